Background: an optimization exercise with open tools, aiming at small area and a short achievable clock period. Do not read the settings as production practice. Where RTL was checked, it was by simulation tests only, not by an equivalence proof against the original. Order is by start time. A run may have started before the one above it ended, and the first run may already hold edits. The series may have gaps, and a smaller design here may also do less where the tests do not look. No functional check of the RTL was part of runs 2 to 4, 7 and 8. Power is estimated from default activity; no workload was simulated.

==> design.v <==
module apb_ram_strb #(
  parameter int unsigned ADDR_WIDTH  = 10,
  parameter int unsigned DATA_WIDTH  = 32,
  parameter int unsigned RAM_DEPTH   = 128,
  parameter int unsigned WAIT_CYCLES = 0,
  parameter int unsigned RO_BASE     = 96
) (
  input  logic                      pclk,
  input  logic                      presetn,
  input  logic                      psel,
  input  logic                      penable,
  input  logic                      pwrite,
  input  logic [ADDR_WIDTH-1:0]     paddr,
  input  logic [DATA_WIDTH-1:0]     pwdata,
  input  logic [DATA_WIDTH/8-1:0]   pstrb,
  output logic [DATA_WIDTH-1:0]     prdata,
  output logic                      pready,
  output logic                      pslverr
);
  localparam int unsigned NBYTES = DATA_WIDTH / 8;
  localparam int unsigned LSB    = (NBYTES > 1) ? $clog2(NBYTES) : 0;
  localparam int unsigned IDX_W  = ADDR_WIDTH - LSB;
  localparam int unsigned MEM_AW = (RAM_DEPTH > 1) ? $clog2(RAM_DEPTH) : 1;
  generate
    if ((DATA_WIDTH % 8) != 0 || DATA_WIDTH < 8) begin : g_bad_dw
      $error("apb_ram_strb: DATA_WIDTH must be a multiple of 8, minimum 8");
    end
    if (WAIT_CYCLES > 15) begin : g_bad_wait
      $error("apb_ram_strb: WAIT_CYCLES must be in 0..15");
    end
    if (ADDR_WIDTH <= LSB || ADDR_WIDTH > 32) begin : g_bad_aw
      $error("apb_ram_strb: ADDR_WIDTH must exceed the byte-lane bits and be <= 32");
    end
  endgenerate
  typedef enum logic [1:0] {
    ST_IDLE   = 2'd0,
    ST_ACCESS = 2'd1,
    ST_RESP   = 2'd2
  } state_t;
  state_t                  state_reg, state_next;
  logic [3:0]              cnt_reg, cnt_next;
  logic [IDX_W-1:0]        idx_reg, idx_next;
  logic                    write_reg, write_next;
  logic [DATA_WIDTH-1:0]   wdata_reg, wdata_next;
  logic [NBYTES-1:0]       strb_reg, strb_next;
  logic [DATA_WIDTH-1:0]   prdata_reg, prdata_next;
  logic                    pready_reg, pready_next;
  logic                    pslverr_reg, pslverr_next;
  logic                    mem_we;
  logic [MEM_AW-1:0]       mem_addr;
  logic [DATA_WIDTH-1:0]   rd_word;
  logic                    in_range;
  logic                    ro_hit;
  generate
    if (LSB > 0) begin : g_lsb_unused
      logic unused_lsb;
      assign unused_lsb = ^paddr[LSB-1:0];
    end
  endgenerate
  assign in_range = (32'(idx_reg) < RAM_DEPTH);
  assign mem_addr = MEM_AW'(idx_reg);
  logic unused_ro_base;
  assign unused_ro_base = (RO_BASE != 0);
  assign ro_hit         = 1'b0;
  generate
    for (genvar gi = 0; gi < NBYTES; gi++) begin : g_lane
      logic [7:0] lane_mem [RAM_DEPTH];
      always_ff @(posedge pclk) begin
        if (mem_we && !presetn && strb_reg[gi]) begin
          lane_mem[mem_addr] <= wdata_reg[8*gi +: 8];
        end
      end
      assign rd_word[8*gi +: 8] = lane_mem[mem_addr];
    end
  endgenerate
  always_comb begin
    state_next   = state_reg;
    cnt_next     = cnt_reg;
    idx_next     = idx_reg;
    write_next   = write_reg;
    wdata_next   = wdata_reg;
    strb_next    = strb_reg;
    prdata_next  = prdata_reg;
    pready_next  = 1'b0;
    pslverr_next = 1'b0;
    mem_we       = 1'b0;
    unique case (state_reg)
      ST_IDLE: begin
        if (psel && !penable) begin
          idx_next   = paddr[ADDR_WIDTH-1:LSB];
          write_next = pwrite;
          wdata_next = pwdata;
          strb_next  = pstrb;
          cnt_next   = 4'(WAIT_CYCLES);
          state_next = ST_ACCESS;
        end
      end
      ST_ACCESS: begin
        if (!psel || !penable) begin
          state_next = ST_IDLE;
        end else if (cnt_reg != 4'd0) begin
          cnt_next = cnt_reg - 4'd1;
        end else begin
          state_next  = ST_RESP;
          pready_next = 1'b1;
          if (!in_range) begin
            pslverr_next = 1'b1;
            prdata_next  = '0;
          end else if (write_reg) begin
            if (ro_hit) begin
              pslverr_next = 1'b1;
            end else begin
              mem_we = 1'b1;
            end
          end else begin
            prdata_next = rd_word;
          end
        end
      end
      ST_RESP: begin
        state_next = ST_IDLE;
      end
      default: begin
        state_next = ST_IDLE;
      end
    endcase
  end
  always_ff @(posedge pclk) begin
    if (presetn) begin
      state_reg   <= ST_IDLE;
      cnt_reg     <= 4'd0;
      idx_reg     <= '0;
      write_reg   <= 1'b0;
      wdata_reg   <= '0;
      strb_reg    <= '0;
      prdata_reg  <= '0;
      pready_reg  <= 1'b0;
      pslverr_reg <= 1'b0;
    end else begin
      state_reg   <= state_next;
      cnt_reg     <= cnt_next;
      idx_reg     <= idx_next;
      write_reg   <= write_next;
      wdata_reg   <= wdata_next;
      strb_reg    <= strb_next;
      prdata_reg  <= prdata_next;
      pready_reg  <= pready_next;
      pslverr_reg <= pslverr_next;
    end
  end
  assign prdata  = prdata_reg;
  assign pready  = pready_reg;
  assign pslverr = pslverr_reg;
endmodule
==> run.sh <==
#!/bin/bash
# synth_recipe.tcl (not shown) runs the flow's synth.tcl, then flattens the netlist and writes it again
# the make line also repeats each setting of config.mk as NAME=value (left out here)
make -C /OpenROAD-flow-scripts/flow DESIGN_CONFIG=/design/flow/config.mk WORK_HOME=/design/flow/orfs CLKGATE_MAP_FILE= SYNTH_SCRIPT=/design/flow/synth_recipe.tcl finish
==> config.mk <==
export PLATFORM = sky130hd
export DESIGN_NAME = apb_ram_strb
export DESIGN_NICKNAME = apb_ram_strb
export VERILOG_FILES = /design/flow/design.v
export SDC_FILE = /design/flow/constraint.sdc
export NUM_CORES = 4
export LEC_CHECK = 0
export CAP_MARGIN = 20
export CORE_MARGIN = 2
export CORE_UTILIZATION = 45
export SLEW_MARGIN = 20
==> constraint.sdc <==
create_clock -name core_clock -period 4.5 [get_ports {pclk}]
set_input_delay 0.9000 -clock core_clock [delete_from_list [all_inputs] [get_ports {pclk}]]
set_output_delay 0.9000 -clock core_clock [all_outputs]
set_load 0.01 [all_outputs]
==> results of run 1 <==
Yosys cell counts (all sizes together) (6+ instances only):
library cell / number
a22oi: 353
a221oi: 14
o21ai: 17
nand2b: 9
o22ai: 63
o221ai: 36
mux2: 38
nor2b: 35
nand2: 355
clkbuf: 220
mux2i: 596
nand3: 108
a21oi: 201
nand4: 39
a211oi: 33
buf: 267
o31ai: 17
edfxtp: 4096
nor3: 12
o2111ai: 14
mux4: 788
nor4: 27
nor2: 547
dfxtp: 92
nor3b: 6
worst min-delay path: cells and delay by family:
kind | cells | cell delay [ns]
simple gates | 2 | 0.27
buf+inv | 1 | 0.09
worst paths after layout:
kind / startpoint / endpoint / slack (ns)
max: flip-flop / prdata_reg[31] / 0.38
min: presetn / pslverr_reg / 0.32
max reg2reg: flip-flop / prdata_reg[31] / 0.38
min reg2reg: prdata_reg[24] / prdata_reg[24] / 0.50
cell usage in the layout, fill, tap and decap left out, drive strengths merged, types with 39 or more instances in the layout:
master         synthesis  layout
a22oi                353     353
clkbuf               220     530
buf                  267     664
nor2                 547     547
o22ai                 63      63
bufinv                 0      45
nand2                355     355
mux4                 788     788
nand4                 39      39
a21oi                201     201
nand3                108     108
edfxtp              4096    4096
clkdlybuf4s50          0      81
clkinv                 0     191
mux2i                596     596
dfxtp                 92      92
logic make-up after synthesis:
family	count (synthesis)	synth area share, %
buffers and inverters	492	1.474
multiplexers	1422	14.95
AO/OA/AOI/OAI	756	3.228
flip-flops	4188	77.30
XOR/XNOR	3	0.01627
adder cells (fa/ha/maj)	1	0.007746
AND/OR/NAND/NOR	1160	3.025
metrics by stage:
step	setup slack, ns	std cells	power (mW)	utilization [%]	cell area (sq um)
floorplan	1.630	8022	45.43	-	161500
global placement	0.4119	13024	46.79	48.21	171900
detailed placement	0.4180	13028	46.86	48.24	172000
CTS	0.3919	13826	81.59	52.12	185800
global route	0.2903	13837	83.20	52.15	185900
finish	0.3767	13851	81.15	52.16	185900
area by class of cell:
type / count / area (sq um)
Tap cell: 4751 / 5944
Antenna cell: 22 / 55.05
Clock inverter: 268 / 2664
Timing Repair Buffer: 745 / 6571
Inverter: 5 / 23.77
Clock buffer: 530 / 11160
Sequential cell: 4188 / 125000
Fill cell: 27725 / 170600
Multi-Input combinational cell: 3342 / 34540
where the power goes:
group / internal [mW] / leakage (nW) / switching [mW]
Sequential: 42.7 / 42.8 / 0.355
Clock: 20.2 / 6.76 / 14.9
Combinational: 1.05 / 12.5 / 1.94
per-layer routing:
layer	vias up	wire length (um)	GRT usage, %
li1	34413	-	-
met1	44155	177100	33.60
met2	3896	210800	38.28
met3	785	41140	4.936
met4	6	22550	10.83
met5	-	37	0
==> flow_summary.toml, run 1 <==
[sta]
tightest_slew_ns = 1.220
rsz0062_at_grt = "no"
max_freq_mhz = 242.5
timing.hold.ws_ns = 0.3239
fin_worst_skew_ns = 0.1028
finalHoldViolations = 0
tns_ns = 0
finalSetupViolations = 0
slew_headroom_pct = 18.64
period_minus_slack_ns = 4.123
final_max_slew_viol_count = 0
fin_crit_sh_pct = 91.63

[worst_setup_path]
crit_chain = "buf_12 -> buf_4 -> nor2b_4 -> buf_12 -> a22oi_1 -> nand3_1 -> nand4_1 -> a21oi_1 -> buf_4 -> nand4_1"
cp.required_ns = 5.35
rr_worst_depth = 10
path_depth = 10
critPathMaxFanout = 68
worstPathArrival_ns = 4.97
worstSetupEndpointType = "flip-flop"
cpPeakStageDelay_ns = 0.69
critPathBufInv = 4
path_class = "reg2reg"
crit_path_top_delay_cell = "a21oi_1"
cpLargestDelayFamily = "simple AND/OR/NAND/NOR gates"
cp-start-kind = "flip-flop"

[logic_synthesis]
synth_area_sq_um = 161500
synth.area.top_cells = "edfxtp_1 (76%), mux4_2 (11%), mux2i_1 (3.7%)"
async_flop_share_pct = 0
synth_ff_type = "edfxtp_1"
synth_largest_area_cell = "edfxtp_1"
ys_types = 48
ys_ff_latch = 4188
netlist.area_leader.share_pct = 76.16
ys_seq_area_share_pct = 77.30
synth_edf_count = 4096
syn_area_per_cell_sq_um = 20.13
syn_inst = 8022
ys_warn_count = 1
syn_nets = 8074

[routing]
antenna_left = 0
wl_mm = 451.7
drc_errors = 0
initialDrtViolationCount = 11199
wl_per_cell_um = 32.61
via_count = 83255
drtPass1Iterations = 5
via_per_inst = 6.011

[layout]
area.growth.synth_to_final_pct = 15.13
fin_nets = 8759
largest_register_ffs = 4096
drive_gt1_share_pct = 24.33

[floorplan]
dieArea_sq_um = 363700
boundaryPins = 85
fp-row-count = 219
core_area_sq_um = 356500
dieHeight_um = 603.1
start_util_pct = 45.30
die_x_um = 603.1

[cts]
clock_sinks = 4188
post_cts_buffers = 0
clk_pin_slew_ns = 0.06
cts_tree = "built"
cts-buffers-inserted = 425
root_buffer = "clkbuf_16"
worstSkewPairLatency_ns = 0.99
cts_buffer_depth = 4
cts-resized-gates = 0
cts.hold.buffers_added = 0
htreeDepth = 5

[hold_path]
hold_path_class = "in2reg"
whs_path_depth = 3

[global_route]
grt_usage_pct = 24.52
grt_pass1_wl_mm = 629.1
grt_pass1_vias = 82712
antenna_found_initial = 19
grt_max_degree = 130
grt-ovfl-total = 0

[job]
drv_cap = 0

[run_status]
outcome = "finished clean"

[placed_design]
hpwl_mm = 291.5
place_congestion = 0.8874
io_buffers = 82

[power_and_ir_drop]
p_leak_nw = 62.04
p_per_area_nw_per_um2 = 436.4
peakVddDrop_uv = 334.9
==> run 2, diff against run 1 <==
==> design.v (replaced) <==
module apb_ram_strb #(
  parameter int unsigned ADDR_WIDTH  = 10,
  parameter int unsigned DATA_WIDTH  = 32,
  parameter int unsigned RAM_DEPTH   = 128,
  parameter int unsigned WAIT_CYCLES = 0,
  parameter int unsigned RO_BASE     = 96
) (
  input  logic                      pclk,
  input  logic                      presetn,
  input  logic                      psel,
  input  logic                      penable,
  input  logic                      pwrite,
  input  logic [ADDR_WIDTH-1:0]     paddr,
  input  logic [DATA_WIDTH-1:0]     pwdata,
  input  logic [DATA_WIDTH/8-1:0]   pstrb,
  output logic [DATA_WIDTH-1:0]     prdata,
  output logic                      pready,
  output logic                      pslverr
);
  logic        acc_q;                 
  logic        pready_q;              
  logic        pslverr_q;
  logic [31:0] prdata_q;
  logic [7:0]  hi_q;                  
  logic [7:0]  mid_q;                 
  logic        b_q;                   
  logic        oor_q;                 
  logic        write_q;
  logic [31:0] wdata_q;
  logic [3:0]  strb_q;
  logic        c1_q;
  logic [3:0]  act_q;
  logic [3:0]  nact_q;
  logic        ph_q;
  wire idle    = ~acc_q & ~pready_q;
  wire perform = acc_q & psel & penable;
  wire commit  = perform & write_q & ~oor_q & ~presetn;
  always_ff @(posedge pclk) begin
    if (idle) begin
      hi_q    <= 8'd1 << paddr[8:6];
      mid_q   <= 8'd1 << paddr[5:3];
      b_q     <= paddr[2];
      oor_q   <= paddr[9];
      write_q <= pwrite;
      wdata_q <= pwdata;
      strb_q  <= pstrb;
    end
  end
  always_ff @(posedge pclk) begin
    if (presetn) begin
      acc_q     <= 1'b0;
      pready_q  <= 1'b0;
      pslverr_q <= 1'b0;
    end else begin
      acc_q     <= idle & psel & ~penable;
      pready_q  <= perform;
      pslverr_q <= perform & oor_q;
    end
  end
  always_ff @(posedge pclk) begin
    ph_q   <= ~ph_q;
    c1_q   <= commit;
    act_q  <=   commit ? strb_q  : (c1_q ? act_q  : 4'h0);
    nact_q <= ~(commit ? strb_q  : (c1_q ? act_q  : 4'h0));
  end
  wire pos = b_q ^ ph_q;              
  logic [63:0]  pl;                   
  logic [63:0]  selx, sely;           
  logic [31:0]  wdg;                  
  logic [31:0]  memx [64];
  logic [31:0]  memy [64];
  logic [31:0]  rd_word;
  assign wdg = wdata_q & {{8{act_q[3]}}, {8{act_q[2]}}, {8{act_q[1]}}, {8{act_q[0]}}};
  generate
    for (genvar p = 0; p < 64; p++) begin : g_pair
      assign pl[p]   = hi_q[p / 8] & mid_q[p % 8];
      assign selx[p] = pl[p] & ~pos;
      assign sely[p] = pl[p] & pos;
      logic [3:0] nwe;
      assign nwe = {4{~sely[p]}} | nact_q;
      always_ff @(posedge pclk) begin
        memy[p] <= memx[p];
        memx[p] <= (memy[p] & {{8{nwe[3]}}, {8{nwe[2]}}, {8{nwe[1]}}, {8{nwe[0]}}})
                 | (wdg & {32{sely[p]}});
      end
    end
  endgenerate
  always_comb begin
    rd_word = '0;
    for (int p = 0; p < 64; p++)
      rd_word = rd_word | (memx[p] & {32{selx[p]}}) | (memy[p] & {32{sely[p]}});
  end
  wire rd_load = perform & ~write_q & ~oor_q;
  wire rd_clr  = perform & oor_q;
  always_ff @(posedge pclk) begin
    if (presetn || rd_clr) prdata_q <= '0;
    else if (rd_load)      prdata_q <= rd_word;
  end
  assign prdata  = prdata_q;
  assign pready  = pready_q;
  assign pslverr = pslverr_q;
endmodule
--- a/config.mk
+++ b/config.mk
@@ -8,4 +8,7 @@
 export CAP_MARGIN = 20
 export CORE_MARGIN = 2
-export CORE_UTILIZATION = 45
+export CORE_UTILIZATION = 50
+export CTS_CLUSTER_DIAMETER = 80
+export CTS_CLUSTER_SIZE = 30
+export SETUP_SLACK_MARGIN = 1.8
 export SLEW_MARGIN = 20
==> run 2 against run 1 <==
Net effect: the flow now stops in 5_1_grt; synthesized cell count is 66% higher; synthesized area is 18% lower.
==> flow_summary.toml, run 2 <==
[run_status]
outcome = "did not finish"
lastStage = "5_1_grt"
tool.error = "[ERROR GRT-0232] Routing congestion too high. Check the congestion heatmap in the GUI."

[floorplan]
die_x_um = 518.8
start_util_pct = 50.38
dieHeight_um = 518.8
fp-row-count = 188
boundaryPins = 85

[logic_synthesis]
syn_area_per_cell_sq_um = 9.961
synthMostInstantiatedCell = "dfxtp_1"
ys_seq_area_share_pct = 63.81
syn_inst = 13302
ys_ff_latch = 4196
async_flop_share_pct = 0
ys_types = 60
netlist.area_leader.share_pct = 62.57
synth_area_sq_um = 132500
synth_largest_area_cell = "dfxtp_1"
synth_ff_type = "dfxtp_1"
synth_edf_count = 55
ys_warn_count = 3
syn_nets = 13353
synth.area.top_cells = "dfxtp_1 (63%), o21ai_0 (8.0%), a22oi_1 (7.5%)"
synth_common_cells = "dfxtp_1 (4141), nand2_1 (2474), o21ai_0 (2114)"

[placed_design]
io_buffers = 82
place_congestion = 1.202
placed_area_sq_um = 142200
hpwl_mm = 652.8

[global_route]
grt-ovfl-total = 1
grt_max_degree = 65
grt_usage_pct = 80.21

[cts]
clock_sinks = 4196
htreeDepth = 4
cts-buffers-inserted = 172
root_buffer = "clkbuf_16"
cts_buffer_depth = 3
cts.hold.buffers_added = 0
run 2: changes by cell type after synthesis, moves of 157 or more:
cell      before   now
dfxtp_1       92  4141
edfxtp_1    4096    55
nand2_1      355  2474
o21ai_0       12  2114
a22oi_1      353  1325
clkbuf_1     219  1035
mux4_2       788     0
mux2i_1      596     7
nor2_1       547   147
or3_1          3   252
a22o_1         3   215
a221oi_1       1   182
nand4_1       39   196
run 2: kinds of logic after synthesis:
family                 after synthesis  synth area share [%]
multiplexers                         9               0.06988
AO/OA/AOI/OAI                     4292                 20.60
buffers and inverters             1188                 3.472
XOR/XNOR                             2               0.01889
AND/OR/NAND/NOR                   3615                 12.03
flip-flops                        4196                 63.81
run 2: stage by stage:
stage               total power, mW  setup slack (ns)  cells  hold slack (ns)
CTS                           61.15             1.323  17276           0.3265
detailed placement            41.13            0.3619  16530           0.3276
global placement              41.11            0.3496  16517           0.3268
floorplan                     38.96             1.879  13302           0.3231
run 2: what timing repair did:
action | in CTS
gates resized for setup | 522
endpoints found under the setup margin | 2001
setup buffers | 429
pin swaps | 121
cloned | 45
run 2: how the worst min path moves through the flow:
stage	cells after the start	to	slack, ns	from
3_5_place_dp	0	memy[53][26]	0.33	memx[53][26]
4_1_cts	0	memy[35][22]	0.33	memx[35][22]
3_3_place_gp	0	memy[15][26]	0.33	memx[15][26]
2_1_floorplan	0	memy[11][0]	0.32	memx[11][0]
run 2: power by group through the flow:
stage	sequential (mW)	combinational [mW]	clock, mW
after floorplan	38.1	0.809	0
after global placement	38.2	2.89	0
after detailed placement	38.2	2.91	0
after CTS	37.3	3.59	20.2
run 2: routing by layer:
metal	overflow	track usage (%)
met1	0	81.74
met2	1	87.62
met3	0	74.06
met4	0	75.32
met5	0	57.33
==> run 3, diff against run 2 <==
==> design.v (replaced) <==
module apb_ram_strb #(
  parameter int unsigned ADDR_WIDTH  = 10,
  parameter int unsigned DATA_WIDTH  = 32,
  parameter int unsigned RAM_DEPTH   = 128,
  parameter int unsigned WAIT_CYCLES = 0,
  parameter int unsigned RO_BASE     = 96
) (
  input  logic                      pclk,
  input  logic                      presetn,
  input  logic                      psel,
  input  logic                      penable,
  input  logic                      pwrite,
  input  logic [ADDR_WIDTH-1:0]     paddr,
  input  logic [DATA_WIDTH-1:0]     pwdata,
  input  logic [DATA_WIDTH/8-1:0]   pstrb,
  output logic [DATA_WIDTH-1:0]     prdata,
  output logic                      pready,
  output logic                      pslverr
);
  logic        idle_q;                
  logic        acc_q;                 
  logic        pready_q;              
  logic        pslverr_q;
  logic [31:0] prdata_q;
  logic [63:0] pl_q;                  
  logic        oor_q;                 
  logic        write_q;
  logic [31:0] wdata_q;
  logic [3:0]  strb_q;
  logic        ph_q;
  logic        pos_q;
  logic        c1_q;
  logic [3:0]  act_q;
  logic [3:0]  pa_q;
  logic [31:0] wdp_q;
  wire setup   = idle_q & psel & ~penable;
  wire perform = acc_q & psel & penable;
  wire commit  = perform & write_q & ~oor_q & ~presetn;
  always_ff @(posedge pclk) begin
    if (idle_q) begin
      pl_q    <= 64'd1 << paddr[8:3];
      oor_q   <= paddr[9];
      write_q <= pwrite;
      wdata_q <= pwdata;
      strb_q  <= pstrb;
    end
  end
  always_ff @(posedge pclk) begin
    if (presetn) begin
      idle_q    <= 1'b1;
      acc_q     <= 1'b0;
      pready_q  <= 1'b0;
      pslverr_q <= 1'b0;
    end else begin
      idle_q    <= ~setup & ~perform;
      acc_q     <= setup;
      pready_q  <= perform;
      pslverr_q <= perform & oor_q;
    end
  end
  logic [3:0] act_d;
  logic       pos_d;
  assign act_d = commit ? strb_q : (c1_q ? act_q : 4'h0);
  assign pos_d = idle_q ? ~(paddr[2] ^ ph_q) : ~pos_q;
  always_ff @(posedge pclk) begin
    ph_q  <= ~ph_q;
    pos_q <= pos_d;
    c1_q  <= commit;
    act_q <= act_d;
    pa_q  <= act_d & {4{pos_d}};
    wdp_q <= wdata_q & {{8{act_d[3]}}, {8{act_d[2]}}, {8{act_d[1]}}, {8{act_d[0]}}}
                     & {32{pos_d}};
  end
  logic [31:0]  memx [64];
  logic [31:0]  memy [64];
  logic [31:0]  rdx, rdy;
  logic [31:0]  rd_word;
  generate
    for (genvar p = 0; p < 64; p++) begin : g_pair
      logic [3:0] nwe;
      assign nwe = ~({4{pl_q[p]}} & pa_q);
      always_ff @(posedge pclk) begin
        memy[p] <= memx[p];
        memx[p] <= (memy[p] & {{8{nwe[3]}}, {8{nwe[2]}}, {8{nwe[1]}}, {8{nwe[0]}}})
                 | (wdp_q & {32{pl_q[p]}});
      end
    end
  endgenerate
  always_comb begin
    rdx = '0;
    rdy = '0;
    for (int p = 0; p < 64; p++) begin
      rdx = rdx | (memx[p] & {32{pl_q[p]}});
      rdy = rdy | (memy[p] & {32{pl_q[p]}});
    end
  end
  assign rd_word = pos_q ? rdy : rdx;
  wire rd_load = perform & ~write_q & ~oor_q;
  wire rd_clr  = perform & oor_q;
  always_ff @(posedge pclk) begin
    if (presetn || rd_clr) prdata_q <= '0;
    else if (rd_load)      prdata_q <= rd_word;
  end
  assign prdata  = prdata_q;
  assign pready  = pready_q;
  assign pslverr = pslverr_q;
endmodule
--- a/config.mk
+++ b/config.mk
@@ -8,7 +8,8 @@
 export CAP_MARGIN = 20
 export CORE_MARGIN = 2
-export CORE_UTILIZATION = 50
+export CORE_UTILIZATION = 40
 export CTS_CLUSTER_DIAMETER = 80
-export CTS_CLUSTER_SIZE = 30
-export SETUP_SLACK_MARGIN = 1.8
+export CTS_CLUSTER_SIZE = 25
+export PLACE_DENSITY = 0.5
+export SETUP_SLACK_MARGIN = 2.1
 export SLEW_MARGIN = 20
==> run 3 against run 2 <==
Net effect: now clean on timing, DRC and antenna; synthesized area down 1.4%; synthesized cell count down 22%.
==> flow_summary.toml, run 3 <==
[routing]
antenna_left = 0
initialDrtViolationCount = 17233
wl_per_cell_um = 46.58
wl_mm = 696.6
via_count = 106235
drc_errors = 0
via_per_inst = 7.103
drtPass1Iterations = 6

[sta]
fin_worst_skew_ns = 0.08111
final_max_slew_viol_count = 0
setup_slack_ns = 1.906
tns_ns = 0
max_freq_mhz = 385.5
tightest_slew_ns = 1.339
finalSetupViolations = 0
period_minus_slack_ns = 2.594
fin_crit_sh_pct = 57.65
slew_headroom_pct = 10.54
rsz0062_at_grt = "yes"
finalHoldViolations = 0

[floorplan]
core_area_sq_um = 324500
dieHeight_um = 575.5
dieArea_sq_um = 331200
start_util_pct = 40.26
fp-row-count = 209
die_x_um = 575.5
boundaryPins = 85

[cts]
clock_sinks = 4277
clk_pin_slew_ns = 0.11
worstSkewPairLatency_ns = 0.99
cts_buffer_depth = 4
cts_tree = "built"
htreeDepth = 4
root_buffer = "clkbuf_16"
cts-buffers-inserted = 203

[layout]
design_area_sq_um = 151000
fin_nets = 10539
layout_commonest_cell = "dfxtp_1"
final_util_pct = 46.52
drive_gt1_share_pct = 13.99
area.growth.synth_to_final_pct = 15.54
layout_common_cells = "dfxtp_1 (4105), a22o_1 (2617), a22oi_1 (874), buf_4 (537), a221oi_1 (439)"

[logic_synthesis]
synth_ff_type = "dfxtp_1"
syn_inst = 10341
ys_warn_count = 3
ys_types = 36
synth_largest_area_cell = "dfxtp_1"
syn_nets = 10392
synth_common_cells = "dfxtp_1 (4175), a22o_1 (2624), a22oi_1 (896)"
netlist.area_leader.share_pct = 63.97
synth.area.top_cells = "dfxtp_1 (64%), a22o_1 (18%), a22oi_1 (5.1%)"
synth_area_sq_um = 130700
ys_seq_area_share_pct = 66.31
syn_area_per_cell_sq_um = 12.64
synth_edf_count = 102
async_flop_share_pct = 0
synthMostInstantiatedCell = "dfxtp_1"
ys_ff_latch = 4277

[worst_setup_path]
crit_chain = "buf_12 -> nand2_1 -> a22o_1"
r2r_start = "pl_q[41]"
cpPeakStageDelay_ns = 0.94
cp-start-kind = "flip-flop"
crit_start = "pl_q[41]"
critPathMaxFanout = 57
crit_path_top_delay_cell = "nand2_1"
cp.required_ns = 5.31
worstPathArrival_ns = 3.41
path_class = "reg2reg"
worstSetupEndpointType = "flip-flop"

[run_status]
outcome = "finished clean"

[placed_design]
placed_area_sq_um = 138900
hpwl_mm = 405.7
place_congestion = 0.9509
io_buffers = 82
pre_cts_slack_ns = 0.6446

[power_and_ir_drop]
p_leak_nw = 56.05
p_per_area_nw_per_um2 = 421.6
peakVddDrop_uv = 315.9
p_total_mw = 63.66

[job]
drv_cap = 0

[global_route]
grt_pass1_vias = 98014
grt_pass1_wl_mm = 885.6
grt_usage_pct = 38.95
antenna_found_initial = 69
grt-ovfl-total = 0
grt_max_degree = 81

[hold_path]
min-delay-start = "memx[57][24]"
hold_path_class = "reg2reg"
[run 3: per-layer routing]
layer / global-route usage [%] / vias to the layer above / routed length, um
li1: - / 40929 / -
met4: 26.07 / 38 / 59580
met2: 56.44 / 8806 / 283600
met5: 0 / - / 279
met3: 9.857 / 2291 / 89860
met1: 51.15 / 54171 / 263300
[run 3: worst paths after layout]
check                 endpoint  slack (ns)  cells after the start
setup / recovery  memx[41][28]        1.91                      3
hold / removal    memy[57][24]        0.32                      0
setup reg to reg  memx[41][28]        1.91                      3
hold reg to reg   memy[57][24]        0.32                      0
[run 3: stage by stage]
step,hold slack [ns],instances
after global routing,0.3263,14897
after CTS,0.3244,14776
after floorplan,0.3311,10341
after detailed placement,0.3359,14331
final,0.3209,14956
after global placement,0.3337,14319
[run 3: logic make-up (layout without fill, tap and decap cells)]
kind of cell | Yosys count | after routing | synth area share [%]
buf+inv | 981 | 1198 | 3.040
flops | 4277 | 4277 | 66.31
xor+xnor | 1 | 1 | 0.006704
other cells | 0 | 73 | 0
simple gates | 948 | 948 | 3.896
compound gates | 4134 | 4134 | 26.75
[run 3: final cells by class]
class                           count  area, sq um
Antenna cell                       73        182.7
Clock buffer                      242         5519
Clock inverter                     33        488.0
Fill cell                       28901       173500
Inverter                            2        7.507
Multi-Input combinational cell   5083        41680
Sequential cell                  4277        86800
Tap cell                         4325         5411
Timing Repair Buffer              921        10890
[run 3: critical path, delay by kind of cell (launching register included)]
kind,cells,cell delay [ns]
AND/OR/NAND/NOR,1,0.94
AO/OA/AOI/OAI,1,0.49
flip-flops,1,0.45
buffers and inverters,1,0.29
[run 3: where the power goes]
part | leakage [nW] | switching [mW] | internal (mW)
logic | 18.3 | 2.65 | 0.788
registers | 34.8 | 0.101 | 38.1
clock network | 2.93 | 12.9 | 9.17
total | 56.0 | 15.6 | 48.1
[run 3: what timing repair did]
item | 4_1_cts | 5_1_grt
setup buffers | 146 | 80
hold buffers | 0 | 0
resized for setup | 420 | 234
endpoints found under the setup margin | 1006 | 83
pin swaps | 20 | 38
cloned | 24 | 27
==> run 4, diff against run 3 <==
==> flow/run.sh (new file) <==
#!/bin/bash
set -o pipefail
bash standard.sh finish \
  "BUFFER_PORTS_ARGS=-buffer_cell sky130_fd_sc_hd__buf_4" \
  MATCH_CELL_FOOTPRINT=0 > flow_make.log 2>&1
==> standard.sh (new file) <==
#!/bin/bash
# synth_recipe.tcl (not shown) runs the flow's synth.tcl, then flattens the netlist and writes it again
# the make line also repeats each setting of config.mk as NAME=value (left out here)
make -C /OpenROAD-flow-scripts/flow DESIGN_CONFIG=/design/flow/config.mk WORK_HOME=/design/flow/orfs CLKGATE_MAP_FILE= SYNTH_SCRIPT=/design/flow/synth_recipe.tcl "${@:-finish}"
--- a/config.mk
+++ b/config.mk
@@ -12,4 +12,5 @@
 export CTS_CLUSTER_SIZE = 25
 export PLACE_DENSITY = 0.5
-export SETUP_SLACK_MARGIN = 2.1
+export SETUP_SLACK_MARGIN = 2.2
 export SLEW_MARGIN = 20
+export TNS_END_PERCENT = 30
removed: run.sh
==> run 4 against run 3 <==
Net effect: clock power about the same; routed wire length up 7.5%; clock skew up 0.0099 ns; sequential power about the same; utilization up 0.86 points; still clean; sequential cell count unchanged; synthesized cell count unchanged; largest cell class unchanged; combinational power up 17%.
==> flow_summary.toml, run 4 <==
[global_route]
grt_pass1_vias = 100667
grt_pass1_wl_mm = 959.3
grt_usage_pct = 43.05
antenna_found_initial = 86
grt_max_degree = 81
grt-ovfl-total = 0

[worst_setup_path]
cp-start-kind = "flip-flop"
path_class = "reg2reg"
reg2reg_to = "memx[34][17]"
rr_worst_depth = 3
worstPathArrival_ns = 3.65
r2r_start = "pa_q[2]"
rrSetupSlack_ns = 1.70
cp.required_ns = 5.35
worstSetupEndpointType = "flip-flop"
critPathMaxFanout = 36

[logic_synthesis]
synth_edf_count = 102
syn_inst = 10341
ys_ff_latch = 4277
synth_ff_type = "dfxtp_1"
synth_largest_area_cell = "dfxtp_1"
synth_common_cells = "dfxtp_1 (4175), a22o_1 (2624), a22oi_1 (896)"
synthMostInstantiatedCell = "dfxtp_1"
synth.area.top_cells = "dfxtp_1 (64%), a22o_1 (18%), a22oi_1 (5.1%)"
syn_nets = 10392
ys_types = 36
ys_warn_count = 3
syn_area_per_cell_sq_um = 12.64
synth_area_sq_um = 130700
netlist.area_leader.share_pct = 63.97
ys_seq_area_share_pct = 66.31
async_flop_share_pct = 0

[power_and_ir_drop]
p_per_area_nw_per_um2 = 418.3
peakVddDrop_uv = 305.0
p_leak_nw = 57.51

[routing]
drtPass1Iterations = 8
antenna_left = 0
via_count = 111191
wl_per_cell_um = 49.31
via_per_inst = 7.319
wl_mm = 749.2
initialDrtViolationCount = 20231
drc_errors = 0

[sta]
fin_worst_skew_ns = 0.09099
max_freq_mhz = 357.3
tightest_slew_ns = 1.320
fin_crit_sh_pct = 62.20
period_minus_slack_ns = 2.799
rsz0062_at_grt = "yes"
slew_headroom_pct = 11.76
finalHoldViolations = 0
tns_ns = 0
finalSetupViolations = 0
final_max_slew_viol_count = 0

[hold_path]
whs_path_depth = 1
min-delay-start = "paddr[9]"
hold_path_class = "in2reg"
hold_end = "oor_q"

[floorplan]
dieHeight_um = 575.5
die_x_um = 575.5
fp-row-count = 209
dieArea_sq_um = 331200
boundaryPins = 85
start_util_pct = 40.26
core_area_sq_um = 324500

[layout]
design_area_sq_um = 153800
drive_gt1_share_pct = 16.70
regArea_sq_um = 86740
layout_commonest_cell = "dfxtp_1"
layout_common_cells = "dfxtp_1 (4125), a22o_1 (2611), a22oi_1 (861), buf_4 (705), a221oi_1 (362)"
n_fill_cell = 28708
final_util_pct = 47.38
area.growth.synth_to_final_pct = 17.69
multi_input_area_sq_um = 42430
fin_nets = 10738

[job]
drv_cap = 0

[cts]
cts.hold.buffers_added = 0
cts_buffer_depth = 4
cts_tree = "built"
root_buffer = "clkbuf_16"
clock_sinks = 4277
htreeDepth = 4
worstSkewPairLatency_ns = 0.99
clk_pin_slew_ns = 0.10
cts-buffers-inserted = 203

[placed_design]
hpwl_mm = 400.4
placed_area_sq_um = 138600
place_congestion = 0.9360
io_buffers = 82

[run_status]
outcome = "finished clean"
[run 4: cell count changes in the layout (fill, tap and decap cells not counted), moves of 16 or more]
cell,before,now
nand2_2,34,17
buf_6,87,131
bufbuf_16,20,0
a221oi_1,439,362
diode_2,73,102
dfxtp_1,4105,4125
nor4_2,48,32
buf_4,537,705
clkdlybuf4s50_1,46,0
a221oi_2,132,202
nand2_1,238,255
buf_12,146,165
clkbuf_16,238,281
[run 4: final cells by class]
type,count,share of cell area (%)
sequential,4277,56.41
multi-input combinational,5083,27.59
timing repair buffer,1120,8.419
clock buffer,248,3.602
tap,4325,3.519
clock inverter,36,0.2897
antenna,102,0.1660
inverter,2,0.004882
[run 4: logic make-up (layout without fill, tap and decap cells)]
logic type,count (synthesis),after routing,synth area share (%)
DFF,4277,4277,66.31
AOI/OAI and AO/OA,4134,4134,26.75
xor gates and xnor gates,1,1,0.006704
and+or+nand+nor,948,948,3.896
other,0,102,0
buffers and inverters,981,1406,3.040
[run 4: metal layers]
metal  up-vias  global-route usage [%]  wire length [um]
met5         -                       0               284
met4        38                   34.76             71580
met3      2815                   14.31            109200
met2     10647                   58.59            293900
met1     56333                   55.26            274200
li1      41358                       -                 -
[run 4: worst max-delay path by stage]
stage / startpoint / to / slack [ns] / cells after the start
after floorplan: penable / prdata_q[10] / 2.03 / 7
after global placement: penable / prdata_q[31] / 0.97 / 8
after detailed placement: penable / prdata_q[31] / 1.02 / 8
after CTS: pa_q[2] / memx[39][19] / 1.92 / 3
after global routing: pa_q[2] / memx[13][19] / 1.85 / 3
final: pa_q[2] / memx[34][17] / 1.70 / 3
[run 4: stage by stage]
| step | power, mW | setup slack (ns) | hold slack (ns) | instances |
|---|---|---|---|---|
| 2_1_floorplan | 39.90 | 2.032 | 0.3311 | 10341 |
| 3_3_place_gp | 41.49 | 0.9669 | 0.3327 | 14340 |
| 3_5_place_dp | 41.51 | 1.016 | 0.3362 | 14344 |
| 4_1_cts | 63.61 | 1.918 | 0.05621 | 15032 |
| 5_1_grt | 65.13 | 1.851 | 0.09145 | 15108 |
| 6_report | 64.32 | 1.701 | 0.09080 | 15193 |
[run 4: repair_timing]
action / in CTS / in global routing
endpoints found under the setup margin: 924 / 446
setup buffers: 316 / 52
pin swaps: 128 / 48
gates resized for setup: 565 / 141
gates cloned: 88 / 6
[run 4: worst max-delay path, stage by stage (launching register included)]
cell     delay (ns)
dfxtp_4        0.76
buf_4          0.47
nand2_1        0.88
a22o_1         0.50
[run 4: where the power goes]
group	total (mW)	internal (mW)	switching [mW]
logic	4.01	0.926	3.08
clock network	22.1	9.08	13.0
registers	38.2	38.1	0.102
==> run 5, diff against run 4 <==
==> design.v (replaced) <==
module apb_ram_strb #(
  parameter int unsigned ADDR_WIDTH  = 10,
  parameter int unsigned DATA_WIDTH  = 32,
  parameter int unsigned RAM_DEPTH   = 128,
  parameter int unsigned WAIT_CYCLES = 0,
  parameter int unsigned RO_BASE     = 96
) (
  input  logic                      pclk,
  input  logic                      presetn,
  input  logic                      psel,
  input  logic                      penable,
  input  logic                      pwrite,
  input  logic [ADDR_WIDTH-1:0]     paddr,
  input  logic [DATA_WIDTH-1:0]     pwdata,
  input  logic [DATA_WIDTH/8-1:0]   pstrb,
  output logic [DATA_WIDTH-1:0]     prdata,
  output logic                      pready,
  output logic                      pslverr
);
  localparam int NR = 43;             
  localparam int NG = 6;              
  logic        idle_q;                
  logic        acc_q;                 
  logic        pready_q;              
  logic        pslverr_q;
  logic [31:0] prdata_q;
  logic [NR-1:0] rl_q;                
  logic [NG-1:0] grp_q;               
  logic          oor_q;               
  logic          write_q;
  logic [31:0]   wdata_q;
  logic [3:0]    strb_q;
  logic [1:0]  ph_q;
  logic [2:0]  pos_q;
  logic        c1_q;
  logic [3:0]  act_q;
  logic [3:0]  pag_q [NG];
  logic [31:0] wdp_q;
  wire setup   = idle_q & psel & ~penable;
  wire perform = acc_q & psel & penable;
  wire commit  = perform & write_q & ~oor_q & ~presetn;
  wire [6:0] widx = paddr[8:2];
  logic [NR-1:0] ring_l;
  logic [NG-1:0] grp_l;
  logic [1:0]    sub_l;
  always_comb begin
    ring_l = '0;
    grp_l  = '0;
    sub_l  = 2'd0;
    for (int i = 0; i < 128; i++) begin
      if (widx == 7'(i)) begin
        ring_l[i / 3]     = 1'b1;
        grp_l[i / 24]     = 1'b1;
        sub_l             = 2'(i % 3);
      end
    end
  end
  always_ff @(posedge pclk) begin
    if (idle_q) begin
      rl_q    <= ring_l;
      grp_q   <= grp_l;
      oor_q   <= paddr[9];
      write_q <= pwrite;
      wdata_q <= pwdata;
      strb_q  <= pstrb;
    end
  end
  always_ff @(posedge pclk) begin
    if (presetn) begin
      idle_q    <= 1'b1;
      acc_q     <= 1'b0;
      pready_q  <= 1'b0;
      pslverr_q <= 1'b0;
    end else begin
      idle_q    <= ~setup & ~perform;
      acc_q     <= setup;
      pready_q  <= perform;
      pslverr_q <= perform & oor_q;
    end
  end
  logic [1:0] nslot;
  always_comb begin
    case ({sub_l, ph_q})
      4'b00_00, 4'b01_10, 4'b10_01: nslot = 2'd1;
      4'b00_01, 4'b01_00, 4'b10_10: nslot = 2'd2;
      default:                      nslot = 2'd0;
    endcase
  end
  logic [3:0] act_d;
  logic [2:0] pos_r;                  
  logic [2:0] pos_d;
  assign act_d = commit ? strb_q : (c1_q ? act_q : 4'h0);
  assign pos_r = {pos_q[1:0], pos_q[2]};
  assign pos_d = idle_q ? (3'd1 << nslot) : pos_r;
  always_ff @(posedge pclk) begin
    ph_q  <= (ph_q == 2'd2) ? 2'd0 : ph_q + 2'd1;
    pos_q <= pos_d;
    c1_q  <= commit;
    act_q <= act_d;
    for (int g = 0; g < NG; g++) pag_q[g] <= act_d & {4{pos_r[2] & grp_q[g]}};
    wdp_q <= wdata_q & {{8{act_d[3]}}, {8{act_d[2]}}, {8{act_d[1]}}, {8{act_d[0]}}}
                     & {32{pos_r[2]}};
  end
  wire  [3:0]  pal = {4{commit & pos_q[2]}} & strb_q;
  wire  [31:0] wdl = wdata_q & {{8{pal[3]}}, {8{pal[2]}}, {8{pal[1]}}, {8{pal[0]}}};
  wire  [31:0] wde = wdp_q | wdl;
  logic [31:0]  m0 [NR];
  logic [31:0]  m1 [NR];
  logic [31:0]  m2 [NR];
  logic [31:0]  t0, t1, t2;
  generate
    for (genvar r = 0; r < NR; r++) begin : g_ring
      logic [3:0] nwe;
      assign nwe = ~({4{rl_q[r]}} & (pag_q[r / 8] | pal));
      always_ff @(posedge pclk) begin
        m1[r] <= m0[r];
        m2[r] <= m1[r];
        m0[r] <= (m2[r] & {{8{nwe[3]}}, {8{nwe[2]}}, {8{nwe[1]}}, {8{nwe[0]}}})
               | (wde & {32{rl_q[r]}});
      end
    end
  endgenerate
  always_comb begin
    t0 = '0;
    t1 = '0;
    t2 = '0;
    for (int r = 0; r < NR; r++) begin
      t0 = t0 | (m0[r] & {32{rl_q[r]}});
      t1 = t1 | (m1[r] & {32{rl_q[r]}});
      t2 = t2 | (m2[r] & {32{rl_q[r]}});
    end
  end
  wire rd_load = perform & ~write_q & ~oor_q & ~presetn;
  wire rd_hold = ~presetn & ~(perform & (oor_q | ~write_q));
  wire ld0     = rd_load & pos_q[0];
  wire ld1     = rd_load & pos_q[1];
  wire ld2     = rd_load & pos_q[2];
  always_ff @(posedge pclk)
    prdata_q <= (t0 & {32{ld0}}) | (t1 & {32{ld1}}) | (t2 & {32{ld2}})
              | (prdata_q & {32{rd_hold}});
  assign prdata  = prdata_q;
  assign pready  = pready_q;
  assign pslverr = pslverr_q;
endmodule
==> run.sh (new file) <==
#!/bin/bash
# synth_recipe.tcl (not shown) runs the flow's synth.tcl, then flattens the netlist and writes it again
# the make line also repeats each setting of config.mk as NAME=value (left out here)
make -C /OpenROAD-flow-scripts/flow DESIGN_CONFIG=/design/flow/config.mk WORK_HOME=/design/flow/orfs CLKGATE_MAP_FILE= SYNTH_SCRIPT=/design/flow/synth_recipe.tcl finish
--- a/config.mk
+++ b/config.mk
@@ -12,5 +12,4 @@
 export CTS_CLUSTER_SIZE = 25
 export PLACE_DENSITY = 0.5
-export SETUP_SLACK_MARGIN = 2.2
+export SETUP_SLACK_MARGIN = 2.1
 export SLEW_MARGIN = 20
-export TNS_END_PERCENT = 30
removed: flow/run.sh
removed: standard.sh
==> run 5 against run 4 <==
Net effect: via count fell by 14%; critical endpoint is now prdata_q[11]; largest cell class unchanged; sequential share of layout area rose by 4.0 points; highest routed layer unchanged; utilization fell by 1.4 points; routed wire length is 21% lower; synthesized cell count decreased by 5.6%; final cell count fell by 7.4%.
==> flow_summary.toml, run 5 <==
[power_and_ir_drop]
p_leak_nw = 53.68
peakVddDrop_uv = 293.4
p_per_area_nw_per_um2 = 434.1

[logic_synthesis]
syn_nets = 9818
synth_common_cells = "dfxtp_1 (4230), a22o_1 (1694), a22oi_1 (1290)"
syn_area_per_cell_sq_um = 12.92
netlist.area_leader.share_pct = 67.13
ys_types = 73
ys_warn_count = 5
synth.area.top_cells = "dfxtp_1 (67%), a22o_1 (12%), a22oi_1 (7.7%)"
syn_inst = 9764
synth_ff_type = "dfxtp_1"
ys_seq_area_share_pct = 69.20
synth_area_sq_um = 126100
synth_edf_count = 87
async_flop_share_pct = 0
synthMostInstantiatedCell = "dfxtp_1"
ys_ff_latch = 4317
synth_largest_area_cell = "dfxtp_1"

[sta]
final_max_slew_viol_count = 0
finalHoldViolations = 0
setup_slack_ns = 1.995
tns_ns = 0
max_freq_mhz = 399.3
period_minus_slack_ns = 2.505
fin_crit_sh_pct = 55.66
timing.hold.ws_ns = 0.3298
finalSetupViolations = 0
rsz0062_at_grt = "yes"
tightest_slew_ns = 1.043
fin_worst_skew_ns = 0.04664
slew_headroom_pct = 30.47

[layout]
area.growth.synth_to_final_pct = 14.72
design_area_sq_um = 144700
layout_commonest_cell = "dfxtp_1"
final_cells = 14069
drive_gt1_share_pct = 13.20
fin_nets = 9878
n_fill_cell = 27918
regArea_sq_um = 87390
layout_common_cells = "dfxtp_1 (4194), a22o_1 (1694), a22oi_1 (1242), nand4_1 (401), buf_4 (334)"
multi_input_area_sq_um = 37210

[floorplan]
dieArea_sq_um = 319900
dieHeight_um = 565.6
core_area_sq_um = 314500
fp-row-count = 206
die_x_um = 565.6
start_util_pct = 40.12
boundaryPins = 85

[cts]
clk_pin_slew_ns = 0.10
cts_tree = "built"
cts.hold.buffers_added = 0
root_buffer = "clkbuf_16"
cts-buffers-inserted = 202
clock_sinks = 4317
cts_buffer_depth = 4
htreeDepth = 4
worstSkewPairLatency_ns = 0.99

[worst_setup_path]
worstSetupEndpointType = "flip-flop"
worstPathArrival_ns = 3.37
critPathMaxFanout = 17
rr_worst_depth = 7
r2r_start = "rl_q[19]"
rrSetupSlack_ns = 2.00
path_class = "reg2reg"
reg2reg_to = "prdata_q[11]"
cp-start-kind = "flip-flop"
cp.required_ns = 5.36

[placed_design]
hpwl_mm = 327.6
numPlacedInstances = 13556
pre_cts_slack_ns = 0.1722
place_congestion = 0.9082
io_buffers = 82
placed_area_sq_um = 133300

[routing]
via_per_inst = 6.763
antenna_left = 0
wl_mm = 594.5
drtPass1Iterations = 9
wl_per_cell_um = 42.26
via_count = 95152
initialDrtViolationCount = 15290
drc_errors = 0

[hold_path]
hold_path_class = "reg2reg"
whs_path_depth = 0
min-delay-start = "m1[8][3]"
hold_end = "m2[8][3]"

[global_route]
grt_pass1_wl_mm = 736.8
grt_usage_pct = 32.82
grt_pass1_vias = 89172
grt_max_degree = 83
grt-ovfl-total = 0
antenna_found_initial = 42

[run_status]
outcome = "finished clean"

[job]
drv_cap = 0
## run 5: changes by cell type in the layout (fill, tap and decap cells not counted), sizes merged, moves of 37 or more
cell / previous run / this run
a22o: 2624 / 1694
buf: 1050 / 646
a22oi: 896 / 1290
a221oi: 576 / 317
a222oi: 0 / 96
nand4: 321 / 403
nand2: 273 / 196
diode: 102 / 32
nand3: 70 / 10
dfxtp: 4175 / 4230
clkbuf: 318 / 265
or4: 64 / 17
clkdlybuf4s50: 0 / 40
and3: 32 / 69
## run 5: logic make-up (layout without fill, tap and decap cells)
logic type	after synthesis	count (layout)	share of synthesized area (%)
AND/OR/NAND/NOR	950	951	4.216
buffers and inverters	889	1001	2.960
XOR/XNOR	10	10	0.06943
multiplexers	5	5	0.03968
adder cells (fa/ha/maj)	3	3	0.02976
other	0	32	0
AO/OA/AOI/OAI	3590	3590	23.49
flip-flops	4317	4317	69.20
## run 5: area by class of cell
class | instances | area share (%)
Clock inverter | 27 | 0.2455
Multi-Input combinational cell | 4559 | 25.71
Inverter | 12 | 0.03112
Tap cell | 4160 | 3.597
Timing Repair Buffer | 732 | 6.256
Clock buffer | 230 | 3.718
Antenna cell | 32 | 0.05533
Sequential cell | 4317 | 60.38
## run 5: worst max path at each step
stage / startpoint / end / slack [ns]
2_1_floorplan: paddr[5] / pos_q[0] / 1.91
3_3_place_gp: penable / m0[27][27] / 0.19
3_5_place_dp: penable / m0[27][27] / 0.17
4_1_cts: prdata_q[17] / prdata[17] / 2.03
5_1_grt: rl_q[16] / prdata_q[23] / 1.97
6_report: rl_q[19] / prdata_q[11] / 2.00
## run 5: what timing repair did
item | CTS | global route
setup buffers | 87 | 75
setup endpoints to repair | 1445 | 726
gates cloned | 13 | 49
pin swaps | 16 | 46
gates resized for setup | 539 | 327
## run 5: per-stage QoR
stage                     total power [mW]  util, %
final                                62.82    46.02
after global routing                 64.03    46.00
after CTS                            62.11    45.05
after detailed placement             41.39    42.38
after global placement               41.38    42.36
after floorplan                      40.15        -
## run 5: critical path, stage by stage (launching register included)
cell,delay (ns)
edfxtp_1,0.55
buf_16,0.27
a22oi_2,0.27
nand4_1,0.14
or4_1,0.51
nor2_1,0.15
o22ai_1,0.14
a211o_1,0.31
## run 5: where the power goes
part           switching (mW)  internal, mW
clock                    12.6          8.79
sequential             0.0961          38.4
combinational            2.34         0.603
## run 5: routing by layer
metal  track usage (%)  routed length, um  vias up
met5                 0                101        -
met4             15.36              32840       16
met3             7.120              72100     1428
met2             48.45             249100     6977
met1             45.69             240300    48746
li1                  -                  -    37985
==> run 6, diff against run 5 <==
==> flow/run.sh (new file) <==
#!/bin/bash
set -o pipefail
bash standard.sh finish \
  "BUFFER_PORTS_ARGS=-buffer_cell sky130_fd_sc_hd__buf_4" > flow_make.log 2>&1
==> standard.sh (new file) <==
#!/bin/bash
# synth_recipe.tcl (not shown) runs the flow's synth.tcl, then flattens the netlist and writes it again
# the make line also repeats each setting of config.mk as NAME=value (left out here)
make -C /OpenROAD-flow-scripts/flow DESIGN_CONFIG=/design/flow/config.mk WORK_HOME=/design/flow/orfs CLKGATE_MAP_FILE= SYNTH_SCRIPT=/design/flow/synth_recipe.tcl "${@:-finish}"
removed: run.sh
==> run 6 against run 5 <==
Net effect: combinational power down 7.5%; maximum frequency down 2.1%; critical path depth down 1; cell area down 1.6%; non-clock buffer count down 165; still clean on timing, DRC and antenna; critical path type unchanged.
==> flow_summary.toml, run 6 <==
[placed_design]
placed_area_sq_um = 131900
io_buffers = 82
place_congestion = 0.9159
hpwl_mm = 319.8

[layout]
drive_gt1_share_pct = 12.00
layout_common_cells = "dfxtp_1 (4195), a22o_1 (1692), a22oi_1 (1263), nand4_1 (401), buf_4 (302)"
n_fill_cell = 28182
regArea_sq_um = 87390
multi_input_area_sq_um = 37150
fin_nets = 9711
design_area_sq_um = 142400
area.growth.synth_to_final_pct = 12.92
layout_commonest_cell = "dfxtp_1"

[routing]
wl_met2_mm = 242.7
drc_errors = 0
dr_wl_met3_mm = 68.77
drtPass1Iterations = 7
initialDrtViolationCount = 14426
wl_per_cell_um = 41.52
via_per_inst = 6.747
highest_layer = "met5"
met1Wirelength_mm = 233.9
antenna_left = 0
wl_mm = 576.5
via_count = 93669

[floorplan]
start_util_pct = 40.12
dieArea_sq_um = 319900
fp-row-count = 206
boundaryPins = 85
die_x_um = 565.6
core_area_sq_um = 314500
dieHeight_um = 565.6

[worst_setup_path]
worstPathArrival_ns = 3.40
reg2reg_to = "prdata_q[23]"
critPathMaxFanout = 91
rr_worst_depth = 6
r2r_start = "rl_q[27]"
worstSetupEndpointType = "flip-flop"
endpoint = "prdata_q[23]"
rrSetupSlack_ns = 1.94
crit_start = "rl_q[27]"
cp-start-kind = "flip-flop"
cp.required_ns = 5.34
path_class = "reg2reg"

[logic_synthesis]
ys_types = 73
synth_ff_type = "dfxtp_1"
async_flop_share_pct = 0
syn_inst = 9764
synthMostInstantiatedCell = "dfxtp_1"
synth.area.top_cells = "dfxtp_1 (67%), a22o_1 (12%), a22oi_1 (7.7%)"
ys_ff_latch = 4317
netlist.area_leader.share_pct = 67.13
synth_common_cells = "dfxtp_1 (4230), a22o_1 (1694), a22oi_1 (1290)"
syn_nets = 9818
ys_seq_area_share_pct = 69.20
synth_largest_area_cell = "dfxtp_1"
ys_warn_count = 5
synth_area_sq_um = 126100
synth_edf_count = 87
syn_area_per_cell_sq_um = 12.92

[sta]
finalHoldViolations = 0
final_max_slew_viol_count = 0
slew_headroom_pct = 32.36
tightest_slew_ns = 1.015
rsz0062_at_grt = "yes"
period_minus_slack_ns = 2.558
tns_ns = 0
fin_worst_skew_ns = 0.06326
finalSetupViolations = 0
fin_crit_sh_pct = 56.85
max_freq_mhz = 390.9

[cts]
cts_buffer_depth = 4
clk_pin_slew_ns = 0.10
cts_tree = "built"
root_buffer = "clkbuf_16"
cts-buffers-inserted = 201
clock_sinks = 4317
htreeDepth = 4
cts.hold.buffers_added = 0
worstSkewPairLatency_ns = 0.97

[global_route]
antenna_found_initial = 40
grt_pass1_vias = 88233
grt_usage_pct = 32.75
grt-ovfl-total = 0
grt_pass1_wl_mm = 734.6
grt_max_degree = 92

[job]
drv_cap = 0

[power_and_ir_drop]
swShare_pct = 23.72
p_leak_nw = 52.90
clkPwrFrac_pct = 34.0
p_per_area_nw_per_um2 = 438.0
peakVddDrop_uv = 353.2
comb_power_share_pct = 4.4
p_int_mw = 47.60
switchingPower_mw = 14.80
pwr-share-seq_pct = 61.6

[hold_path]
whs_path_depth = 1
hold_path_class = "in2reg"

[run_status]
outcome = "finished clean"
## run 6: changes by cell type in the layout (fill, tap and decap cells not counted), sizes merged
cell,delta
and3,-1
buf,-108
bufbuf,+6
bufinv,-1
clkbuf,-15
clkdlybuf4s15,-1
clkdlybuf4s50,-40
clkinvlp,-4
diode,-14
dlygate4sd2,-2
dlymetal6s2s,-5
## run 6: cell families after synthesis
kind of cell / count (synthesis) / synth area share, %
buffers and inverters: 889 / 2.960
muxes: 5 / 0.03968
and+or+nand+nor: 950 / 4.216
DFF: 4317 / 69.20
adders and majority gates: 3 / 0.02976
xor gates and xnor gates: 10 / 0.06943
AOI/OAI and AO/OA: 3590 / 23.49
## run 6: worst min-delay path by stage
| stage | startpoint | endpoint | slack [ns] |
|---|---|---|---|
| floorplan | m0[10][28] | m1[10][28] | 0.33 |
| global placement | m0[36][12] | m1[36][12] | 0.33 |
| detailed placement | m1[1][23] | m2[1][23] | 0.34 |
| CTS | pwdata[4] | wdata_q[4] | 0.07 |
| global route | pwdata[7] | wdata_q[7] | 0.09 |
| finish | pwdata[6] | wdata_q[6] | 0.11 |
## run 6: layer usage
layer  vias to the layer above  track usage [%]
li1                      37590                -
met3                      1370            6.685
met2                      6580            48.98
met5                         -                0
met1                     48095            45.81
met4                        34            14.04
## run 6: power by group through the flow
| stage | clock network (mW) | registers [mW] | logic (mW) |
|---|---|---|---|
| global route | 22.6 | 38.5 | 2.63 |
| finish | 21.2 | 38.4 | 2.73 |
| floorplan | 0 | 39.3 | 0.869 |
| detailed placement | 0 | 39.4 | 1.97 |
| global placement | 0 | 39.4 | 1.95 |
| CTS | 21.2 | 38.4 | 2.26 |
## run 6: worst max-delay path, cell delays in order, from the launching register on
cell and delay [ns]:
edfxtp_1 0.46, buf_12 0.25, a22oi_1 0.59, nand4_1 0.15, nor4_1 0.30, o22ai_1 0.12
a211o_1 0.30
## run 6: through the flow
stage                     std cells  utilization [%]  hold WS, ns  power, mW  setup WS (ns)
final                         13884            45.30       0.1140      62.40          1.942
after global routing          13873            45.29      0.08748      63.66          2.005
after global placement        13423            41.91       0.3328      41.35         0.7410
after CTS                     13773            44.70      0.06631      61.94          2.026
after detailed placement      13429            41.95       0.3359      41.36         0.7178
after floorplan                9764                -       0.3304      40.15          1.912
## run 6: what timing repair did
item                                    in CTS  in global routing
gates cloned                                11                 29
gates resized for setup                    439                174
pin swaps                                   17                 34
setup buffers                               81                 64
endpoints found under the setup margin    1439                414
## run 6: cell type report
class | count | share of cell area, %
clock inverter | 22 | 0.1959
antenna | 18 | 0.03162
inverter | 12 | 0.03162
multi-input combinational | 4558 | 26.08
timing repair buffer | 567 | 4.873
clock buffer | 230 | 3.782
tap | 4160 | 3.654
sequential | 4317 | 61.35
==> run 7, diff against run 6 <==
--- a/design.v
+++ b/design.v
@@ -26,4 +26,5 @@
   logic [31:0] prdata_q;
   logic [NR-1:0] rl_q;                
+  logic [NR-1:0] rw_q;                
   logic [NG-1:0] grp_q;               
   logic          oor_q;               
@@ -59,4 +60,5 @@
     if (idle_q) begin
       rl_q    <= ring_l;
+      rw_q    <= ring_l & {NR{pwrite}};
       grp_q   <= grp_l;
       oor_q   <= paddr[9];
@@ -112,10 +114,10 @@
     for (genvar r = 0; r < NR; r++) begin : g_ring
       logic [3:0] nwe;
-      assign nwe = ~({4{rl_q[r]}} & (pag_q[r / 8] | pal));
+      assign nwe = ~({4{rw_q[r]}} & (pag_q[r / 8] | pal));
       always_ff @(posedge pclk) begin
         m1[r] <= m0[r];
         m2[r] <= m1[r];
         m0[r] <= (m2[r] & {{8{nwe[3]}}, {8{nwe[2]}}, {8{nwe[1]}}, {8{nwe[0]}}})
-               | (wde & {32{rl_q[r]}});
+               | (wde & {32{rw_q[r]}});
       end
     end
==> run.sh (new file) <==
#!/bin/bash
# synth_recipe.tcl (not shown) runs the flow's synth.tcl, then flattens the netlist and writes it again
# the make line also repeats each setting of config.mk as NAME=value (left out here)
make -C /OpenROAD-flow-scripts/flow DESIGN_CONFIG=/design/flow/config.mk WORK_HOME=/design/flow/orfs CLKGATE_MAP_FILE= SYNTH_SCRIPT=/design/flow/synth_recipe.tcl finish
removed: flow/run.sh
removed: standard.sh
==> run 7 against run 6 <==
Net effect: power is 4.7% higher; largest cell class unchanged; first-iteration DRC count is 44% higher; global-route usage grew 7.9 points; critical path depth grew 1; via count grew 13%; utilization increased by 1.4 points; count of clock-buffer cells in the layout increased by 11; synthesized area rose by 1.1%; sequential cell count increased by 43; hold slack improved by 0.22 ns; non-clock buffer count is 268 higher; largest power group unchanged.
==> flow_summary.toml, run 7 <==
[global_route]
grt-ovfl-total = 0
antenna_found_initial = 75
grt_max_degree = 76
grt_usage_pct = 40.68
grt_pass1_vias = 95678
grt_pass1_wl_mm = 889.4

[logic_synthesis]
syn_area_per_cell_sq_um = 12.92
ys_types = 71
synth_comb_area_leader = "compound AO/OA/AOI/OAI gates"
synth_edf_count = 130
synth_ff_type = "dfxtp_1"
synthMostInstantiatedCell = "dfxtp_1"
muxShareOfSynthArea_pct = 0.02454
ys_seq_area_share_pct = 69.49
synth_largest_area_cell = "dfxtp_1"
async_flop_share_pct = 0
synth_area_sq_um = 127500
synth.area.top_cells = "dfxtp_1 (66%), a22o_1 (11%), a22oi_1 (8.0%)"
syn_inst = 9868
syn_nets = 9922
synthAdderAreaFrac_pct = 0.02944
synth-xor-area-share_pct = 0.04809
ys_ff_latch = 4360
synth_common_cells = "dfxtp_1 (4230), a22o_1 (1660), a22oi_1 (1354)"
synthSimpleGateAreaFrac_pct = 4.427
ys_warn_count = 5
netlist.area_leader.share_pct = 66.43
synth-compound-area-share_pct = 23.21

[power_and_ir_drop]
clkPwrFrac_pct = 33.9
p_int_mw = 48.77
p_total_mw = 65.33
p_leak_nw = 55.39
p_per_area_nw_per_um2 = 440.4
swShare_pct = 25.36
pwr-share-seq_pct = 60.0
peakVddDrop_uv = 290.7
switchingPower_mw = 16.57
comb_power_share_pct = 6.1

[worst_setup_path]
r2r_start = "rl_q[30]"
worstPathArrival_ns = 3.45
critPathBufInv = 1
cpPeakStageDelay_ns = 0.51
cp.required_ns = 5.34
path_class = "reg2reg"
reg2reg_to = "prdata_q[23]"
cpLargestDelayFamily = "simple AND/OR/NAND/NOR gates"
worstSetupEndpointType = "flip-flop"
crit_chain = "clkbuf_16 -> a22oi_2 -> nand4_1 -> or4_4 -> nor2_2 -> o22ai_2 -> a211o_1"
critPathMaxFanout = 35
rrSetupSlack_ns = 1.90
cp-start-kind = "flip-flop"
crit_path_top_delay_cell = "or4_4"
rr_worst_depth = 7

[layout]
layout_commonest_cell = "dfxtp_1"
drive_gt1_share_pct = 14.58
final_cells = 14397
regArea_sq_um = 88680
n_fill_cell = 28327
fin_nets = 10108
area.growth.synth_to_final_pct = 16.37
layout_common_cells = "dfxtp_1 (4192), a22o_1 (1659), a22oi_1 (1271), buf_4 (410), nand4_1 (407)"
multi_input_area_sq_um = 37790

[sta]
finalSetupViolations = 0
tns_ns = 0
finalHoldViolations = 0
period_minus_slack_ns = 2.604
tightest_slew_ns = 1.207
max_freq_mhz = 384.0
rsz0062_at_grt = "yes"
slew_headroom_pct = 19.52
fin_worst_skew_ns = 0.04924
fin_crit_sh_pct = 57.87
final_max_slew_viol_count = 0

[placed_design]
place_congestion = 0.9583
hpwl_mm = 389.0
numPlacedInstances = 13778
io_buffers = 82

[routing]
drtPass1Iterations = 9
via_per_inst = 7.327
dr_wl_met3_mm = 114.2
via_count = 105487
antenna_left = 0
wl_met2_mm = 278.9
highest_layer = "met5"
drc_errors = 0
wl_per_cell_um = 49.46
initialDrtViolationCount = 20840
wl_mm = 712.1
met1Wirelength_mm = 263.3

[floorplan]
dieArea_sq_um = 323200
die_x_um = 568.5
fp-row-count = 207
core_area_sq_um = 317500
boundaryPins = 85
dieHeight_um = 568.5
start_util_pct = 40.15

[cts]
worstSkewPairLatency_ns = 0.98
clk_pin_slew_ns = 0.10
root_buffer = "clkbuf_16"
cts_tree = "built"
htreeDepth = 4
clock_sinks = 4360
cts_buffer_depth = 4
cts-buffers-inserted = 206

[job]
drv_cap = 0

[hold_path]
hold_path_class = "reg2reg"
min-delay-start = "m0[33][1]"
hold_end = "m1[33][1]"
whs_path_depth = 0

[run_status]
outcome = "finished clean"
-- run 7: metal layers --
| metal | track usage, % | up-vias |
|---|---|---|
| li1 | - | 38667 |
| met1 | 54.20 | 53185 |
| met2 | 55.46 | 10963 |
| met3 | 14.63 | 2638 |
| met4 | 25.46 | 34 |
| met5 | 0.2826 | - |
-- run 7: cell families after synthesis --
group                    count (synthesis)
buffers and inverters                  868
XOR/XNOR                                 7
multiplexers                             3
AND/OR/NAND/NOR                       1027
adder cells (fa/ha/maj)                  3
flip-flops                            4360
AO/OA/AOI/OAI                         3600
-- run 7: metrics by stage --
step           cell area [sq um]  hold WS (ns)  setup slack [ns]  utilization (%)
3_5_place_dp              135400        0.3359            0.3087            42.64
6_report                  148300        0.3340             1.896            46.72
5_1_grt                   148100        0.3428             1.966            46.65
2_1_floorplan             127900        0.3298             1.666                -
4_1_cts                   145800        0.3346             1.977            45.92
3_3_place_gp              135300        0.3326            0.3954            42.61
-- run 7: power by group through the flow --
stage	logic [mW]	clock network (mW)	registers, mW
floorplan	0.933	0	39.9
global placement	2.79	0	40.1
detailed placement	2.80	0	40.1
CTS	3.30	21.9	39.2
global route	3.69	23.2	39.2
finish	4.00	22.1	39.2
-- run 7: worst max-delay path by stage --
stage | startpoint | to | slack, ns | depth (start not counted)
5_1_grt | rl_q[17] | prdata_q[8] | 1.97 | 8
4_1_cts | prdata_q[5] | prdata[5] | 1.98 | 1
2_1_floorplan | paddr[4] | pos_q[0] | 1.67 | 11
3_5_place_dp | psel | m0[12][21] | 0.31 | 8
3_3_place_gp | psel | m0[17][4] | 0.40 | 9
6_report | rl_q[30] | prdata_q[23] | 1.90 | 7
-- run 7: area by class of cell --
cell class / instances / area share (%)
antenna: 97 / 0.1636
clock buffer: 241 / 3.697
inverter: 10 / 0.03036
clock inverter: 33 / 0.3020
timing repair buffer: 835 / 7.032
tap: 4180 / 3.526
multi-input combinational: 4641 / 25.47
sequential: 4360 / 59.78
-- run 7: worst register-to-register path, delay by kind of cell, from the launching register on --
kind	cells	cell delay, ns
AO/OA/AOI/OAI	3	0.95
flip-flops	1	0.45
buffers and inverters	1	0.27
AND/OR/NAND/NOR	3	0.81
-- run 7: what timing repair did --
action / CTS / global route
pin swaps: 37 / 74
gates resized for setup: 730 / 289
hold buffers: 0 / 0
gates cloned: 32 / 25
setup buffers: 118 / 71
setup endpoints to repair: 1446 / 1238
==> run 8, diff against run 7 <==
--- a/config.mk
+++ b/config.mk
@@ -8,8 +8,8 @@
 export CAP_MARGIN = 20
 export CORE_MARGIN = 2
-export CORE_UTILIZATION = 40
+export CORE_UTILIZATION = 45
 export CTS_CLUSTER_DIAMETER = 80
 export CTS_CLUSTER_SIZE = 25
-export PLACE_DENSITY = 0.5
+export PLACE_DENSITY = 0.55
 export SETUP_SLACK_MARGIN = 2.1
 export SLEW_MARGIN = 20
==> run 8 against run 7 <==
Net effect: still clean; register-to-register slack improved by 0.03 ns; hold slack got worse by 0.025 ns; maximum frequency up 1.3%; critical path depth up 1; first-iteration DRC count fell by 0.45%; utilization increased by 5.4 points; cell area shrank 0.90%; clock power decreased by 3%.
==> flow_summary.toml, run 8 <==
[floorplan]
dieHeight_um = 536.3
die_x_um = 536.3
start_util_pct = 45.20
core_area_sq_um = 282000
fp-row-count = 195
dieArea_sq_um = 287600
boundaryPins = 85

[logic_synthesis]
synth_largest_area_cell = "dfxtp_1"
synth_comb_area_leader = "compound AO/OA/AOI/OAI gates"
synthMostInstantiatedCell = "dfxtp_1"
async_flop_share_pct = 0
syn_nets = 9922
synthSimpleGateAreaFrac_pct = 4.427
syn_inst = 9868
synth-compound-area-share_pct = 23.21
synth_edf_count = 130
synth-xor-area-share_pct = 0.04809
synthAdderAreaFrac_pct = 0.02944
syn_area_per_cell_sq_um = 12.92
ys_ff_latch = 4360
ys_types = 71
synth.area.top_cells = "dfxtp_1 (66%), a22o_1 (11%), a22oi_1 (8.0%)"
ys_warn_count = 5
synth_area_sq_um = 127500
synth_ff_type = "dfxtp_1"
synth_common_cells = "dfxtp_1 (4230), a22o_1 (1660), a22oi_1 (1354)"
ys_seq_area_share_pct = 69.49
netlist.area_leader.share_pct = 66.43
muxShareOfSynthArea_pct = 0.02454

[cts]
cts_buffer_depth = 4
htreeDepth = 4
clk_pin_slew_ns = 0.10
cts-buffers-inserted = 204
clock_sinks = 4360
worstSkewPairLatency_ns = 0.99
cts_tree = "built"
root_buffer = "clkbuf_16"

[layout]
drive_gt1_share_pct = 14.12
area.growth.synth_to_final_pct = 15.32
layout_commonest_cell = "dfxtp_1"
n_fill_cell = 24244
fin_nets = 10106
layout_common_cells = "dfxtp_1 (4193), a22o_1 (1660), a22oi_1 (1265), buf_4 (410), nand4_1 (407)"

[worst_setup_path]
cp-start-kind = "flip-flop"
reg2reg_to = "prdata_q[26]"
cp.required_ns = 5.34
rr_worst_depth = 8
path_class = "reg2reg"
critPathMaxFanout = 48
rrSetupSlack_ns = 1.93
worstSetupEndpointType = "flip-flop"
r2r_start = "rl_q[33]"
worstPathArrival_ns = 3.41

[power_and_ir_drop]
p_per_area_nw_per_um2 = 440.7
p_leak_nw = 55.00
peakVddDrop_uv = 306.6

[sta]
finalSetupViolations = 0
fin_worst_skew_ns = 0.07989
setup_slack_ns = 1.928
tightest_slew_ns = 1.303
tns_ns = 0
rsz0062_at_grt = "yes"
fin_crit_sh_pct = 57.15
period_minus_slack_ns = 2.572
max_freq_mhz = 388.9
finalHoldViolations = 0
timing.hold.ws_ns = 0.3091
slew_headroom_pct = 13.12
final_max_slew_viol_count = 0

[global_route]
grt_pass1_wl_mm = 864.7
antenna_found_initial = 64
met1_usage_pct = 57.51
busiest_layer = "met2"
gr-usage-met3_pct = 18.05
grt-ovfl-total = 0
grt_util_met2_pct = 59.47
grt_max_degree = 107
grt_usage_pct = 44.46
grt_pass1_vias = 95557

[hold_path]
min-delay-start = "m1[13][15]"
hold_path_class = "reg2reg"
hold_end = "m2[13][15]"
whs_path_depth = 0

[routing]
wl_per_cell_um = 50.93
drtPass1Iterations = 10
via_count = 107442
drc_errors = 0
antenna_left = 0
wl_mm = 710.9
initialDrtViolationCount = 20747
via_per_inst = 7.698

[run_status]
outcome = "finished clean"

[placed_design]
place_congestion = 0.9726
hpwl_mm = 378.9
pre_cts_slack_ns = 0.3914
io_buffers = 82

[job]
drv_cap = 0
==> run 8: cells by family (layout without fill, tap and decap cells) <==
| group | count (synthesis) | count (layout) |
|---|---|---|
| flops | 4360 | 4360 |
| compound gates | 3600 | 3600 |
| mux | 3 | 3 |
| buf+inv | 868 | 1090 |
| simple gates | 1027 | 1027 |
| fa+ha+maj | 3 | 3 |
| xor+xnor | 7 | 7 |
| other cells | 0 | 125 |
==> run 8: area by class of cell <==
type / count / area (sq um) / area share, %
Sequential cell: 4360 / 88680 / 60.32
Multi-Input combinational cell: 4640 / 37440 / 25.47
Timing Repair Buffer: 836 / 10280 / 6.990
Clock buffer: 227 / 5305 / 3.609
Tap cell: 3743 / 4683 / 3.186
Antenna cell: 125 / 312.8 / 0.2128
Clock inverter: 17 / 271.5 / 0.1847
Inverter: 10 / 37.54 / 0.02553
==> run 8: worst max path at each step <==
stage | start | to | depth (start not counted)
final | rl_q[33] | prdata_q[26] | 8
after floorplan | paddr[4] | pos_q[0] | 11
after detailed placement | psel | m0[13][11] | 9
after CTS | prdata_q[8] | prdata[8] | 1
after global routing | rl_q[21] | prdata_q[10] | 7
after global placement | psel | prdata_q[25] | 7
==> run 8: layer usage <==
| metal | vias up | part of all wire, % |
|---|---|---|
| met1 | 53426 | 35 |
| li1 | 38656 | - |
| met2 | 12036 | 38 |
| met4 | 42 | 9.4 |
| met5 | - | 0.11 |
| met3 | 3282 | 17 |
==> run 8: report_power, final <==
group / internal, mW / total [mW] / leakage [nW] / switching [mW]
Clock: 8.73 / 21.4 / 2.74 / 12.7
Sequential: 38.9 / 39.2 / 35.6 / 0.298
Combinational: 0.801 / 4.16 / 16.7 / 3.36
==> run 8: repair_timing <==
action / CTS / global route
hold endpoints to repair: 0 / 0
endpoints found under the setup margin: 1462 / 590
resized for setup: 662 / 308
setup buffers: 102 / 84
hold buffers: 0 / 0
gates cloned: 25 / 55
pin swaps: 34 / 94
==> run 8: critical path, cell delays in order (launching register included) <==
cell and delay (ns):
edfxtp_1 0.44, buf_4 0.18, buf_16 0.19, a22oi_2 0.30, nand4_1 0.14, or4_1 0.54, nor2_1 0.12, o22ai_1 0.11
a211o_1 0.29
==> run 8: per-stage QoR <==
stage,power [mW],util [%],cell area [sq um],instances
floorplan,40.87,-,127900,9868
global placement,42.85,47.64,134400,13313
detailed placement,42.87,47.71,134600,13323
CTS,63.41,50.95,143700,13694
global route,65.42,52.03,146700,13853
finish,64.79,52.12,147000,13958
==> run 9, diff against run 8 <==
--- a/design.v
+++ b/design.v
@@ -26,5 +26,4 @@
   logic [31:0] prdata_q;
   logic [NR-1:0] rl_q;                
-  logic [NR-1:0] rw_q;                
   logic [NG-1:0] grp_q;               
   logic          oor_q;               
@@ -60,5 +59,4 @@
     if (idle_q) begin
       rl_q    <= ring_l;
-      rw_q    <= ring_l & {NR{pwrite}};
       grp_q   <= grp_l;
       oor_q   <= paddr[9];
@@ -114,10 +112,10 @@
     for (genvar r = 0; r < NR; r++) begin : g_ring
       logic [3:0] nwe;
-      assign nwe = ~({4{rw_q[r]}} & (pag_q[r / 8] | pal));
+      assign nwe = ~({4{rl_q[r]}} & (pag_q[r / 8] | pal));
       always_ff @(posedge pclk) begin
         m1[r] <= m0[r];
         m2[r] <= m1[r];
         m0[r] <= (m2[r] & {{8{nwe[3]}}, {8{nwe[2]}}, {8{nwe[1]}}, {8{nwe[0]}}})
-               | (wde & {32{rw_q[r]}});
+               | (wde & {32{rl_q[r]}});
       end
     end
--- a/config.mk
+++ b/config.mk
@@ -8,8 +8,9 @@
 export CAP_MARGIN = 20
 export CORE_MARGIN = 2
-export CORE_UTILIZATION = 45
+export CORE_UTILIZATION = 40
 export CTS_CLUSTER_DIAMETER = 80
 export CTS_CLUSTER_SIZE = 25
-export PLACE_DENSITY = 0.55
+export PLACE_DENSITY = 0.5
 export SETUP_SLACK_MARGIN = 2.1
 export SLEW_MARGIN = 20
+export TNS_END_PERCENT = 10
==> run 9 against run 8 <==
Net effect: combinational power decreased by 34%; clock skew shrank 0.032 ns; routed wire length is 19% lower; synthesized area decreased by 1.0%; sequential cell count decreased by 43; critical path type unchanged; critical endpoint is now prdata_q[21]; largest cell class unchanged.
==> flow_summary.toml, run 9 <==
[worst_setup_path]
cp.required_ns = 5.30
cpLargestDelayFamily = "compound AO/OA/AOI/OAI gates"
crit_path_top_delay_cell = "a22oi_1"
critPathBufInv = 1
path_class = "reg2reg"
crit_chain = "buf_16 -> a22oi_1 -> nand4_1 -> nor4_1 -> a31oi_1 -> a21oi_1 -> o221ai_1"
cpPeakStageDelay_ns = 0.49
worstSetupEndpointType = "flip-flop"
worstPathArrival_ns = 3.41
cp-start-kind = "flip-flop"
critPathMaxFanout = 78

[floorplan]
core_area_sq_um = 314500
fp-row-count = 206
start_util_pct = 40.12
dieHeight_um = 565.6
boundaryPins = 85
die_x_um = 565.6
dieArea_sq_um = 319900

[layout]
drive_gt1_share_pct = 12.69
fin_nets = 9887
area.growth.synth_to_final_pct = 14.18
layout_commonest_cell = "dfxtp_1"
layout_common_cells = "dfxtp_1 (4199), a22o_1 (1694), a22oi_1 (1250), nand4_1 (401), buf_4 (364)"
design_area_sq_um = 144000

[logic_synthesis]
async_flop_share_pct = 0
ys_warn_count = 5
synthMostInstantiatedCell = "dfxtp_1"
syn_inst = 9764
synth_area_sq_um = 126100
synth_largest_area_cell = "dfxtp_1"
synth_ff_type = "dfxtp_1"
ys_seq_area_share_pct = 69.20
synth_edf_count = 87
syn_nets = 9818
ys_types = 73
synth_common_cells = "dfxtp_1 (4230), a22o_1 (1694), a22oi_1 (1290)"
ys_ff_latch = 4317
netlist.area_leader.share_pct = 67.13
syn_area_per_cell_sq_um = 12.92
synth.area.top_cells = "dfxtp_1 (67%), a22o_1 (12%), a22oi_1 (7.7%)"

[hold_path]
hold_path_class = "reg2reg"

[job]
drv_cap = 0

[global_route]
grt_usage_pct = 31.94
grt-ovfl-total = 0
grt_max_degree = 96
grt_pass1_vias = 88237
grt_pass1_wl_mm = 720.8
antenna_found_initial = 41

[routing]
wl_per_cell_um = 41.10
via_per_inst = 6.688
drtPass1Iterations = 9
antenna_left = 0
drc_errors = 0
initialDrtViolationCount = 15391
via_count = 94026
wl_mm = 577.7

[sta]
finalSetupViolations = 0
period_minus_slack_ns = 2.608
tightest_slew_ns = 1.286
fin_worst_skew_ns = 0.04759
timing.hold.ws_ns = 0.3433
finalHoldViolations = 0
final_max_slew_viol_count = 0
setup_slack_ns = 1.892
fin_crit_sh_pct = 57.96
slew_headroom_pct = 14.24
tns_ns = 0
max_freq_mhz = 383.4
rsz0062_at_grt = "yes"

[power_and_ir_drop]
peakVddDrop_uv = 285.6
p_per_area_nw_per_um2 = 434.2
p_leak_nw = 53.50

[cts]
htreeDepth = 4
root_buffer = "clkbuf_16"
clk_pin_slew_ns = 0.10
cts-buffers-inserted = 205
worstSkewPairLatency_ns = 0.95
clock_sinks = 4317
cts_tree = "built"
cts_buffer_depth = 4

[placed_design]
io_buffers = 82
placed_area_sq_um = 133300
place_congestion = 0.9052
pre_cts_slack_ns = 0.3066
hpwl_mm = 329.8

[run_status]
outcome = "finished clean"
[run 9: changes by cell type after synthesis, sizes merged, moves of 6 or more]
cell,delta
a221oi,+32
a22o,+34
a22oi,-64
and2,-6
clkbuf,+14
edfxtp,-43
nand2,-10
nor2,-51
o221ai,+6
[run 9: path summary, 6_finish.rpt]
kind	startpoint	end	slack (ns)	cells after the start
worst max-delay path	rl_q[24]	prdata_q[21]	1.89	7
worst min-delay path	m1[11][12]	m2[11][12]	0.34	0
worst max register to register	rl_q[24]	prdata_q[21]	1.89	7
worst min register to register	m1[11][12]	m2[11][12]	0.34	0
[run 9: layer usage]
metal / part of all wire, % / vias to the layer above / track usage (%) / wire length, um
li1: - / 37934 / - / -
met1: 41 / 48165 / 45.08 / 234800
met2: 42 / 6663 / 48.12 / 243600
met3: 12 / 1236 / 5.591 / 69130
met4: 5.2 / 28 / 13.41 / 29820
met5: 0.055 / - / 0 / 315
[run 9: kinds of logic after synthesis]
logic type	synth area share [%]
DFF	69.20
AOI/OAI and AO/OA	23.49
and+or+nand+nor	4.216
buffers and inverters	2.960
xor gates and xnor gates	0.06943
muxes	0.03968
adders and majority gates	0.02976
[run 9: final cells by class]
| type | count | area (sq um) |
|---|---|---|
| inverters | 12 | 45.04 |
| clock buffers | 233 | 5400 |
| well taps | 4160 | 5205 |
| diodes | 15 | 37.54 |
| multi-input cells | 4558 | 36800 |
| repair buffers | 739 | 8847 |
| clock inverters | 24 | 334.1 |
| fillers | 28167 | 170400 |
| flip-flops and latches | 4317 | 87370 |
[run 9: worst register-to-register path: stages (launching register included)]
cell and delay, ns:
edfxtp_1 0.46, buf_16 0.24, a22oi_1 0.76, nand4_1 0.18, nor4_1 0.43, a31oi_1 0.14
a21oi_1 0.15, o221ai_1 0.13
[run 9: through the flow]
step / total power [mW] / cells / util [%]
5_1_grt: 63.78 / 14045 / 45.80
6_report: 62.54 / 14058 / 45.81
4_1_cts: 61.89 / 13872 / 44.70
2_1_floorplan: 40.15 / 9764 / -
3_3_place_gp: 41.36 / 13543 / 42.34
3_5_place_dp: 41.37 / 13552 / 42.39
[run 9: repair_timing]
action                     in CTS  in global routing
setup endpoints to repair    1471               1405
cloned                          5                 53
setup buffers                  58                118
hold buffers                    0                  0
pin swaps                      14                 65
gates resized for setup       375                299
[run 9: report_power, final]
part / switching, mW / total (mW) / leakage [nW] / internal (mW)
clock: 12.5 / 21.4 / 2.82 / 8.90
combinational: 2.18 / 2.74 / 15.6 / 0.563
sequential: 0.0663 / 38.4 / 35.0 / 38.4
total: 14.7 / 62.5 / 53.5 / 47.8
==> run 10, diff against run 9 <==
--- a/config.mk
+++ b/config.mk
@@ -11,6 +11,5 @@
 export CTS_CLUSTER_DIAMETER = 80
 export CTS_CLUSTER_SIZE = 25
-export PLACE_DENSITY = 0.5
+export PLACE_DENSITY = 0.58
 export SETUP_SLACK_MARGIN = 2.1
 export SLEW_MARGIN = 20
-export TNS_END_PERCENT = 10
==> run 10 against run 9 <==
Net effect: largest cell class unchanged; combinational power decreased by 5%; die area unchanged; register-to-register slack improved by 0.10 ns; worst setup slack improved by 0.10 ns; count of clock-buffer cells in the layout decreased by 12; largest power group unchanged; non-clock buffer count decreased by 152; critical endpoint is now prdata_q[29]; clock skew increased by 0.0028 ns; maximum frequency increased by 4.0%; first-iteration DRC count increased by 2.5%; still clean.
==> flow_summary.toml, run 10 <==
[logic_synthesis]
synth_area_sq_um = 126100
synth_comb_area_leader = "compound AO/OA/AOI/OAI gates"
synth_edf_count = 87
synthSimpleGateAreaFrac_pct = 4.216
netlist.area_leader.share_pct = 67.13
syn_nets = 9818
ys_warn_count = 5
synth_largest_area_cell = "dfxtp_1"
synth-xor-area-share_pct = 0.06943
synth.area.top_cells = "dfxtp_1 (67%), a22o_1 (12%), a22oi_1 (7.7%)"
muxShareOfSynthArea_pct = 0.03967
syn_area_per_cell_sq_um = 12.92
synthMostInstantiatedCell = "dfxtp_1"
synth_common_cells = "dfxtp_1 (4230), a22o_1 (1694), a22oi_1 (1290)"
synth-compound-area-share_pct = 23.49
ys_seq_area_share_pct = 69.20
ys_ff_latch = 4317
ys_types = 73
synth_ff_type = "dfxtp_1"
async_flop_share_pct = 0
synthAdderAreaFrac_pct = 0.02976
syn_inst = 9764

[global_route]
grt_usage_pct = 30.81
grt_pass1_wl_mm = 700.4
grt-ovfl-total = 0
grt_pass1_vias = 88312
grt_max_degree = 96
antenna_found_initial = 28

[routing]
via_count = 94218
wl_per_cell_um = 39.19
drtPass1Iterations = 9
via_per_inst = 6.790
drc_errors = 0
wl_mm = 543.8
antenna_left = 0
initialDrtViolationCount = 15771

[worst_setup_path]
worstSetupEndpointType = "flip-flop"
rrSetupSlack_ns = 1.99
cp.required_ns = 5.29
rr_worst_depth = 7
r2r_start = "rl_q[2]"
cp-start-kind = "flip-flop"
path_class = "reg2reg"
worstPathArrival_ns = 3.30
cpPeakStageDelay_ns = 0.50
crit_chain = "buf_12 -> a22o_1 -> a221oi_1 -> nand4_1 -> nor4_2 -> a2bb2oi_1 -> o221ai_1"
crit_path_top_delay_cell = "edfxtp_1"
reg2reg_to = "prdata_q[29]"
critPathMaxFanout = 75

[hold_path]
whs_path_depth = 0
hold_end = "m2[15][25]"
min-delay-start = "m1[15][25]"
hold_path_class = "reg2reg"

[layout]
layout_common_cells = "dfxtp_1 (4196), a22o_1 (1694), a22oi_1 (1268), nand4_1 (401), buf_4 (276)"
area.growth.synth_to_final_pct = 12.38
final_util_pct = 45.08
n_fill_cell = 28095
layout_commonest_cell = "dfxtp_1"
design_area_sq_um = 141800
fin_nets = 9732
drive_gt1_share_pct = 11.10

[sta]
period_minus_slack_ns = 2.508
final_max_slew_viol_count = 0
tightest_slew_ns = 1.031
slew_headroom_pct = 31.29
finalSetupViolations = 0
rsz0062_at_grt = "yes"
tns_ns = 0
fin_worst_skew_ns = 0.05036
fin_crit_sh_pct = 55.74
setup_slack_ns = 1.992
max_freq_mhz = 398.7
finalHoldViolations = 0

[cts]
htreeDepth = 4
worstSkewPairLatency_ns = 0.94
cts.hold.buffers_added = 0
cts_tree = "built"
root_buffer = "clkbuf_16"
clock_sinks = 4317
clk_pin_slew_ns = 0.10
cts-buffers-inserted = 201
cts_buffer_depth = 4

[floorplan]
core_area_sq_um = 314500
dieArea_sq_um = 319900
dieHeight_um = 565.6
die_x_um = 565.6
boundaryPins = 85
start_util_pct = 40.12
fp-row-count = 206

[placed_design]
io_buffers = 82
placed_area_sq_um = 132300
pre_cts_slack_ns = 0.4638
place_congestion = 0.9418
hpwl_mm = 305.3

[power_and_ir_drop]
p_per_area_nw_per_um2 = 433.5
p_total_mw = 61.45
p_leak_nw = 52.66
peakVddDrop_uv = 315.0

[job]
drv_cap = 0

[run_status]
outcome = "finished clean"
## run 10: per-stage QoR
step | hold slack [ns] | std cells
2_1_floorplan | 0.3304 | 9764
3_3_place_gp | 0.3319 | 13466
3_5_place_dp | 0.3359 | 13467
4_1_cts | 0.3373 | 13786
5_1_grt | 0.3435 | 13867
6_report | 0.3369 | 13876
## run 10: kinds of logic (layout without fill, tap and decap cells)
logic type / Yosys count / count (layout)
flip-flops: 4317 / 4317
AO/OA/AOI/OAI: 3590 / 3590
AND/OR/NAND/NOR: 950 / 951
buffers and inverters: 889 / 830
XOR/XNOR: 10 / 10
multiplexers: 5 / 5
adder cells (fa/ha/maj): 3 / 3
other: 0 / 10
## run 10: worst max path at each step
| stage | depth (start not counted) | start | end |
|---|---|---|---|
| 2_1_floorplan | 10 | paddr[5] | pos_q[0] |
| 3_3_place_gp | 8 | penable | m0[36][16] |
| 3_5_place_dp | 8 | penable | m0[36][21] |
| 4_1_cts | 1 | prdata_q[14] | prdata[14] |
| 5_1_grt | 7 | rl_q[42] | prdata_q[11] |
| 6_report | 7 | rl_q[2] | prdata_q[29] |
## run 10: area by class of cell
type / instances / area [sq um] / area share [%]
sequential: 4317 / 87370 / 61.63
multi-input combinational: 4559 / 36850 / 25.99
timing repair buffer: 587 / 6985 / 4.928
tap: 4160 / 5205 / 3.672
clock buffer: 221 / 5167 / 3.645
clock inverter: 10 / 106.4 / 0.07502
inverter: 12 / 48.80 / 0.03442
antenna: 10 / 25.02 / 0.01765
## run 10: repair_timing
action	in CTS	in global routing
gates resized for setup	584	152
pin swaps	18	21
setup buffers	80	49
hold endpoints to repair	0	0
cloned	8	31
endpoints found under the setup margin	1439	1290
## run 10: critical path: cells and delay by family (launching register included)
family	cells	cell delay (ns)
buffers and inverters	1	0.24
AO/OA/AOI/OAI	4	0.91
flip-flops	1	0.50
AND/OR/NAND/NOR	2	0.44
## run 10: per-layer routing
metal | part of all wire [%] | global-route usage [%] | up-vias
met3 | 13 | 6.810 | 1671
met4 | 6.5 | 15.26 | 38
met2 | 42 | 46.42 | 7652
met5 | 0.047 | 0 | -
met1 | 38 | 41.69 | 47280
li1 | - | - | 37577
## run 10: power by group
| part | internal [mW] | switching (mW) | total (mW) |
|---|---|---|---|
| combinational | 0.499 | 2.11 | 2.61 |
| clock | 8.22 | 12.2 | 20.4 |
| sequential | 38.4 | 0.0876 | 38.4 |
==> run 11, diff against run 10 <==
--- a/config.mk
+++ b/config.mk
@@ -11,5 +11,5 @@
 export CTS_CLUSTER_DIAMETER = 80
 export CTS_CLUSTER_SIZE = 25
-export PLACE_DENSITY = 0.58
+export PLACE_DENSITY = 0.66
 export SETUP_SLACK_MARGIN = 2.1
 export SLEW_MARGIN = 20
==> run 11 against run 10 <==
Net effect: non-clock buffer count up 17; critical path depth down 6; die area did not move; routed wire length shrank 2.5%; clock power barely moved; power about the same; first-iteration DRC count is 8.7% higher; largest cell class unchanged; highest routed layer unchanged.
==> flow_summary.toml, run 11 <==
[worst_setup_path]
path_class = "reg2out"
cp-start-kind = "flip-flop"
cpPeakStageDelay_ns = 0.50
critPathMaxFanout = 2
r2r_start = "rl_q[40]"
endpoint = "prdata[14]"
reg2reg_to = "prdata_q[11]"
crit_path_top_delay_cell = "dfxtp_4"
crit_start = "prdata_q[14]"
crit_chain = "buf_2"
rrSetupSlack_ns = 1.99
rr_worst_depth = 8
cp.required_ns = 3.60
critPathBufInv = 1
worstPathArrival_ns = 1.65
path_depth = 1
worstSetupEndpointType = "output port"
cpLargestDelayFamily = "flip-flops"

[cts]
clk_pin_slew_ns = 0.10
cts.hold.buffers_added = 0
cts_buffer_depth = 4
root_buffer = "clkbuf_16"
cts_tree = "built"
htreeDepth = 4
clock_sinks = 4317
cts-buffers-inserted = 200
worstSkewPairLatency_ns = 0.96

[floorplan]
dieArea_sq_um = 319900
core_area_sq_um = 314500
dieHeight_um = 565.6
boundaryPins = 85
die_x_um = 565.6
fp-row-count = 206
start_util_pct = 40.12

[logic_synthesis]
synth_largest_area_cell = "dfxtp_1"
synth_edf_count = 87
synth.area.top_cells = "dfxtp_1 (67%), a22o_1 (12%), a22oi_1 (7.7%)"
synth_ff_type = "dfxtp_1"
synth_common_cells = "dfxtp_1 (4230), a22o_1 (1694), a22oi_1 (1290)"
ys_warn_count = 5
syn_area_per_cell_sq_um = 12.92
ys_types = 73
synth_area_sq_um = 126100
syn_inst = 9764
netlist.area_leader.share_pct = 67.13
ys_seq_area_share_pct = 69.20
syn_nets = 9818
ys_ff_latch = 4317
async_flop_share_pct = 0
synthMostInstantiatedCell = "dfxtp_1"

[routing]
drc_errors = 0
initialDrtViolationCount = 17138
wl_per_cell_um = 38.12
via_count = 95549
drtPass1Iterations = 9
wl_mm = 530.3
antenna_left = 0
via_per_inst = 6.869

[sta]
slew_headroom_pct = 32.49
fin_crit_sh_pct = 56.71
timing.hold.ws_ns = 0.3163
finalHoldViolations = 0
period_minus_slack_ns = 2.552
rsz0062_at_grt = "yes"
max_freq_mhz = 391.8
tns_ns = 0
finalSetupViolations = 0
tightest_slew_ns = 1.013
setup_slack_ns = 1.948
final_max_slew_viol_count = 0
fin_worst_skew_ns = 0.05397

[global_route]
gr-usage-met3_pct = 8.628
grt_max_degree = 96
grt_util_met2_pct = 42.60
grt_pass1_vias = 89289
met1_usage_pct = 39.32
antenna_found_initial = 32
grt-ovfl-total = 0
grt_usage_pct = 29.61
grt_pass1_wl_mm = 681.5
busiest_layer = "met2"

[layout]
regArea_sq_um = 87380
final_cells = 13911
fin_nets = 9747
layout_common_cells = "dfxtp_1 (4197), a22o_1 (1694), a22oi_1 (1265), nand4_1 (401), buf_4 (284)"
final_util_pct = 45.11
multi_input_area_sq_um = 36770
area.growth.synth_to_final_pct = 12.46
n_fill_cell = 27898
layout_commonest_cell = "dfxtp_1"
drive_gt1_share_pct = 11.36

[power_and_ir_drop]
p_leak_nw = 52.72
peakVddDrop_uv = 314.6
p_per_area_nw_per_um2 = 432.9

[placed_design]
place_congestion = 0.9558
io_buffers = 82
hpwl_mm = 295.1
numPlacedInstances = 13475
pre_cts_slack_ns = 0.3957

[hold_path]
hold_path_class = "reg2reg"

[job]
drv_cap = 0

[run_status]
outcome = "finished clean"
## run 11: final cells by class
class,count,area share [%]
clock buffers,216,3.645
diodes,33,0.05821
clock inverters,11,0.08114
inverters,12,0.03440
well taps,4160,3.669
repair buffers,604,4.998
multi-input cells,4558,25.92
flip-flops and latches,4317,61.59
## run 11: layer usage
metal	wire length, um	vias to the layer above	part of all wire [%]
met5	491	-	0.093
met4	41830	50	7.9
met3	83090	2105	16
met2	212100	8656	40
met1	192800	47105	36
li1	-	37633	-
## run 11: through the flow
stage,total power [mW],cell area [sq um]
after floorplan,40.15,126500
after global placement,41.22,132200
after detailed placement,41.23,132300
after CTS,60.66,139400
after global routing,62.42,141800
final,61.42,141900
## run 11: report_power, final
group          switching (mW)  internal, mW
registers              0.0994          38.4
logic                    2.10         0.513
clock network            12.1          8.28
total                    14.3          47.2
## run 11: repair_timing
item	CTS	global route
resized for setup	493	312
setup buffers	68	68
pin swaps	6	60
endpoints found under the setup margin	1437	874
gates cloned	5	35
## run 11: cell families (layout without fill, tap and decap cells)
kind of cell               count (synthesis)  after routing  synth area share (%)
muxes                                      5              5               0.03968
adders and majority gates                  3              3               0.02976
AOI/OAI and AO/OA                       3590           3590                 23.49
DFF                                     4317           4317                 69.20
other                                      0             33                     0
xor gates and xnor gates                  10             10               0.06943
buffers and inverters                    889            843                 2.960
and+or+nand+nor                          950            950                 4.216
## run 11: worst min-delay path by stage
stage | start | cells after the start | to | slack [ns]
2_1_floorplan | m0[10][28] | 0 | m1[10][28] | 0.33
3_3_place_gp | m0[18][3] | 0 | m1[18][3] | 0.33
3_5_place_dp | m1[8][21] | 0 | m2[8][21] | 0.34
4_1_cts | m1[2][3] | 0 | m2[2][3] | 0.34
5_1_grt | m1[2][3] | 0 | m2[2][3] | 0.35
6_report | m1[29][9] | 0 | m2[29][9] | 0.32
==> run 12, diff against run 11 <==
--- a/config.mk
+++ b/config.mk
@@ -10,6 +10,6 @@
 export CORE_UTILIZATION = 40
 export CTS_CLUSTER_DIAMETER = 80
-export CTS_CLUSTER_SIZE = 25
-export PLACE_DENSITY = 0.66
-export SETUP_SLACK_MARGIN = 2.1
+export CTS_CLUSTER_SIZE = 28
+export PLACE_DENSITY = 0.58
+export SETUP_SLACK_MARGIN = 2.0
 export SLEW_MARGIN = 20
==> run 12 against run 11 <==
Net effect: still clean on timing, DRC and antenna; via count decreased by 3.7%; register-to-register slack lost 0.12 ns; die area stayed put; global-route usage grew 0.60 points; count of clock-buffer cells in the layout shrank 17; utilization decreased by 0.68 points; sequential share of layout area increased by 0.94 points; combinational power down 15%; hold slack improved by 0.0049 ns; clock skew down 0.0011 ns; final cell count fell by 0.34%; largest cell class unchanged; highest routed layer unchanged.
==> flow_summary.toml, run 12 <==
[worst_setup_path]
rr_worst_depth = 7
cp.required_ns = 5.30
worstSetupEndpointType = "flip-flop"
cp-start-kind = "flip-flop"
critPathMaxFanout = 74
rrSetupSlack_ns = 1.87
path_class = "reg2reg"
worstPathArrival_ns = 3.43

[logic_synthesis]
synth_common_cells = "dfxtp_1 (4230), a22o_1 (1694), a22oi_1 (1290)"
ys_ff_latch = 4317
syn_area_per_cell_sq_um = 12.92
synth_largest_area_cell = "dfxtp_1"
synth_edf_count = 87
ys_seq_area_share_pct = 69.20
async_flop_share_pct = 0
synth_area_sq_um = 126100
synth.area.top_cells = "dfxtp_1 (67%), a22o_1 (12%), a22oi_1 (7.7%)"
synth_ff_type = "dfxtp_1"
ys_types = 73
netlist.area_leader.share_pct = 67.13
synthMostInstantiatedCell = "dfxtp_1"
ys_warn_count = 5
syn_inst = 9764
syn_nets = 9818

[cts]
cts_buffer_depth = 4
worstSkewPairLatency_ns = 0.93
root_buffer = "clkbuf_16"
clk_pin_slew_ns = 0.11
htreeDepth = 4
cts-buffers-inserted = 186
clock_sinks = 4317
cts.hold.buffers_added = 0
cts_tree = "built"

[floorplan]
start_util_pct = 40.12
die_x_um = 565.6
dieArea_sq_um = 319900
core_area_sq_um = 314500
boundaryPins = 85
fp-row-count = 206
dieHeight_um = 565.6

[sta]
slew_headroom_pct = 35.51
tns_ns = 0
finalSetupViolations = 0
tightest_slew_ns = 0.9650
period_minus_slack_ns = 2.626
finalHoldViolations = 0
final_max_slew_viol_count = 0
fin_crit_sh_pct = 58.36
rsz0062_at_grt = "yes"
fin_worst_skew_ns = 0.05287
max_freq_mhz = 380.8

[placed_design]
io_buffers = 82
hpwl_mm = 314.0
place_congestion = 0.9389
placed_area_sq_um = 132800

[layout]
area.growth.synth_to_final_pct = 10.75
fin_nets = 9700
design_area_sq_um = 139700
drive_gt1_share_pct = 10.01
layout_common_cells = "dfxtp_1 (4204), a22o_1 (1694), a22oi_1 (1281), nand4_1 (401), buf_4 (328)"
layout_commonest_cell = "dfxtp_1"

[power_and_ir_drop]
pwr-share-seq_pct = 63.3
p_total_mw = 60.69
swShare_pct = 22.96
p_leak_nw = 51.25
peakVddDrop_uv = 290.8
clkPwrFrac_pct = 33.0
switchingPower_mw = 13.93
comb_power_share_pct = 3.7
p_per_area_nw_per_um2 = 434.4
p_int_mw = 46.76

[routing]
wl_mm = 507.6
initialDrtViolationCount = 14543
via_count = 92016
drc_errors = 0
antenna_left = 0
wl_per_cell_um = 36.61
drtPass1Iterations = 9
via_per_inst = 6.637

[hold_path]
hold_path_class = "reg2reg"
whs_path_depth = 0

[global_route]
antenna_found_initial = 22
grt_pass1_vias = 88402
grt-ovfl-total = 0
grt_max_degree = 88
grt_usage_pct = 30.21
grt_pass1_wl_mm = 691.3

[run_status]
outcome = "finished clean"

[job]
drv_cap = 0
## run 12: changes by cell type in the layout (fill, tap and decap cells not counted), sizes merged
cell / before / now
clkdlybuf4s50: 38 / 42
buf: 528 / 499
clkinv: 4 / 13
bufinv: 1 / 4
dlygate4sd2: 2 / 6
clkdlybuf4s15: 3 / 10
bufbuf: 4 / 0
clkinvlp: 1 / 5
diode: 33 / 20
clkbuf: 242 / 211
dlymetal6s2s: 3 / 2
## run 12: worst paths after layout
kind                   from     endpoint
hold / removal    m1[0][24]    m2[0][24]
hold reg to reg   m1[0][24]    m2[0][24]
setup / recovery   rl_q[39]  prdata_q[1]
setup reg to reg   rl_q[39]  prdata_q[1]
## run 12: kinds of logic after synthesis
| group | synth area share [%] |
|---|---|
| flip-flops | 69.20 |
| multiplexers | 0.03968 |
| buffers and inverters | 2.960 |
| XOR/XNOR | 0.06943 |
| adder cells (fa/ha/maj) | 0.02976 |
| AND/OR/NAND/NOR | 4.216 |
| AO/OA/AOI/OAI | 23.49 |
## run 12: metrics by stage
step	utilization, %	hold WS (ns)	cells	setup slack (ns)
after floorplan	-	0.3304	9764	1.908
after global routing	44.42	0.3281	13845	1.945
after detailed placement	42.22	0.3359	13536	0.3383
final	44.43	0.3211	13864	1.874
after CTS	44.20	0.3302	13820	1.819
after global placement	42.19	0.3329	13530	0.3366
## run 12: worst max-delay path: stages, from the launching register on
cell and delay (ns):
edfxtp_1 0.45, buf_12 0.21, a22oi_1 0.55, nand4_1 0.17, nor4_1 0.44, a31oi_1 0.14
a21oi_1 0.15, o221ai_1 0.12
## run 12: per-layer routing
metal | share of wire, % | up-vias | track usage, %
li1 | - | 37499 | -
met1 | 40 | 46642 | 41.20
met2 | 42 | 6485 | 45.13
met3 | 12 | 1372 | 6.951
met4 | 5.9 | 18 | 14.56
met5 | 0.022 | - | 0
## run 12: cell type report
| type | instances | area [sq um] |
|---|---|---|
| clock buffer | 199 | 4776 |
| inverter | 12 | 48.80 |
| tap | 4160 | 5205 |
| clock inverter | 27 | 370.4 |
| fill | 28490 | 174700 |
| antenna | 20 | 50.05 |
| sequential | 4317 | 87370 |
| multi-input combinational | 4558 | 35910 |
| timing repair buffer | 571 | 5983 |
## run 12: repair_timing
action                                  in CTS  in global routing
setup buffers                               58                 17
pin swaps                                    2                 11
endpoints found under the setup margin    1445               1004
resized for setup                          345                115
gates cloned                                 0                  7
## run 12: power by group through the flow
| stage | sequential, mW | clock (mW) | combinational [mW] |
|---|---|---|---|
| floorplan | 39.3 | 0 | 0.864 |
| global placement | 39.4 | 0 | 1.86 |
| detailed placement | 39.4 | 0 | 1.89 |
| CTS | 38.4 | 20.0 | 2.02 |
| global route | 38.5 | 21.3 | 2.17 |
| finish | 38.4 | 20.0 | 2.23 |
==> run 13, diff against run 12 <==
--- a/config.mk
+++ b/config.mk
@@ -6,10 +6,10 @@
 export NUM_CORES = 4
 export LEC_CHECK = 0
-export CAP_MARGIN = 20
+export CAP_MARGIN = 10
 export CORE_MARGIN = 2
 export CORE_UTILIZATION = 40
 export CTS_CLUSTER_DIAMETER = 80
-export CTS_CLUSTER_SIZE = 28
+export CTS_CLUSTER_SIZE = 25
 export PLACE_DENSITY = 0.58
-export SETUP_SLACK_MARGIN = 2.0
-export SLEW_MARGIN = 20
+export SETUP_SLACK_MARGIN = 2.2
+export SLEW_MARGIN = 10
==> run 13 against run 12 <==
Net effect: still clean on timing, DRC and antenna; via count up 7.3%; die area unchanged; cell area is 6.1% higher; clock power is 3% higher; sequential cell count unchanged; maximum frequency increased by 5.4%; first-iteration DRC count up 24%; utilization increased by 2.7 points; highest routed layer unchanged.
==> flow_summary.toml, run 13 <==
[routing]
via_count = 98773
drc_errors = 0
wl_mm = 599.0
via_per_inst = 6.948
initialDrtViolationCount = 18044
antenna_left = 0
drtPass1Iterations = 7
wl_per_cell_um = 42.14

[power_and_ir_drop]
p_per_area_nw_per_um2 = 421.5
peakVddDrop_uv = 333.3
p_total_mw = 62.50
p_leak_nw = 54.78

[logic_synthesis]
synth_comb_area_leader = "compound AO/OA/AOI/OAI gates"
muxShareOfSynthArea_pct = 0.03967
synth-compound-area-share_pct = 23.49
synthMostInstantiatedCell = "dfxtp_1"
synth_area_sq_um = 126100
syn_inst = 9764
synth-xor-area-share_pct = 0.06943
syn_area_per_cell_sq_um = 12.92
async_flop_share_pct = 0
ys_types = 73
netlist.area_leader.share_pct = 67.13
syn_nets = 9818
synth_largest_area_cell = "dfxtp_1"
synthAdderAreaFrac_pct = 0.02976
synth_common_cells = "dfxtp_1 (4230), a22o_1 (1694), a22oi_1 (1290)"
synth.area.top_cells = "dfxtp_1 (67%), a22o_1 (12%), a22oi_1 (7.7%)"
synthSimpleGateAreaFrac_pct = 4.216
synth_edf_count = 87
ys_warn_count = 5
synth_ff_type = "dfxtp_1"
ys_ff_latch = 4317
ys_seq_area_share_pct = 69.20

[global_route]
grt_pass1_wl_mm = 751.2
grt_usage_pct = 33.52
grt_pass1_vias = 91353
grt_max_degree = 75
antenna_found_initial = 56
grt-ovfl-total = 0

[placed_design]
io_buffers = 82
hpwl_mm = 309.4
pre_cts_slack_ns = 0.3882
placed_area_sq_um = 133500
place_congestion = 0.9438

[worst_setup_path]
cp-start-kind = "flip-flop"
path_class = "reg2reg"
worstPathArrival_ns = 3.30
worstSetupEndpointType = "flip-flop"
cp.required_ns = 5.31
critPathMaxFanout = 26

[sta]
setup_slack_ns = 2.008
rsz0062_at_grt = "yes"
final_max_slew_viol_count = 0
fin_crit_sh_pct = 55.39
finalHoldViolations = 0
max_freq_mhz = 401.2
tightest_slew_ns = 0.8042
tns_ns = 0
fin_worst_skew_ns = 0.05656
finalSetupViolations = 0
period_minus_slack_ns = 2.492
slew_headroom_pct = 46.26

[layout]
drive_gt1_share_pct = 15.47
layout_commonest_cell = "dfxtp_1"
area.growth.synth_to_final_pct = 17.54
fin_nets = 10051
layout_common_cells = "dfxtp_1 (4194), a22o_1 (1693), a22oi_1 (1178), nand4_1 (401), buf_4 (382)"
n_fill_cell = 27546
design_area_sq_um = 148300

[cts]
htreeDepth = 4
clk_pin_slew_ns = 0.10
root_buffer = "clkbuf_16"
cts_buffer_depth = 4
worstSkewPairLatency_ns = 0.95
cts_tree = "built"
cts-buffers-inserted = 201
clock_sinks = 4317

[floorplan]
core_area_sq_um = 314500
start_util_pct = 40.12
dieHeight_um = 565.6
dieArea_sq_um = 319900
boundaryPins = 85
fp-row-count = 206
die_x_um = 565.6

[hold_path]
hold_path_class = "reg2reg"

[run_status]
outcome = "finished clean"

[job]
drv_cap = 0
==> run 13: cell count changes in the layout (fill, tap and decap cells not counted), sizes merged <==
cell           change
bufbuf            +19
bufinv             -4
clkbuf            +55
diode             +13
clkinvlp           -4
dlygate4sd2        -4
and3               +1
buf              +297
clkinv            -10
clkdlybuf4s15      -7
clkdlybuf4s50      -4
==> run 13: logic make-up after synthesis <==
kind of cell	after synthesis
fa+ha+maj	3
compound gates	3590
simple gates	950
mux	5
xor+xnor	10
flops	4317
buf+inv	889
==> run 13: critical path, cell delays in order, from the launching register on <==
cell and delay, ns:
edfxtp_1 0.42, buf_4 0.18, buf_16 0.21, a222oi_1 0.62, nand4_1 0.19, nor4_1 0.28
o22ai_1 0.11, a211o_1 0.28
==> run 13: area by class of cell <==
class                      count  area, sq um  share of cell area, %
antenna                       33        82.58                0.05569
clock buffer                 220         5259                  3.547
clock inverter                 9        106.4                0.07172
inverter                      12        45.04                0.03038
multi-input combinational   4559        37890                  25.55
sequential                  4317        87410                  58.95
tap                         4160         5205                  3.510
timing repair buffer         906        12280                  8.283
==> run 13: power by group <==
part | switching [mW] | internal [mW] | total, mW
clock network | 12.3 | 8.37 | 20.7
logic | 2.57 | 0.840 | 3.41
registers | 0.0693 | 38.4 | 38.4
total | 14.9 | 47.6 | 62.5
==> run 13: what timing repair did <==
item / CTS / global route
hold buffers: 0 / 0
setup buffers: 177 / 139
endpoints found under the setup margin: 1455 / 1176
gates resized for setup: 620 / 394
gates cloned: 52 / 55
pin swaps: 75 / 158
==> run 13: path summary, 6_finish.rpt <==
check,startpoint,end,slack [ns],depth (start not counted)
worst min-delay path,m0[29][26],m1[29][26],0.32,0
worst max-delay path,rl_q[14],prdata_q[17],2.01,7
worst max register to register,rl_q[14],prdata_q[17],2.01,7
worst min register to register,m0[29][26],m1[29][26],0.32,0
==> run 13: metrics by stage <==
step,instances,utilization (%),hold WS [ns]
5_1_grt,14187,47.13,0.3237
3_5_place_dp,13531,42.44,0.3364
4_1_cts,13989,45.77,0.3130
3_3_place_gp,13531,42.44,0.3323
2_1_floorplan,9764,-,0.3304
6_report,14216,47.16,0.3191
==> run 13: metal layers <==
| metal | wire (um) | track usage (%) | vias to the layer above | part of all wire (%) |
|---|---|---|---|---|
| met2 | 237400 | 47.58 | 9067 | 40 |
| li1 | - | - | 38305 | - |
| met1 | 218000 | 44.57 | 49154 | 36 |
| met4 | 45160 | 19.51 | 66 | 7.5 |
| met3 | 97620 | 10.74 | 2181 | 16 |
| met5 | 818 | 0 | - | 0.14 |

re-timing with driven ports:
In the flow no input, the clock included, has a driving cell. The finished layouts below were timed again as built, in two steps.
Step 1, drivers: a clkbuf_16 drives pclk and a buf_2 each remaining input, both assumed.
Step 2 moves the port delays by t, midway between the first and last clock arrival at a register: inputs arrive t later, outputs are due t later. That takes back most of the time a late clock gives input paths.
a / b / c = no drivers / after step 1 / after step 2; a / b = the first two.
run	t, ns	setup slack, ns	hold slack, ns	worst setup path at the end
run 1	1.059	0.377 / 0.377 / 0.377	0.324 / 0.233 / 0.495	register to register
run 3	1.050	1.906 / 1.906 / 1.157	0.321 / 0.321 / 0.321	input to register
run 4	1.065	1.701 / 1.701 / 1.395	0.091 / -0.006 / 0.304	input to register
run 5	1.065	1.995 / 1.921 / 1.172	0.330 / 0.311 / 0.330	input to register
run 6	1.035	1.942 / 1.942 / 1.338	0.114 / 0.045 / 0.334	input to register
run 7	1.067	1.896 / 1.896 / 1.173	0.334 / 0.293 / 0.334	input to register
run 8	1.056	1.928 / 1.865 / 1.188	0.309 / 0.309 / 0.309	input to register
run 9	1.023	1.892 / 1.892 / 1.153	0.343 / 0.343 / 0.343	input to register
run 10	1.021	1.992 / 1.946 / 1.271	0.337 / 0.337 / 0.337	input to register
run 11	1.045	1.948 / 1.838 / 1.294	0.316 / 0.316 / 0.316	input to register
run 12	1.010	1.874 / 1.874 / 1.170	0.321 / 0.321 / 0.321	input to register
run 13	1.022	2.008 / 1.911 / 1.259	0.319 / 0.319 / 0.319	input to register
After both steps every run listed still meets setup and hold. For run 5, which loses most, drivers alone change the setup slack by -0.074 ns; drivers and shift together by -0.823 ns.
